Background: an optimization exercise with open tools, aiming at small area, a short achievable clock period and few clock cycles. Do not read the settings as production practice.
Function was checked by simulation only, so behaviour that the tests miss may differ from the original.
Runs are listed by start time; runs that overlapped did not see each other's results, and the first one shown may already differ from the original design.
Some runs may be left out. An edit can pass the tests and still lose a function that they never use.

**design/flow/constraint.sdc**
```tcl
create_clock -name core_clock -period 8.0 [get_ports {clk}]
set_input_delay 1.6000 -clock core_clock [delete_from_list [all_inputs] [get_ports {clk}]]
set_output_delay 1.6000 -clock core_clock [all_outputs]
set_load 0.01 [all_outputs]
```
**design/flow/config.mk**
```make
export PLATFORM = sky130hd
export DESIGN_NAME = grid_astar_path_search_unit
export DESIGN_NICKNAME = grid_astar_path_search_unit
export VERILOG_FILES = /design/flow/design.v
export SDC_FILE = /design/flow/constraint.sdc
export NUM_CORES = 4
export LEC_CHECK = 0
export CAP_MARGIN = 20
export CORE_MARGIN = 2
export CORE_UTILIZATION = 40
export SLEW_MARGIN = 20
```
**design/flow/design.v**
```verilog
package gaps_pkg;
  localparam int CELL_W = 6;
  localparam int COST_W = 7;
  localparam int CNT_W  = 7;
  localparam int OPEN_W = COST_W + CELL_W;
  localparam logic FUNC_WRITE  = 1'b0;
  localparam logic FUNC_SEARCH = 1'b1;
  localparam logic [1:0] DIR_COL_INC = 2'd0;
  localparam logic [1:0] DIR_ROW_INC = 2'd1;
  localparam logic [1:0] DIR_COL_DEC = 2'd2;
  localparam logic [1:0] DIR_ROW_DEC = 2'd3;
  typedef enum logic [4:0] {
    ST_IDLE, ST_INIT, ST_SCAN_RD, ST_SCAN_CMP, ST_POP_RD, ST_POP_WR, ST_G_RD, ST_G_LD,
    ST_NB_CHK, ST_NB_WALL, ST_LS_RD, ST_LS_CMP, ST_LS_GRD, ST_LS_GCMP, ST_ADD,
    ST_NB_NEXT, ST_PATH_PUSH, ST_PATH_RD, ST_PATH_NX, ST_EMIT_RD, ST_EMIT_LD,
    ST_EMIT_OUT, ST_NOPATH
  } state_t;
  typedef enum logic [4:0] {
    OP_NONE, OP_ACCEPT, OP_INIT, OP_SCAN_RD, OP_SCAN_CMP, OP_POP_RD, OP_POP_WR,
    OP_G_RD, OP_G_LD, OP_NB_CHK, OP_NB_WALL, OP_LS_RD, OP_LS_NEXT, OP_LS_GRD,
    OP_UPDATE, OP_ADD, OP_NB_NEXT, OP_PUSH, OP_PATH_RD, OP_PATH_NX, OP_EMIT_RD,
    OP_EMIT_LD, OP_EMIT_NEXT, OP_NOPATH_LD
  } op_t;
  typedef struct packed {
    logic wr_item;
    logic in_grid;
    logic scan_end;
    logic is_goal;
    logic nb_out;
    logic blocked;
    logic nb_last;
    logic open_empty;
    logic ls_end;
    logic ls_hit;
    logic improve;
    logic room;
    logic path_done;
    logic emit_last;
  } stat_t;
  typedef struct packed {
    logic       func;
    logic [2:0] cell_row;
    logic [2:0] cell_col;
    logic       blocked;
    logic [2:0] start_row;
    logic [2:0] start_col;
    logic [2:0] goal_row;
    logic [2:0] goal_col;
  } in_item_t;
  function automatic logic [3:0] manhattan(logic [CELL_W-1:0] a, logic [CELL_W-1:0] b);
    logic [2:0] dr;
    logic [2:0] dc;
    dr = (a[5:3] > b[5:3]) ? 3'(a[5:3] - b[5:3]) : 3'(b[5:3] - a[5:3]);
    dc = (a[2:0] > b[2:0]) ? 3'(a[2:0] - b[2:0]) : 3'(b[2:0] - a[2:0]);
    manhattan = {1'b0, dr} + {1'b0, dc};
  endfunction
endpackage
module gaps_ctrl (
  input  logic  clk,
  input  logic  rst_n,
  input  logic  in_valid,
  input  logic  out_ready,
  input  gaps_pkg::stat_t st,
  output gaps_pkg::op_t   op,
  output logic  in_ready,
  output logic  out_valid
);
  gaps_pkg::state_t state_r, state_nxt;
  always_ff @(posedge clk) begin
    if (!rst_n) begin
      state_r <= gaps_pkg::ST_IDLE;
    end else begin
      state_r <= state_nxt;
    end
  end
  always_comb begin
    state_nxt = state_r;
    unique case (state_r)
      gaps_pkg::ST_IDLE: begin
        if (in_valid && !st.wr_item) begin
          state_nxt = st.in_grid ? gaps_pkg::ST_INIT : gaps_pkg::ST_NOPATH;
        end
      end
      gaps_pkg::ST_INIT:     state_nxt = gaps_pkg::ST_SCAN_RD;
      gaps_pkg::ST_SCAN_RD:  state_nxt = gaps_pkg::ST_SCAN_CMP;
      gaps_pkg::ST_SCAN_CMP: state_nxt = st.scan_end ? gaps_pkg::ST_POP_RD : gaps_pkg::ST_SCAN_RD;
      gaps_pkg::ST_POP_RD:   state_nxt = gaps_pkg::ST_POP_WR;
      gaps_pkg::ST_POP_WR:   state_nxt = st.is_goal ? gaps_pkg::ST_PATH_PUSH : gaps_pkg::ST_G_RD;
      gaps_pkg::ST_G_RD:     state_nxt = gaps_pkg::ST_G_LD;
      gaps_pkg::ST_G_LD:     state_nxt = gaps_pkg::ST_NB_CHK;
      gaps_pkg::ST_NB_CHK:   state_nxt = st.nb_out ? gaps_pkg::ST_NB_NEXT : gaps_pkg::ST_NB_WALL;
      gaps_pkg::ST_NB_WALL:  state_nxt = st.blocked ? gaps_pkg::ST_NB_NEXT : gaps_pkg::ST_LS_RD;
      gaps_pkg::ST_LS_RD:    state_nxt = st.ls_end ? gaps_pkg::ST_ADD : gaps_pkg::ST_LS_CMP;
      gaps_pkg::ST_LS_CMP:   state_nxt = st.ls_hit ? gaps_pkg::ST_LS_GRD : gaps_pkg::ST_LS_RD;
      gaps_pkg::ST_LS_GRD:   state_nxt = gaps_pkg::ST_LS_GCMP;
      gaps_pkg::ST_LS_GCMP:  state_nxt = gaps_pkg::ST_NB_NEXT;
      gaps_pkg::ST_ADD:      state_nxt = gaps_pkg::ST_NB_NEXT;
      gaps_pkg::ST_NB_NEXT: begin
        if (!st.nb_last) begin
          state_nxt = gaps_pkg::ST_NB_CHK;
        end else begin
          state_nxt = st.open_empty ? gaps_pkg::ST_NOPATH : gaps_pkg::ST_SCAN_RD;
        end
      end
      gaps_pkg::ST_PATH_PUSH: state_nxt = st.path_done ? gaps_pkg::ST_EMIT_RD : gaps_pkg::ST_PATH_RD;
      gaps_pkg::ST_PATH_RD:   state_nxt = gaps_pkg::ST_PATH_NX;
      gaps_pkg::ST_PATH_NX:   state_nxt = gaps_pkg::ST_PATH_PUSH;
      gaps_pkg::ST_EMIT_RD:   state_nxt = gaps_pkg::ST_EMIT_LD;
      gaps_pkg::ST_EMIT_LD:   state_nxt = gaps_pkg::ST_EMIT_OUT;
      gaps_pkg::ST_EMIT_OUT: begin
        if (out_ready) begin
          state_nxt = st.emit_last ? gaps_pkg::ST_IDLE : gaps_pkg::ST_EMIT_RD;
        end
      end
      gaps_pkg::ST_NOPATH:    state_nxt = gaps_pkg::ST_EMIT_OUT;
      default:      state_nxt = gaps_pkg::ST_IDLE;
    endcase
  end
  always_comb begin
    op        = gaps_pkg::OP_NONE;
    in_ready  = 1'b0;
    out_valid = 1'b0;
    unique case (state_r)
      gaps_pkg::ST_IDLE: begin
        in_ready = 1'b1;
        if (in_valid) begin
          op = gaps_pkg::OP_ACCEPT;
        end
      end
      gaps_pkg::ST_INIT:      op = gaps_pkg::OP_INIT;
      gaps_pkg::ST_SCAN_RD:   op = gaps_pkg::OP_SCAN_RD;
      gaps_pkg::ST_SCAN_CMP:  op = gaps_pkg::OP_SCAN_CMP;
      gaps_pkg::ST_POP_RD:    op = gaps_pkg::OP_POP_RD;
      gaps_pkg::ST_POP_WR:    op = gaps_pkg::OP_POP_WR;
      gaps_pkg::ST_G_RD:      op = gaps_pkg::OP_G_RD;
      gaps_pkg::ST_G_LD:      op = gaps_pkg::OP_G_LD;
      gaps_pkg::ST_NB_CHK:    op = gaps_pkg::OP_NB_CHK;
      gaps_pkg::ST_NB_WALL:   op = gaps_pkg::OP_NB_WALL;
      gaps_pkg::ST_LS_RD:     op = gaps_pkg::OP_LS_RD;
      gaps_pkg::ST_LS_CMP:    op = st.ls_hit ? gaps_pkg::OP_NONE : gaps_pkg::OP_LS_NEXT;
      gaps_pkg::ST_LS_GRD:    op = gaps_pkg::OP_LS_GRD;
      gaps_pkg::ST_LS_GCMP:   op = st.improve ? gaps_pkg::OP_UPDATE : gaps_pkg::OP_NONE;
      gaps_pkg::ST_ADD:       op = st.room ? gaps_pkg::OP_ADD : gaps_pkg::OP_NONE;
      gaps_pkg::ST_NB_NEXT:   op = gaps_pkg::OP_NB_NEXT;
      gaps_pkg::ST_PATH_PUSH: op = gaps_pkg::OP_PUSH;
      gaps_pkg::ST_PATH_RD:   op = gaps_pkg::OP_PATH_RD;
      gaps_pkg::ST_PATH_NX:   op = gaps_pkg::OP_PATH_NX;
      gaps_pkg::ST_EMIT_RD:   op = gaps_pkg::OP_EMIT_RD;
      gaps_pkg::ST_EMIT_LD:   op = gaps_pkg::OP_EMIT_LD;
      gaps_pkg::ST_EMIT_OUT: begin
        out_valid = 1'b1;
        if (out_ready) begin
          op = gaps_pkg::OP_EMIT_NEXT;
        end
      end
      gaps_pkg::ST_NOPATH:    op = gaps_pkg::OP_NOPATH_LD;
      default:      op = gaps_pkg::OP_NONE;
    endcase
  end
endmodule
module gaps_dp #(
  parameter int GRID_SIDE = 8
) (
  input  logic       clk,
  input  logic       rst_n,
  input  gaps_pkg::op_t        op,
  input  gaps_pkg::in_item_t   in_item,
  output gaps_pkg::stat_t      st,
  output logic [2:0] out_row,
  output logic [2:0] out_col,
  output logic       out_found,
  output logic       out_last
);
  localparam logic [3:0]       SIDE  = 4'(GRID_SIDE);
  localparam logic [gaps_pkg::CNT_W-1:0] CELLS = gaps_pkg::CNT_W'(GRID_SIDE * GRID_SIDE);
  logic              wall_mem [64];
  logic [63:0]       wall_vld_r;
  logic              wall_rd_r;
  logic [gaps_pkg::OPEN_W-1:0] open_mem [64];
  logic [gaps_pkg::OPEN_W-1:0] open_rd_r;
  logic [gaps_pkg::COST_W-1:0] g_mem [64];
  logic [gaps_pkg::COST_W-1:0] g_rd_r;
  logic [gaps_pkg::CELL_W-1:0] from_mem [64];
  logic [gaps_pkg::CELL_W-1:0] from_rd_r;
  logic [gaps_pkg::CELL_W-1:0] stack_mem [64];
  logic [gaps_pkg::CELL_W-1:0] stack_rd_r;
  logic [63:0]       closed_r;
  logic [gaps_pkg::CELL_W-1:0] start_r, goal_r, best_cell_r, cur_r, n_r, p_r;
  logic [5:0]        best_idx_r;
  logic [gaps_pkg::COST_W-1:0] best_f_r, gcur_r, ng_r, nf_r;
  logic [gaps_pkg::CNT_W-1:0]  i_r, count_r, j_r, len_r, k_r;
  logic [1:0]        d_r;
  logic [2:0]        out_row_r, out_col_r;
  logic              out_found_r, out_last_r;
  logic [gaps_pkg::CELL_W-1:0] wall_wa;
  logic              wall_we;
  logic [gaps_pkg::CELL_W-1:0] open_wa, open_ra;
  logic [gaps_pkg::OPEN_W-1:0] open_wd;
  logic              open_we;
  logic [gaps_pkg::CELL_W-1:0] g_wa, g_ra;
  logic [gaps_pkg::COST_W-1:0] g_wd;
  logic              g_we;
  logic [gaps_pkg::CELL_W-1:0] from_wa, from_wd;
  logic              from_we;
  logic [gaps_pkg::CELL_W-1:0] stack_ra;
  logic [gaps_pkg::CELL_W-1:0] nb_key;
  logic              nb_out;
  logic [gaps_pkg::COST_W-1:0] ng_c, nf_c;
  logic [gaps_pkg::CNT_W-1:0]  emit_idx;
  assign wall_wa = {in_item.cell_row, in_item.cell_col};
  assign wall_we = (op == gaps_pkg::OP_ACCEPT) && (in_item.func == gaps_pkg::FUNC_WRITE) &&
                   ({1'b0, in_item.cell_row} < SIDE) && ({1'b0, in_item.cell_col} < SIDE);
  always_comb begin
    nb_key = cur_r;
    nb_out = 1'b0;
    unique case (d_r)
      gaps_pkg::DIR_COL_INC: begin
        nb_out = ({1'b0, cur_r[2:0]} + 4'd1) >= SIDE;
        nb_key = {cur_r[5:3], 3'(cur_r[2:0] + 3'd1)};
      end
      gaps_pkg::DIR_ROW_INC: begin
        nb_out = ({1'b0, cur_r[5:3]} + 4'd1) >= SIDE;
        nb_key = {3'(cur_r[5:3] + 3'd1), cur_r[2:0]};
      end
      gaps_pkg::DIR_COL_DEC: begin
        nb_out = cur_r[2:0] == 3'd0;
        nb_key = {cur_r[5:3], 3'(cur_r[2:0] - 3'd1)};
      end
      gaps_pkg::DIR_ROW_DEC: begin
        nb_out = cur_r[5:3] == 3'd0;
        nb_key = {3'(cur_r[5:3] - 3'd1), cur_r[2:0]};
      end
      default: begin
        nb_out = 1'b1;
      end
    endcase
  end
  assign ng_c     = gaps_pkg::COST_W'(gcur_r + 7'd1);
  assign nf_c     = gaps_pkg::COST_W'(ng_c + {3'd0, gaps_pkg::manhattan(n_r, goal_r)});
  assign emit_idx = gaps_pkg::CNT_W'(len_r - 7'd1 - k_r);
  always_comb begin
    open_we = 1'b0;
    open_wa = '0;
    open_wd = '0;
    g_we    = 1'b0;
    g_wa    = n_r;
    g_wd    = ng_r;
    from_we = 1'b0;
    from_wa = n_r;
    from_wd = cur_r;
    unique case (op)
      gaps_pkg::OP_INIT: begin
        open_we = 1'b1;
        open_wd = {3'd0, gaps_pkg::manhattan(start_r, goal_r), start_r};
        g_we    = 1'b1;
        g_wa    = start_r;
        g_wd    = '0;
        from_we = 1'b1;
        from_wa = start_r;
        from_wd = start_r;
      end
      gaps_pkg::OP_POP_WR: begin
        open_we = 1'b1;
        open_wa = best_idx_r;
        open_wd = open_rd_r;
      end
      gaps_pkg::OP_UPDATE, gaps_pkg::OP_ADD: begin
        open_we = 1'b1;
        open_wa = (op == gaps_pkg::OP_ADD) ? count_r[5:0] : j_r[5:0];
        open_wd = {nf_r, n_r};
        g_we    = 1'b1;
        from_we = 1'b1;
      end
      default: begin
        open_we = 1'b0;
      end
    endcase
  end
  always_comb begin
    unique case (op)
      gaps_pkg::OP_POP_RD: open_ra = 6'(count_r - 7'd1);
      gaps_pkg::OP_LS_RD:  open_ra = j_r[5:0];
      default:   open_ra = i_r[5:0];
    endcase
  end
  assign g_ra     = (op == gaps_pkg::OP_G_RD) ? cur_r : n_r;
  assign stack_ra = emit_idx[5:0];
  always_ff @(posedge clk) begin
    if (wall_we) begin
      wall_mem[wall_wa] <= in_item.blocked;
    end
    wall_rd_r <= wall_mem[nb_key] & wall_vld_r[nb_key];
  end
  always_ff @(posedge clk) begin
    if (!rst_n) begin
      wall_vld_r <= '0;
    end else if (wall_we) begin
      wall_vld_r[wall_wa] <= 1'b1;
    end
  end
  always_ff @(posedge clk) begin
    if (open_we) begin
      open_mem[open_wa] <= open_wd;
    end
    open_rd_r <= open_mem[open_ra];
  end
  always_ff @(posedge clk) begin
    if (g_we) begin
      g_mem[g_wa] <= g_wd;
    end
    g_rd_r <= g_mem[g_ra];
  end
  always_ff @(posedge clk) begin
    if (from_we) begin
      from_mem[from_wa] <= from_wd;
    end
    from_rd_r <= from_mem[p_r];
  end
  always_ff @(posedge clk) begin
    if (op == gaps_pkg::OP_PUSH) begin
      stack_mem[len_r[5:0]] <= p_r;
    end
    stack_rd_r <= stack_mem[stack_ra];
  end
  always_ff @(posedge clk) begin
    if (!rst_n) begin
      count_r  <= '0;
      closed_r <= '0;
    end else begin
      unique case (op)
        gaps_pkg::OP_INIT:   begin
          count_r  <= gaps_pkg::CNT_W'(1);
          closed_r <= '0;
        end
        gaps_pkg::OP_POP_WR: count_r <= gaps_pkg::CNT_W'(count_r - 7'd1);
        gaps_pkg::OP_ADD:    count_r <= gaps_pkg::CNT_W'(count_r + 7'd1);
        gaps_pkg::OP_G_RD:   closed_r[cur_r] <= 1'b1;
        default:   count_r <= count_r;
      endcase
    end
  end
  always_ff @(posedge clk) begin
    unique case (op)
      gaps_pkg::OP_ACCEPT: begin
        start_r <= {in_item.start_row, in_item.start_col};
        goal_r  <= {in_item.goal_row, in_item.goal_col};
      end
      gaps_pkg::OP_INIT: i_r <= '0;
      gaps_pkg::OP_SCAN_CMP: begin
        if ((i_r == '0) || (open_rd_r[gaps_pkg::OPEN_W-1:gaps_pkg::CELL_W] < best_f_r)) begin
          best_idx_r  <= i_r[5:0];
          best_f_r    <= open_rd_r[gaps_pkg::OPEN_W-1:gaps_pkg::CELL_W];
          best_cell_r <= open_rd_r[gaps_pkg::CELL_W-1:0];
        end
        i_r <= gaps_pkg::CNT_W'(i_r + 7'd1);
      end
      gaps_pkg::OP_POP_WR: begin
        cur_r <= best_cell_r;
        p_r   <= goal_r;
        len_r <= '0;
      end
      gaps_pkg::OP_G_LD: begin
        gcur_r <= g_rd_r;
        d_r    <= gaps_pkg::DIR_COL_INC;
      end
      gaps_pkg::OP_NB_CHK: n_r <= nb_key;
      gaps_pkg::OP_NB_WALL: begin
        ng_r <= ng_c;
        nf_r <= nf_c;
        j_r  <= '0;
      end
      gaps_pkg::OP_LS_NEXT: j_r <= gaps_pkg::CNT_W'(j_r + 7'd1);
      gaps_pkg::OP_NB_NEXT: begin
        d_r <= 2'(d_r + 2'd1);
        i_r <= '0;
      end
      gaps_pkg::OP_PUSH: begin
        len_r <= gaps_pkg::CNT_W'(len_r + 7'd1);
        k_r   <= '0;
      end
      gaps_pkg::OP_PATH_NX: p_r <= from_rd_r;
      gaps_pkg::OP_EMIT_LD: begin
        out_row_r   <= stack_rd_r[5:3];
        out_col_r   <= stack_rd_r[2:0];
        out_found_r <= 1'b1;
        out_last_r  <= gaps_pkg::CNT_W'(k_r + 7'd1) == len_r;
      end
      gaps_pkg::OP_EMIT_NEXT: k_r <= gaps_pkg::CNT_W'(k_r + 7'd1);
      gaps_pkg::OP_NOPATH_LD: begin
        out_row_r   <= '0;
        out_col_r   <= '0;
        out_found_r <= 1'b0;
        out_last_r  <= 1'b1;
      end
      default: begin
        i_r <= i_r;
      end
    endcase
  end
  assign st.wr_item    = in_item.func == gaps_pkg::FUNC_WRITE;
  assign st.in_grid    = ({1'b0, in_item.start_row} < SIDE) &&
                         ({1'b0, in_item.start_col} < SIDE) &&
                         ({1'b0, in_item.goal_row} < SIDE) &&
                         ({1'b0, in_item.goal_col} < SIDE);
  assign st.scan_end   = gaps_pkg::CNT_W'(i_r + 7'd1) == count_r;
  assign st.is_goal    = best_cell_r == goal_r;
  assign st.nb_out     = nb_out;
  assign st.blocked    = wall_rd_r | closed_r[n_r];
  assign st.nb_last    = d_r == gaps_pkg::DIR_ROW_DEC;
  assign st.open_empty = count_r == '0;
  assign st.ls_end     = j_r == count_r;
  assign st.ls_hit     = open_rd_r[gaps_pkg::CELL_W-1:0] == n_r;
  assign st.improve    = g_rd_r > ng_r;
  assign st.room       = count_r < CELLS;
  assign st.path_done  = (p_r == start_r) || (gaps_pkg::CNT_W'(len_r + 7'd1) >= CELLS);
  assign st.emit_last  = out_last_r;
  assign out_row   = out_row_r;
  assign out_col   = out_col_r;
  assign out_found = out_found_r;
  assign out_last  = out_last_r;
endmodule
module grid_astar_path_search_unit #(
  parameter int GRID_SIDE = 8
) (
  input  logic       clk,
  input  logic       rst_n,
  input  logic       in_valid,
  output logic       in_ready,
  input  logic       in_func,
  input  logic [2:0] in_cell_row,
  input  logic [2:0] in_cell_col,
  input  logic       in_blocked,
  input  logic [2:0] in_start_row,
  input  logic [2:0] in_start_col,
  input  logic [2:0] in_goal_row,
  input  logic [2:0] in_goal_col,
  output logic       out_valid,
  input  logic       out_ready,
  output logic [2:0] out_path_row,
  output logic [2:0] out_path_col,
  output logic       out_found,
  output logic       out_last
);
  gaps_pkg::op_t      op;
  gaps_pkg::stat_t    st;
  gaps_pkg::in_item_t in_item;
  assign in_item = {in_func, in_cell_row, in_cell_col, in_blocked, in_start_row, in_start_col,
                    in_goal_row, in_goal_col};
  gaps_ctrl u_ctrl (
    .clk       (clk),
    .rst_n     (rst_n),
    .in_valid  (in_valid),
    .out_ready (out_ready),
    .st        (st),
    .op        (op),
    .in_ready  (in_ready),
    .out_valid (out_valid)
  );
  gaps_dp #(.GRID_SIDE(GRID_SIDE)) u_dp (
    .clk       (clk),
    .rst_n     (rst_n),
    .op        (op),
    .in_item   (in_item),
    .st        (st),
    .out_row   (out_path_row),
    .out_col   (out_path_col),
    .out_found (out_found),
    .out_last  (out_last)
  );
endmodule
```
**design/flow/run.sh**
```bash
#!/bin/bash
# synth_recipe.tcl (not shown) runs the flow's synth.tcl, then flattens the netlist and writes it again
# the make line also repeats each setting of config.mk as NAME=value (left out here)
make -C /OpenROAD-flow-scripts/flow DESIGN_CONFIG=/design/flow/config.mk WORK_HOME=/design/flow/orfs CLKGATE_MAP_FILE= SYNTH_SCRIPT=/design/flow/synth_recipe.tcl finish
```
==> results.txt, run 1 <==
Core ar. 240300 um2; post-synthesis sequential area ratio 72.62%; Unique masters post-synth 78; global-route usage over all layers 19.37%; mapped cell area 96570 um2; Yosys top cell by area edfxtp_1; num rows 180; drt pass-1 iters 6; post-synth top area share 69.03%; startpoint types input pin; RSZ-0062 raised after global routing false; I/O pin count 34; initial antenna violation count 3; minimum clock period 5.576 ns; Residual DRC 0; Area after DPL 101500 um2; Final Wtd Congestion 0.8742; HPWL Detailed 147.0 mm; DRT antenna net count 0; fin nets 5749; Max-slew headroom 24.96%; share of the cycle needed by the critical path after routing 69.70%; Mapped Nets 5594; cell area after layout 109600 um2; status finished clean; Final Skew 0.06057 ns; Clock Tree Root clkbuf_16; CTS Buf Count 238; R2R cell count 8; CTS max path bufs 3; Synth Register Bits 2393; Detailed Route WL 240.2 mm; syn_area_per_cell 17.59 um2; hold_buf cts 0; main combinational cell family by area after synthesis multiplexers; first-iteration detailed-routing DRC count 5764; worst endpoint required time 8.48 ns; share of layout cells above drive strength 1 20.84%; Final Non-Filler Cells 9043; post-cts sizing count 0; total grt overflow 0; Max Slew Vio Count 0; Initial Util 40.19%; number of synthesized flops with an enable pin 2220; synth top area cells edfxtp_1 (69%), mux4_2 (11%), dfxtp_1 (3.6%); Hold Violations, Final 0; worst min path class register to register; clock slew at reported path FFs 0.06 ns; # fillers 20230; Min-Delay Path Depth 0; Routed WL per cell 26.56 um; R2R Setup Slk 2.60 ns; Simple-Gate Fraction of Synth Area 5.551%; IO Port Bufs 33; critical-path maximum fanout 20; dpl ws 1.533 ns; Synth async-reset ratio 0%; setup TNS 0 ns; Area Growth Syn to Fin 13.53%; setup repair bufs after CTS 0; xor/xnor cell area share of the yosys netlist 0.8435%; clock tree sinks 2393; Setup-failing EPs final 0; height of the die 495.4 um; post-synthesis compound-gate area fraction 4.423%; multiplexer area fraction after synthesis 13.55%; DIE AREA 245400 um2; Setup WS post-layout 2.424 ns; Adder-Cell Fraction of Synth Area 1.161%; synth warn 2; largest net degree at the start of global routing 147; Clk Latency, worst-skew pair 0.88 ns; Max Cap Violations 0; vias per inst 5.690; crit path capture type register; Syn Inst Count 5490; critical path type input pin to register; Peak Freq 0.1793 GHz; H-tree levels 4; main flop type after synthesis edfxtp_1; placed insts 8585; CTS tree done; CP Data Arrival Time 6.06 ns; via count 51450; Slew @ Worst Pin 1.126 ns; vias in the first global route 50920; global-route wire length before repair 351.4 mm; Die Wd 495.4 um
-- synth_stat cells (35+ instances only) --
cell type and number:
a31oi_1 35, nand2_1 323, mux2_2 79, buf_2 60, buf_1 36, nor3_1 55, o211ai_1 57, dfxtp_1 173
ha_1 64, and3_1 51, a21oi_1 79, nand3_1 121, a22oi_1 76, mux4_2 456, clkbuf_1 175, xnor2_1 57
a32oi_1 35, edfxtp_1 2220, xor2_1 36, o22ai_1 66, nand4_1 59, inv_1 88, o21ai_0 72, nor2_1 443
mux2i_1 192
-- metal layers --
metal | track usage [%] | vias up | wire length [um]
li1 | - | 22240 | -
met1 | 27.55 | 26850 | 102800
met2 | 30.65 | 1974 | 113800
met3 | 3.138 | 388 | 16230
met4 | 6.015 | 0 | 7344
met5 | 0 | - | 0
-- metrics by stage --
stage / util (%) / hold slack, ns
2_1_floorplan: - / 0.4082
4_1_cts: 45.55 / 0.4352
5_1_grt: 45.62 / 0.4382
3_5_place_dp: 42.22 / 0.4455
6_report: 45.62 / 0.4334
3_3_place_gp: 42.19 / 0.4398
-- logic make-up after synthesis --
logic type,count (synthesis)
multiplexers,727
XOR/XNOR,93
AO/OA/AOI/OAI,608
adder cells (fa/ha/maj),80
AND/OR/NAND/NOR,1186
buffers and inverters,403
flip-flops,2393
-- area by class of cell --
class / count / area (um2) / area share, %
clock inverter: 146 / 1588 / 1.448
antenna: 3 / 7.507 / 0.006848
timing repair buffer: 227 / 1924 / 1.755
multi-input combinational: 2694 / 25250 / 23.03
tap: 3185 / 3985 / 3.635
clock buffer: 304 / 6411 / 5.848
inverter: 91 / 342.8 / 0.3127
sequential: 2393 / 70130 / 63.96
-- registers in the layout (all words and copies together), names as in the netlist, 7 cells and up --
name and count:
u_dp.open_rd_r 13, u_dp.stack_mem 384, u_dp.gcur_r 7, u_dp.j_r 7
u_dp.wall_vld_r 64, u_dp.len_r 7, u_dp.nf_r 7, u_dp.count_r 7
u_dp.wall_mem 64, u_dp.open_mem 832, u_dp.g_rd_r 7, u_dp.g_mem 448
u_dp.best_f_r 7, u_dp.i_r 7, u_dp.ng_r 7, u_dp.closed_r 64
u_dp.k_r 7, u_dp.from_mem 384
-- worst max-delay path, cell delays in order --
cell             delay (ns)
clkdlybuf4s50_1        0.58
nand2b_1               0.15
a21boi_1               0.08
o21a_1                 0.27
or4_1                  0.57
a31oi_4                0.54
a22oi_1                0.20
buf_4                  0.24
nand3b_1               0.71
nor2_1                 1.08
-- final timing paths --
check,startpoint,end
hold reg to reg,u_dp.best_cell_r[2],u_dp.cur_r[2]
setup / recovery,out_ready,u_dp.open_mem[20][12]
setup reg to reg,u_ctrl.state_r[2],u_dp.open_rd_r[6]
hold / removal,u_dp.best_cell_r[2],u_dp.cur_r[2]
-- layout by cell type (no fill, tap or decap), types with 78 or more instances in the layout --
| cell | count |
|---|---|
| nor2_1 | 415 |
| nand2_1 | 321 |
| a21oi_1 | 78 |
| mux2i_1 | 191 |
| mux4_2 | 456 |
| nand3_1 | 121 |
| clkbuf_16 | 244 |
| edfxtp_1 | 2220 |
| mux2_2 | 79 |
| buf_4 | 183 |
| inv_1 | 82 |
| dfxtp_1 | 173 |
Testbench counts, summed over its fixed seeds: cycles 227,777.
Power of run 1 is not shown: the default activity estimate is doubtful for this run.
==> run 2: changes to the inputs <==
==> design/flow/design.v (replaced) <==
package gaps_pkg;
  localparam int NENT = 43;
  localparam logic [1:0] DIR_E = 2'd0;   
  localparam logic [1:0] DIR_S = 2'd1;   
  localparam logic [1:0] DIR_W = 2'd2;   
  localparam logic [1:0] DIR_N = 2'd3;   
  function automatic logic [5:0] step(logic [5:0] c, logic [1:0] d);
    case (d)
      2'd0:    step = {c[5:3], 3'(c[2:0] + 3'd1)};
      2'd1:    step = {3'(c[5:3] + 3'd1), c[2:0]};
      2'd2:    step = {c[5:3], 3'(c[2:0] - 3'd1)};
      default: step = {3'(c[5:3] - 3'd1), c[2:0]};
    endcase
  endfunction
endpackage
module grid_astar_path_search_unit #(
  parameter int GRID_SIDE = 8
) (
  input  logic       clk,
  input  logic       rst_n,
  input  logic       in_valid,
  output logic       in_ready,
  input  logic       in_func,
  input  logic [2:0] in_cell_row,
  input  logic [2:0] in_cell_col,
  input  logic       in_blocked,
  input  logic [2:0] in_start_row,
  input  logic [2:0] in_start_col,
  input  logic [2:0] in_goal_row,
  input  logic [2:0] in_goal_col,
  output logic       out_valid,
  input  logic       out_ready,
  output logic [2:0] out_path_row,
  output logic [2:0] out_path_col,
  output logic       out_found,
  output logic       out_last
);
  localparam int NE = gaps_pkg::NENT;
  typedef enum logic [2:0] {S_IDLE, S_STEP, S_POP, S_UPD, S_TRACE, S_EMIT} state_t;
  state_t      state;
  logic [63:0] wall;
  logic [63:0] sb1;             
  logic [63:0] sb0;             
  logic [1:0]  par [64];        
  logic [5:0]  eid [NE];        
  logic        ecl [NE];        
  logic [5:0]  cnt;
  logic        fb;              
  logic [5:0]  cur, start, goal;
  logic [1:0]  cdir;
  logic [3:0]  pend;
  logic [5:0]  scan;
  logic        wr_v, wr_b;
  logic [5:0]  wr_a;
  logic [5:0]  out_cell;
  logic        out_v, out_f, out_l;
  logic [63:0] cur_oh;
  logic [63:0] n_oh [4];
  logic [63:0] avail, hi;
  logic [5:0]  nb [4];
  logic [3:0]  nlow, app, upd, wrn, nval;
  logic [3:0]  nlcls;
  always_comb begin
    cur_oh = 64'd1 << cur;
    for (int c = 0; c < 64; c++) begin
      n_oh[0][c] = (c % 8 != 0) ? cur_oh[(c + 63) % 64] : 1'b0;
      n_oh[1][c] = (c >= 8)     ? cur_oh[(c + 56) % 64] : 1'b0;
      n_oh[2][c] = (c % 8 != 7) ? cur_oh[(c + 1) % 64]  : 1'b0;
      n_oh[3][c] = (c < 56)     ? cur_oh[(c + 8) % 64]  : 1'b0;
    end
    avail = ~wall & ~sb1 & ~sb0;
    hi    = sb1 & (sb0 ^ {64{fb}});
    for (int d = 0; d < 4; d++) nb[d] = gaps_pkg::step(cur, 2'(d));
    nlow[0] = goal[2:0] > cur[2:0];
    nlow[1] = goal[5:3] > cur[5:3];
    nlow[2] = goal[2:0] < cur[2:0];
    nlow[3] = goal[5:3] < cur[5:3];
    for (int d = 0; d < 4; d++) begin
      app[d]   = |(n_oh[d] & avail);
      upd[d]   = nlow[d] && |(n_oh[d] & hi);
      wrn[d]   = app[d] || upd[d];
      nlcls[d] = nlow[d] ? fb : !fb;
      nval[d]  = app[d] ? nlcls[d] : fb;
    end
  end
  logic [6:0] acmp [4];
  logic [2:0] napp;
  logic [6:0] bank [4];
  logic [3:0] bvld;
  logic [6:0] alast;
  logic       anya;
  logic [1:0] ra;               
  logic [5:0] ida;
  always_comb begin
    napp = '0;
    for (int r = 0; r < 4; r++) acmp[r] = '0;
    anya = 1'b0;
    ra   = '0;
    ida  = '0;
    for (int d = 0; d < 4; d++) begin
      if (app[d]) begin
        acmp[napp[1:0]] = {nb[d], nlcls[d]};
        if (nlow[d] && !anya) begin
          anya = 1'b1;
          ra   = napp[1:0];
          ida  = nb[d];
        end
        napp = 3'(napp + 3'd1);
      end
    end
    alast = acmp[2'(napp[1:0] - 2'd1)];
    for (int b = 0; b < 4; b++) begin
      bank[b] = acmp[2'(2'(b) - cnt[1:0])];
      bvld[b] = {1'b0, 2'(2'(b) - cnt[1:0])} < napp;
    end
  end
  logic [NE-1:0] vld, low, sele, win;
  logic          anye;
  logic [5:0]    pop_id;
  logic [5:0]    rd_idx;
  logic [5:0]    rd_id;
  logic          rd_cl;
  always_comb begin
    for (int i = 0; i < NE; i++) begin
      vld[i] = 6'(i) < cnt;
      win[i] = !vld[i] && (7'(i) < 7'(cnt) + 7'd4);
      low[i] = vld[i] && (ecl[i] == fb);
    end
    anye = |low;
    sele = '0;
    for (int i = NE - 1; i >= 0; i--) if (low[i]) sele = NE'(1) << i;
    pop_id = '0;
    for (int i = 0; i < NE; i++) pop_id = pop_id | (sele[i] ? eid[i] : 6'd0);
    rd_idx = (state == S_UPD) ? scan : 6'(cnt - 6'd1);
    rd_id  = '0;
    rd_cl  = 1'b0;
    for (int i = 0; i < NE; i++) begin
      if (rd_idx == 6'(i)) begin
        rd_id = eid[i];
        rd_cl = ecl[i];
      end
    end
  end
  logic          cnt_nz, s_app, tot_nz;
  logic [1:0]    rs;
  logic [NE-1:0] s_oh;
  logic [6:0]    last_new;
  logic [5:0]    nxt_id;
  logic          nxt_flip;
  always_comb begin
    cnt_nz   = cnt != '0;
    tot_nz   = cnt_nz || (napp != '0);
    s_app    = !anye && (anya || !cnt_nz);
    rs       = anya ? ra : 2'd0;
    nxt_flip = !anye && !anya;
    for (int i = 0; i < NE; i++) begin
      s_oh[i] = anye ? sele[i] : ((i == 0) && !anya && cnt_nz);
      if (s_app && win[i] && (2'(6'(i) - cnt) == rs)) s_oh[i] = 1'b1;
    end
    last_new = (napp != '0) ? alast : {rd_id, rd_cl};
    if (anye)             nxt_id = pop_id;
    else if (anya)        nxt_id = ida;
    else if (cnt_nz)      nxt_id = eid[0];
    else                  nxt_id = acmp[0][6:1];
  end
  logic [3:0] hit;
  always_comb begin
    for (int d = 0; d < 4; d++) hit[d] = pend[d] && (rd_id == nb[d]);
  end
  logic [1:0] pdir;
  logic       at_goal, at_start, gwall;
  assign pdir     = par[cur];
  assign at_goal  = cur == goal;
  assign at_start = cur == start;
  assign gwall    = wall[goal];
  logic trace_step, expand, merged_pop;
  assign trace_step = (state == S_TRACE) || ((state == S_STEP) && at_goal);
  assign expand     = (state == S_STEP) && !at_goal && !gwall;
  assign merged_pop = expand && !(|upd) && tot_nz;
  always_ff @(posedge clk) begin
    if (!rst_n) begin
      wall <= '0;
      wr_v <= 1'b0;
    end else begin
      wr_v <= in_valid && in_ready && (in_func == 1'b0);
      if (wr_v) wall[wr_a] <= wr_b;
    end
    wr_a <= {in_cell_row, in_cell_col};
    wr_b <= in_blocked;
  end
  always_ff @(posedge clk) begin
    for (int c = 0; c < 64; c++) begin
      if (!rst_n || (state == S_IDLE)) begin
        sb1[c] <= 1'b0;
        sb0[c] <= 1'b0;
      end else if (expand) begin
        if (cur_oh[c]) begin
          sb1[c] <= 1'b0;
          sb0[c] <= 1'b1;
        end else if (|{n_oh[3][c] & wrn[3], n_oh[2][c] & wrn[2], n_oh[1][c] & wrn[1],
                       n_oh[0][c] & wrn[0]}) begin
          sb1[c] <= 1'b1;
          sb0[c] <= |{n_oh[3][c] & nval[3], n_oh[2][c] & nval[2], n_oh[1][c] & nval[1],
                      n_oh[0][c] & nval[0]};
        end
      end
    end
  end
  always_ff @(posedge clk) begin
    for (int c = 0; c < 64; c++) begin
      if (expand && (|{n_oh[3][c] & wrn[3], n_oh[2][c] & wrn[2], n_oh[1][c] & wrn[1],
                       n_oh[0][c] & wrn[0]})) begin
        par[c] <= {n_oh[0][c] | n_oh[1][c], n_oh[1][c] | n_oh[3][c]};
      end else if (trace_step && cur_oh[c]) begin
        par[c] <= cdir;
      end
    end
  end
  always_ff @(posedge clk) begin
    for (int i = 0; i < NE; i++) begin
      if (state == S_POP) begin
        if (sele[i] || (!anye && i == 0)) begin
          eid[i] <= rd_id;
          ecl[i] <= rd_cl;
        end
      end else if (expand) begin
        if (merged_pop && s_oh[i]) begin
          eid[i] <= last_new[6:1];
          ecl[i] <= last_new[0];
        end else if (win[i] && bvld[i % 4]) begin
          eid[i] <= bank[i % 4][6:1];
          ecl[i] <= bank[i % 4][0];
        end
      end else if (state == S_UPD) begin
        if ((scan == 6'(i)) && (|hit)) ecl[i] <= fb;
      end
    end
  end
  always_ff @(posedge clk) begin
    if (!rst_n) begin
      state <= S_IDLE;
      out_v <= 1'b0;
      cnt   <= '0;
    end else begin
      unique case (state)
        S_IDLE: begin
          if (in_valid && in_func) begin
            start <= {in_start_row, in_start_col};
            goal  <= {in_goal_row, in_goal_col};
            cur   <= {in_start_row, in_start_col};
            cnt   <= '0;
            fb    <= 1'b0;
            state <= S_STEP;
          end
        end
        S_STEP: begin
          if (at_goal) begin
          end else if (gwall || !(tot_nz || (|upd))) begin
            out_cell <= '0;
            out_f    <= 1'b0;
            out_l    <= 1'b1;
            out_v    <= 1'b1;
            state    <= S_EMIT;
          end else if (|upd) begin
            cnt   <= 6'(cnt + 6'(napp));
            pend  <= upd;
            scan  <= '0;
            state <= S_UPD;
          end else begin
            cnt <= 6'(cnt + 6'(napp) - 6'd1);
            cur <= nxt_id;
            if (nxt_flip) fb <= !fb;
          end
        end
        S_POP: begin
          if (cnt == '0) begin
            out_cell <= '0;
            out_f    <= 1'b0;
            out_l    <= 1'b1;
            out_v    <= 1'b1;
            state    <= S_EMIT;
          end else begin
            cur <= anye ? pop_id : eid[0];
            cnt <= 6'(cnt - 6'd1);
            if (!anye) fb <= !fb;
            state <= S_STEP;
          end
        end
        S_UPD: begin
          pend <= pend & ~hit;
          scan <= 6'(scan + 6'd1);
          if (((pend & ~hit) == '0) || (scan == 6'(NE - 1))) state <= S_POP;
        end
        S_TRACE: begin
        end
        S_EMIT: begin
          if (out_ready) begin
            if (out_l) begin
              out_v <= 1'b0;
              state <= S_IDLE;
            end else begin
              out_cell <= cur;
              out_l    <= cur == goal;
              cur      <= gaps_pkg::step(cur, pdir);
            end
          end
        end
        default: state <= S_IDLE;
      endcase
      if (trace_step) begin
        if (at_start) begin
          out_cell <= cur;
          out_f    <= 1'b1;
          out_l    <= at_goal;
          out_v    <= 1'b1;
          cur      <= gaps_pkg::step(cur, cdir);
          state    <= S_EMIT;
        end else begin
          cur   <= gaps_pkg::step(cur, pdir);
          cdir  <= pdir ^ 2'd2;
          state <= S_TRACE;
        end
      end
    end
  end
  assign in_ready     = (state == S_IDLE);
  assign out_valid    = out_v;
  assign out_path_row = out_cell[5:3];
  assign out_path_col = out_cell[2:0];
  assign out_found    = out_f;
  assign out_last     = out_l;
endmodule
--- a/design/flow/config.mk
+++ b/design/flow/config.mk
@@ -7,2 +7,3 @@
 export LEC_CHECK = 0
+export ABC_AREA = 1
 export CAP_MARGIN = 20
==> run 2 against run 1 <==
Compared with the run above: worst hold slack improved by 0.050 ns; largest cell class is now multi-input combinational cells; final area shrank 46%; synthesized area shrank 47%; register-to-register slack worse by 2.3 ns; critical path depth grew 10; highest routed layer is now met5.
==> results.txt, run 2 <==
status finished clean; H-tree levels 3 (-1); hold_buf cts 0 (unchanged); Max-slew headroom 16.07% (-8.9 points); number of synthesized flops with an enable pin 467 (-79%); critical path type register to register; Area Growth Syn to Fin 14.83%; setup TNS 0 ns (unchanged); mapped cell area 51230 um2 (-47%); worst endpoint required time 8.42 ns (-0.06 ns); worst path buffer plus inverter count 4 (+2); CTS Buf Count 87 (-63%); num rows 131 (-27%); post-cts sizing count 0 (unchanged); share of the cycle needed by the critical path after routing 96.75% (+27 points); Setup-failing EPs final 0 (unchanged); drt pass-1 iters 6 (unchanged); share of layout cells above drive strength 1 11.35% (-9.5 points); Die Wd 361.9 um (-27%); Largest regs eid x258, par x128; Slowest cell on crit path a221oi_1; synth warn 8 (+6); initial antenna violation count 11 (+8); Detailed Route WL 324.8 mm (+35%); critical-path maximum fanout 20 (unchanged); Hold Violations, Final 0 (unchanged); Final Skew 0.04894 ns (-0.01163 ns); Crit path max-delay family simple AND/OR/NAND/NOR gates; total grt overflow 0 (unchanged); CTS max path bufs 3 (unchanged); Slew @ Worst Pin 1.247 ns (+0.1218 ns); synth top area cells edfxtp_1 (27%), nand2_1 (10%), dfxtp_1 (8.2%); largest reg by FF count eid; global-route wire length before repair 447.0 mm (+27%); largest net degree at the start of global routing 148 (+0.68%); Syn Inst Count 7247 (+32%); Largest register FFs 258 (-69%); global-route usage over all layers 47.99% (+29 points); vias in the first global route 57000 (+12%); Mapped Nets 7326 (+31%); Peak Freq 0.1292 GHz (-28%); Clk Latency, worst-skew pair 0.75 ns (-0.13 ns); DRT antenna net count 0 (unchanged); Routed WL per cell 35.61 um (+34%); startpoint types register; IO Port Bufs 33 (unchanged); CTS tree done; dominant cell by count in the synthesized netlist nand2_1; Clock Tree Root clkbuf_16; CP Data Arrival Time 8.16 ns (+2.10 ns); vias per inst 6.725 (+18%); Synth Register Bits 678 (-72%); HPWL Detailed 243.4 mm (+66%); DIE AREA 131000 um2 (-47%); worst min path class register to register; crit path capture type register; Yosys top cell by area edfxtp_1; Worst path max stage delay 0.89 ns (-0.19 ns); height of the die 361.9 um (-27%); syn_area_per_cell 7.069 um2 (-60%); setup repair bufs after CTS 0 (unchanged); first-iteration detailed-routing DRC count 9501 (+65%); post-synthesis sequential area ratio 35.62% (-37 points); via count 61340 (+19%); fin nets 7460 (+30%); cell mode on critical path nand2_1; Max Slew Vio Count 0 (unchanged); Initial Util 40.22% (about the same); most frequent cells after synthesis nand2_1 (1373), inv_1 (849), nor2_1 (825); clock tree sinks 678 (-72%); Residual DRC 0 (unchanged); clock slew at reported path FFs 0.06 ns (about the same); I/O pin count 34 (unchanged); RSZ-0062 raised after global routing false; R2R Setup Slk 0.26 ns (-2.34 ns); main flop type after synthesis edfxtp_1; most frequent cells in the layout nand2_1 (1365), inv_1 (841), nor2_1 (817); CP Cell Sequence ha_1, ha_1, nand2_1, nor2_1, buf_4, nand2_1, nand2_1, a221oi_1, o2111ai_1, nor4_1, nand4_1, nand2_1, inv_1, nor2_4, inv_2, buf_4, nand2_1, o31ai_1, a21oi_1, o21ai_0; Final Wtd Congestion 1.137 (+30%); post-synth top area share 27.37% (-42 points); Synth async-reset ratio 0% (unchanged); Core ar. 127400 um2 (-47%); commonest non-fill, non-tap cell in the layout nand2_1; Unique masters post-synth 78 (unchanged); Max Cap Violations 0 (unchanged); minimum clock period 7.740 ns (+2.165 ns)
==> run 2: changes by cell type after synthesis, sizes merged, moves of 192 or more <==
cell	before	now
inv	89	950
o21ai	78	636
a21oi	79	432
edfxtp	2220	467
o221ai	5	306
nand2	323	1386
mux4	456	0
mux2i	192	0
nor2	443	866
o22ai	66	262
==> run 2: area by class of cell <==
type,count,area (um2)
Inverter,978,3692
Clock buffer,115,2449
Multi-Input combinational cell,5192,27990
Sequential cell,678,18250
Antenna cell,6,15.01
Clock inverter,46,474.2
Tap cell,1662,2079
Timing Repair Buffer,444,3877
Fill cell,13160,68530
==> run 2: kinds of logic (layout without fill, tap and decap cells) <==
family | count (synthesis) | in the layout | share of synthesized area [%]
buffers and inverters | 1377 | 1583 | 10.38
adder cells (fa/ha/maj) | 55 | 55 | 1.358
other | 0 | 6 | 0
XOR/XNOR | 31 | 31 | 0.5813
flip-flops | 678 | 678 | 35.62
AO/OA/AOI/OAI | 2170 | 2170 | 27.68
AND/OR/NAND/NOR | 2936 | 2936 | 24.38
==> run 2: tightest hold or removal path: stages, from the launching register on <==
cell	delay [ns]
dfxtp_1	0.32
inv_1	0.06
a211oi_1	0.06
==> run 2: routing by layer <==
layer  up-vias  GRT usage [%]  wire length, um  part of all wire, %
met5         -              0               79                0.024
met4        10          44.34            37820                   12
met3      1397          12.07            35350                   11
met2      4661          74.47           140200                   43
met1     29200          54.16           111300                   34
li1      26070              -                -                    -
==> run 2: worst paths after layout <==
check | startpoint | to | depth (start not counted)
min reg2reg | sb1[9] | sb1[9] | 2
max | cur[0] | par[60][1] | 20
min | sb1[9] | sb1[9] | 2
max reg2reg | cur[0] | par[60][1] | 20
==> run 2: per-stage QoR <==
step / instance area [um2] / setup WS, ns / utilization, % / hold WS (ns) / std cells
floorplan: 51230 / 2.499 / - / 0.4520 / 7247
global placement: 55830 / 0.8443 / 43.84 / 0.4650 / 8952
detailed placement: 55860 / 0.8576 / 43.86 / 0.4696 / 8953
CTS: 58780 / 0.8019 / 46.16 / 0.4798 / 9114
global route: 58810 / 0.1890 / 46.18 / 0.5026 / 9115
finish: 58820 / 0.2597 / 46.19 / 0.4835 / 9121
Testbench counts for the RTL of run 2, summed over its fixed seeds: cycles 7,537.
Power of run 2 is left out: the tool's default activity adds up to more than one toggle a clock period on the data nets, which glitch-free logic cannot reach.
==> run 3: changes to the inputs <==
--- a/design/flow/design.v
+++ b/design/flow/design.v
@@ -43,3 +43,3 @@
   logic [63:0] sb0;             
-  logic [1:0]  par [64];        
+  logic [63:0] par1, par0;      
   logic [5:0]  eid [NE];        
@@ -56,5 +56,7 @@
   logic        out_v, out_f, out_l;
-  logic [63:0] cur_oh;
-  logic [63:0] n_oh [4];
+  logic [7:0]  rsel, csel, hE, hW, vS, vN;
   logic [63:0] avail, hi;
+  logic [7:0]  av_r, av_s, av_n, hi_r, hi_s, hi_n;
+  logic [7:0]  p1_r, p1_s, p1_n, p0_r, p0_s, p0_n;
+  logic [1:0]  pnb [4];         
   logic [5:0]  nb [4];
@@ -63,11 +65,40 @@
   always_comb begin
-    cur_oh = 64'd1 << cur;
-    for (int c = 0; c < 64; c++) begin
-      n_oh[0][c] = (c % 8 != 0) ? cur_oh[(c + 63) % 64] : 1'b0;
-      n_oh[1][c] = (c >= 8)     ? cur_oh[(c + 56) % 64] : 1'b0;
-      n_oh[2][c] = (c % 8 != 7) ? cur_oh[(c + 1) % 64]  : 1'b0;
-      n_oh[3][c] = (c < 56)     ? cur_oh[(c + 8) % 64]  : 1'b0;
-    end
+    rsel = 8'd1 << cur[5:3];
+    csel = 8'd1 << cur[2:0];
+    hE   = {csel[6:0], 1'b0};
+    hW   = {1'b0, csel[7:1]};
+    vS   = {rsel[6:0], 1'b0};
+    vN   = {1'b0, rsel[7:1]};
     avail = ~wall & ~sb1 & ~sb0;
     hi    = sb1 & (sb0 ^ {64{fb}});
+    av_r = '0; av_s = '0; av_n = '0;
+    hi_r = '0; hi_s = '0; hi_n = '0;
+    p1_r = '0; p1_s = '0; p1_n = '0;
+    p0_r = '0; p0_s = '0; p0_n = '0;
+    for (int r = 0; r < 8; r++) begin
+      av_r = av_r | ({8{rsel[r]}} & avail[r*8 +: 8]);
+      av_s = av_s | ({8{vS[r]}}   & avail[r*8 +: 8]);
+      av_n = av_n | ({8{vN[r]}}   & avail[r*8 +: 8]);
+      hi_r = hi_r | ({8{rsel[r]}} & hi[r*8 +: 8]);
+      hi_s = hi_s | ({8{vS[r]}}   & hi[r*8 +: 8]);
+      hi_n = hi_n | ({8{vN[r]}}   & hi[r*8 +: 8]);
+      p1_r = p1_r | ({8{rsel[r]}} & par1[r*8 +: 8]);
+      p1_s = p1_s | ({8{vS[r]}}   & par1[r*8 +: 8]);
+      p1_n = p1_n | ({8{vN[r]}}   & par1[r*8 +: 8]);
+      p0_r = p0_r | ({8{rsel[r]}} & par0[r*8 +: 8]);
+      p0_s = p0_s | ({8{vS[r]}}   & par0[r*8 +: 8]);
+      p0_n = p0_n | ({8{vN[r]}}   & par0[r*8 +: 8]);
+    end
+    app[0] = |(av_r & hE);
+    app[1] = |(av_s & csel);
+    app[2] = |(av_r & hW);
+    app[3] = |(av_n & csel);
+    upd[0] = |(hi_r & hE);
+    upd[1] = |(hi_s & csel);
+    upd[2] = |(hi_r & hW);
+    upd[3] = |(hi_n & csel);
+    pnb[0] = {|(p1_r & hE), |(p0_r & hE)};
+    pnb[1] = {|(p1_s & csel), |(p0_s & csel)};
+    pnb[2] = {|(p1_r & hW), |(p0_r & hW)};
+    pnb[3] = {|(p1_n & csel), |(p0_n & csel)};
     for (int d = 0; d < 4; d++) nb[d] = gaps_pkg::step(cur, 2'(d));
@@ -78,4 +109,3 @@
     for (int d = 0; d < 4; d++) begin
-      app[d]   = |(n_oh[d] & avail);
-      upd[d]   = nlow[d] && |(n_oh[d] & hi);
+      upd[d]   = upd[d] && nlow[d];
       wrn[d]   = app[d] || upd[d];
@@ -169,7 +199,12 @@
   end
-  logic [1:0] pdir;
-  logic       at_goal, at_start, gwall;
-  assign pdir     = par[cur];
+  logic [1:0] pa, pb;
+  logic [5:0] tb_cell, tc_cell;
+  logic       at_goal, at_start, b_start, gwall;
+  assign pa = {|(p1_r & csel), |(p0_r & csel)};
+  assign tb_cell  = gaps_pkg::step(cur, pa);
+  assign pb       = pnb[pa];
+  assign tc_cell  = gaps_pkg::step(tb_cell, pb);
   assign at_goal  = cur == goal;
   assign at_start = cur == start;
+  assign b_start  = tb_cell == start;
   assign gwall    = wall[goal];
@@ -179,2 +214,13 @@
   assign merged_pop = expand && !(|upd) && tot_nz;
+  logic [3:0] pw;
+  logic [7:0] hwr, vwr, hval, vval;
+  always_comb begin
+    for (int d = 0; d < 4; d++) begin
+      pw[d] = expand ? wrn[d] : (trace_step && !at_start && (pa == 2'(d)));
+    end
+    hwr  = (hE & {8{pw[0]}}) | (hW & {8{pw[2]}});
+    vwr  = (vS & {8{pw[1]}}) | (vN & {8{pw[3]}});
+    hval = (hE & {8{nval[0]}}) | (hW & {8{nval[2]}});
+    vval = (vS & {8{nval[1]}}) | (vN & {8{nval[3]}});
+  end
   always_ff @(posedge clk) begin
@@ -190,17 +236,25 @@
   end
+  logic [7:0] nwr_r [8];
+  logic [7:0] nv_r [8];
+  logic [7:0] np1_r [8];
+  logic [7:0] np0_r [8];
+  logic [7:0] cur_r [8];
+  always_comb begin
+    for (int r = 0; r < 8; r++) begin
+      nwr_r[r] = ({8{rsel[r]}} & hwr) | ({8{vwr[r]}} & csel);
+      nv_r[r]  = ({8{rsel[r]}} & hval) | ({8{vval[r]}} & csel);
+      np1_r[r] = ({8{rsel[r]}} & hE) | ({8{vS[r]}} & csel);
+      np0_r[r] = {8{vwr[r]}} & csel;
+      cur_r[r] = {8{rsel[r]}} & csel;
+    end
+  end
   always_ff @(posedge clk) begin
-    for (int c = 0; c < 64; c++) begin
-      if (!rst_n || (state == S_IDLE)) begin
-        sb1[c] <= 1'b0;
-        sb0[c] <= 1'b0;
+    for (int r = 0; r < 8; r++) begin
+      if (!rst_n || (state == S_IDLE) || (state == S_EMIT)) begin
+        sb1[r*8 +: 8] <= '0;
+        sb0[r*8 +: 8] <= '0;
       end else if (expand) begin
-        if (cur_oh[c]) begin
-          sb1[c] <= 1'b0;
-          sb0[c] <= 1'b1;
-        end else if (|{n_oh[3][c] & wrn[3], n_oh[2][c] & wrn[2], n_oh[1][c] & wrn[1],
-                       n_oh[0][c] & wrn[0]}) begin
-          sb1[c] <= 1'b1;
-          sb0[c] <= |{n_oh[3][c] & nval[3], n_oh[2][c] & nval[2], n_oh[1][c] & nval[1],
-                      n_oh[0][c] & nval[0]};
-        end
+        sb1[r*8 +: 8] <= (sb1[r*8 +: 8] & ~cur_r[r] & ~nwr_r[r]) | (nwr_r[r] & ~cur_r[r]);
+        sb0[r*8 +: 8] <= (sb0[r*8 +: 8] & ~cur_r[r] & ~nwr_r[r]) | cur_r[r] |
+                         (nwr_r[r] & nv_r[r] & ~cur_r[r]);
       end
@@ -209,9 +263,9 @@
   always_ff @(posedge clk) begin
-    for (int c = 0; c < 64; c++) begin
-      if (expand && (|{n_oh[3][c] & wrn[3], n_oh[2][c] & wrn[2], n_oh[1][c] & wrn[1],
-                       n_oh[0][c] & wrn[0]})) begin
-        par[c] <= {n_oh[0][c] | n_oh[1][c], n_oh[1][c] | n_oh[3][c]};
-      end else if (trace_step && cur_oh[c]) begin
-        par[c] <= cdir;
-      end
+    for (int r = 0; r < 8; r++) begin
+      par1[r*8 +: 8] <= (par1[r*8 +: 8] & ~nwr_r[r] & ~({8{trace_step}} & cur_r[r])) |
+                        (nwr_r[r] & np1_r[r]) |
+                        ({8{trace_step & cdir[1]}} & cur_r[r] & ~nwr_r[r]);
+      par0[r*8 +: 8] <= (par0[r*8 +: 8] & ~nwr_r[r] & ~({8{trace_step}} & cur_r[r])) |
+                        (nwr_r[r] & np0_r[r]) |
+                        ({8{trace_step & cdir[0]}} & cur_r[r] & ~nwr_r[r]);
     end
@@ -246,10 +300,2 @@
         S_IDLE: begin
-          if (in_valid && in_func) begin
-            start <= {in_start_row, in_start_col};
-            goal  <= {in_goal_row, in_goal_col};
-            cur   <= {in_start_row, in_start_col};
-            cnt   <= '0;
-            fb    <= 1'b0;
-            state <= S_STEP;
-          end
         end
@@ -303,3 +349,3 @@
               out_l    <= cur == goal;
-              cur      <= gaps_pkg::step(cur, pdir);
+              cur      <= gaps_pkg::step(cur, pa);
             end
@@ -309,2 +355,10 @@
       endcase
+      if (in_valid && in_ready && in_func) begin
+        start <= {in_start_row, in_start_col};
+        goal  <= {in_goal_row, in_goal_col};
+        cur   <= {in_start_row, in_start_col};
+        cnt   <= '0;
+        fb    <= 1'b0;
+        state <= S_STEP;
+      end
       if (trace_step) begin
@@ -317,5 +371,11 @@
           state    <= S_EMIT;
+        end else if (b_start) begin
+          out_cell <= tb_cell;
+          out_f    <= 1'b1;
+          out_l    <= 1'b0;
+          out_v    <= 1'b1;
+          state    <= S_EMIT;
         end else begin
-          cur   <= gaps_pkg::step(cur, pdir);
-          cdir  <= pdir ^ 2'd2;
+          cur   <= tc_cell;
+          cdir  <= pb ^ 2'd2;
           state <= S_TRACE;
@@ -325,3 +385,3 @@
   end
-  assign in_ready     = (state == S_IDLE);
+  assign in_ready     = (state == S_IDLE) || (out_v && out_l && out_ready);
   assign out_valid    = out_v;
--- a/design/flow/config.mk
+++ b/design/flow/config.mk
@@ -10,3 +10,4 @@
 export CORE_MARGIN = 2
-export CORE_UTILIZATION = 40
+export CORE_UTILIZATION = 65
+export SETUP_SLACK_MARGIN = 3.5
 export SLEW_MARGIN = 20
==> run 3 against run 2 <==
Compared with the run above: the run now fails in global routing; synthesized cell count increased by 7.5%; synthesized area increased by 2.6%.
==> results.txt, run 3 <==
main flop type after synthesis edfxtp_1; Synth async-reset ratio 0% (unchanged); number of synthesized flops with an enable pin 340 (-27%); mapped cell area 52580 um2 (+2.6%); I/O pin count 34 (unchanged); Clock Tree Root clkbuf_16; post-synthesis sequential area ratio 32.29% (-3.3 points); Synth Register Bits 678 (unchanged); height of the die 288.4 um (-20%); syn_area_per_cell 6.750 um2 (-4.5%); num rows 104 (-21%); Simple-Gate Fraction of Synth Area 26.72% (+2.3 points); Die Wd 288.4 um (-20%); Mapped Nets 7876 (+7.5%); IO Port Bufs 33 (unchanged); main combinational cell family by area after synthesis compound AO/OA/AOI/OAI gates; dpl ws 0.3402 ns (-0.5174 ns); HPWL Detailed 201.5 mm (-17%); post-synthesis compound-gate area fraction 27.70% (about the same); post-synth top area share 19.42% (-8.0 points); total grt overflow 951; Stop stage global routing; CTS Buf Count 77 (-11%); Syn Inst Count 7790 (+7.5%); H-tree levels 3 (unchanged); most frequent cells after synthesis nand2_1 (1722), inv_1 (936), nor2_1 (826); Initial Util 65.49% (+25 points); dominant cell by count in the synthesized netlist nand2_1; Yosys top cell by area edfxtp_1; Unique masters post-synth 80 (+2.6%); xor/xnor cell area share of the yosys netlist 0.8162% (+0.23 points); global-route wire length before repair 551.6 mm; status stopped before the end; synth warn 12 (+4); multiplexer area fraction after synthesis 0.01904% (+0.019 points); clock tree sinks 678 (unchanged); global-route usage over all layers 88.17%; vias in the first global route 80870; Adder-Cell Fraction of Synth Area 1.518% (+0.16 points); largest net degree at the start of global routing 187; error that ended the run [ERROR GRT-0116] Global routing finished with congestion. Check the congestion regions in the DRC Viewer.; synth top area cells edfxtp_1 (19%), dfxtp_1 (13%), nand2_1 (12%); CTS max path bufs 3 (unchanged); Final Wtd Congestion 1.276 (+12%)
==> run 3: changes by cell type after synthesis, sizes merged, moves of 30 or more <==
| cell | delta |
|---|---|
| inv | +69 |
| nand2 | +350 |
| buf | +62 |
| a22oi | -37 |
| a21oi | +49 |
| nor3 | -44 |
| o22ai | +43 |
| dfxtp | +127 |
| o21ai | -116 |
| o221ai | +60 |
| a31oi | +30 |
| nand3 | +93 |
| edfxtp | -127 |
==> run 3: what timing repair did <==
item	in CTS
setup endpoints to repair	908
cloned	72
hold buffers	0
setup buffers	432
pin swaps	320
gates resized for setup	1551
==> run 3: per-layer routing <==
metal	overflow	track usage [%]
met1	133	90.43
met2	356	96.38
met3	129	81.16
met4	317	80.83
met5	16	67.50
==> run 3: how the worst max path moves through the flow <==
| stage | endpoint | slack [ns] | depth (start not counted) |
|---|---|---|---|
| after detailed placement | ecl[3] | 0.34 | 37 |
| after CTS | ecl[36] | 2.38 | 41 |
| after global placement | ecl[3] | 0.24 | 37 |
| after floorplan | ecl[42] | 2.81 | 38 |
==> run 3: kinds of logic after synthesis <==
| group | count (synthesis) |
|---|---|
| and+or+nand+nor | 3327 |
| AOI/OAI and AO/OA | 2203 |
| buffers and inverters | 1476 |
| DFF | 678 |
| adders and majority gates | 62 |
| xor gates and xnor gates | 43 |
| muxes | 1 |
==> run 3: metrics by stage <==
stage,area [um2],std cells
floorplan,53050,7790
global placement,54700,8651
detailed placement,54710,8652
CTS,69370,9298
Testbench counts for the RTL of run 3, summed over its fixed seeds: cycles 6,816.
==> run 4: changes to the inputs <==
--- a/design/flow/design.v
+++ b/design/flow/design.v
@@ -6,8 +6,18 @@
   localparam logic [1:0] DIR_N = 2'd3;   
+  function automatic logic [2:0] inc3(logic [2:0] x);
+    inc3 = {x[2] ^ (x[1] & x[0]), x[1] ^ x[0], ~x[0]};
+  endfunction
+  function automatic logic [2:0] dec3(logic [2:0] x);
+    dec3 = {x[2] ^ (~x[1] & ~x[0]), ~(x[1] ^ x[0]), ~x[0]};
+  endfunction
+  function automatic logic gt3(logic [2:0] a, logic [2:0] b);
+    gt3 = (a[2] & ~b[2]) |
+          (~(a[2] ^ b[2]) & ((a[1] & ~b[1]) | (~(a[1] ^ b[1]) & a[0] & ~b[0])));
+  endfunction
   function automatic logic [5:0] step(logic [5:0] c, logic [1:0] d);
     case (d)
-      2'd0:    step = {c[5:3], 3'(c[2:0] + 3'd1)};
-      2'd1:    step = {3'(c[5:3] + 3'd1), c[2:0]};
-      2'd2:    step = {c[5:3], 3'(c[2:0] - 3'd1)};
-      default: step = {3'(c[5:3] - 3'd1), c[2:0]};
+      2'd0:    step = {c[5:3], inc3(c[2:0])};
+      2'd1:    step = {inc3(c[5:3]), c[2:0]};
+      2'd2:    step = {c[5:3], dec3(c[2:0])};
+      default: step = {dec3(c[5:3]), c[2:0]};
     endcase
@@ -60,2 +70,6 @@
   logic [7:0]  p1_r, p1_s, p1_n, p0_r, p0_s, p0_n;
+  logic [7:0]  acol [8];
+  logic [7:0]  hcol [8];
+  logic [7:0]  p1col [8];
+  logic [7:0]  p0col [8];
   logic [1:0]  pnb [4];         
@@ -73,19 +87,21 @@
     hi    = sb1 & (sb0 ^ {64{fb}});
-    av_r = '0; av_s = '0; av_n = '0;
-    hi_r = '0; hi_s = '0; hi_n = '0;
-    p1_r = '0; p1_s = '0; p1_n = '0;
-    p0_r = '0; p0_s = '0; p0_n = '0;
-    for (int r = 0; r < 8; r++) begin
-      av_r = av_r | ({8{rsel[r]}} & avail[r*8 +: 8]);
-      av_s = av_s | ({8{vS[r]}}   & avail[r*8 +: 8]);
-      av_n = av_n | ({8{vN[r]}}   & avail[r*8 +: 8]);
-      hi_r = hi_r | ({8{rsel[r]}} & hi[r*8 +: 8]);
-      hi_s = hi_s | ({8{vS[r]}}   & hi[r*8 +: 8]);
-      hi_n = hi_n | ({8{vN[r]}}   & hi[r*8 +: 8]);
-      p1_r = p1_r | ({8{rsel[r]}} & par1[r*8 +: 8]);
-      p1_s = p1_s | ({8{vS[r]}}   & par1[r*8 +: 8]);
-      p1_n = p1_n | ({8{vN[r]}}   & par1[r*8 +: 8]);
-      p0_r = p0_r | ({8{rsel[r]}} & par0[r*8 +: 8]);
-      p0_s = p0_s | ({8{vS[r]}}   & par0[r*8 +: 8]);
-      p0_n = p0_n | ({8{vN[r]}}   & par0[r*8 +: 8]);
+    for (int k = 0; k < 8; k++) begin
+      for (int r = 0; r < 8; r++) begin
+        acol[k][r]  = avail[r*8+k];
+        hcol[k][r]  = hi[r*8+k];
+        p1col[k][r] = par1[r*8+k];
+        p0col[k][r] = par0[r*8+k];
+      end
+      av_r[k] = |(rsel & acol[k]);
+      av_s[k] = |(vS & acol[k]);
+      av_n[k] = |(vN & acol[k]);
+      hi_r[k] = |(rsel & hcol[k]);
+      hi_s[k] = |(vS & hcol[k]);
+      hi_n[k] = |(vN & hcol[k]);
+      p1_r[k] = |(rsel & p1col[k]);
+      p1_s[k] = |(vS & p1col[k]);
+      p1_n[k] = |(vN & p1col[k]);
+      p0_r[k] = |(rsel & p0col[k]);
+      p0_s[k] = |(vS & p0col[k]);
+      p0_n[k] = |(vN & p0col[k]);
     end
@@ -104,6 +120,6 @@
     for (int d = 0; d < 4; d++) nb[d] = gaps_pkg::step(cur, 2'(d));
-    nlow[0] = goal[2:0] > cur[2:0];
-    nlow[1] = goal[5:3] > cur[5:3];
-    nlow[2] = goal[2:0] < cur[2:0];
-    nlow[3] = goal[5:3] < cur[5:3];
+    nlow[0] = gaps_pkg::gt3(goal[2:0], cur[2:0]);
+    nlow[1] = gaps_pkg::gt3(goal[5:3], cur[5:3]);
+    nlow[2] = gaps_pkg::gt3(cur[2:0], goal[2:0]);
+    nlow[3] = gaps_pkg::gt3(cur[5:3], goal[5:3]);
     for (int d = 0; d < 4; d++) begin
@@ -115,3 +131,3 @@
   end
-  logic [6:0] acmp [4];
+  logic [5:0] acmp0;            
   logic [2:0] napp;
@@ -121,31 +137,55 @@
   logic       anya;
-  logic [1:0] ra;               
   logic [5:0] ida;
+  logic [1:0] pfx [4];          
+  logic [3:0] bsel [4];         
+  logic [3:0] flow;             
+  logic [3:0] isl;              
+  logic [3:0] sbank;            
+  logic [1:0] c2;
+  logic [1:0] boff [4];
   always_comb begin
-    napp = '0;
-    for (int r = 0; r < 4; r++) acmp[r] = '0;
-    anya = 1'b0;
-    ra   = '0;
-    ida  = '0;
+    c2      = cnt[1:0];
+    for (int b = 0; b < 4; b++) boff[b] = 2'(2'(b) - c2);    
+    pfx[0]  = 2'd0;
+    pfx[1]  = {1'b0, app[0]};
+    pfx[2]  = {app[0] & app[1], app[0] ^ app[1]};
+    pfx[3]  = {(app[0] & app[1]) | (app[2] & (app[0] | app[1])), app[0] ^ app[1] ^ app[2]};
+    napp    = 3'({1'b0, pfx[3]} + {2'b0, app[3]});
     for (int d = 0; d < 4; d++) begin
-      if (app[d]) begin
-        acmp[napp[1:0]] = {nb[d], nlcls[d]};
-        if (nlow[d] && !anya) begin
-          anya = 1'b1;
-          ra   = napp[1:0];
-          ida  = nb[d];
-        end
-        napp = 3'(napp + 3'd1);
-      end
+      for (int b = 0; b < 4; b++) bsel[d][b] = app[d] && (pfx[d] == boff[b]);
     end
-    alast = acmp[2'(napp[1:0] - 2'd1)];
+    flow[0] = app[0] & nlow[0];
+    flow[1] = app[1] & nlow[1] & ~(app[0] & nlow[0]);
+    flow[2] = app[2] & nlow[2] & ~(app[0] & nlow[0]) & ~(app[1] & nlow[1]);
+    flow[3] = app[3] & nlow[3] & ~(app[0] & nlow[0]) & ~(app[1] & nlow[1]) & ~(app[2] & nlow[2]);
+    anya    = |(app & nlow);
+    isl[3]  = app[3];
+    isl[2]  = app[2] & ~app[3];
+    isl[1]  = app[1] & ~app[2] & ~app[3];
+    isl[0]  = app[0] & ~app[1] & ~app[2] & ~app[3];
+    ida     = '0;
+    alast   = '0;
     for (int b = 0; b < 4; b++) begin
-      bank[b] = acmp[2'(2'(b) - cnt[1:0])];
-      bvld[b] = {1'b0, 2'(2'(b) - cnt[1:0])} < napp;
+      bank[b]  = '0;
+      bvld[b]  = 1'b0;
+      sbank[b] = 1'b0;
     end
+    for (int d = 0; d < 4; d++) begin
+      ida   = ida | ({6{flow[d]}} & nb[d]);
+      alast = alast | ({7{isl[d]}} & {nb[d], nlcls[d]});
+      for (int b = 0; b < 4; b++) begin
+        bank[b]  = bank[b] | ({7{bsel[d][b]}} & {nb[d], nlcls[d]});
+        bvld[b]  = bvld[b] | bsel[d][b];
+        sbank[b] = sbank[b] | (bsel[d][b] & (anya ? flow[d] : (pfx[d] == 2'd0)));
+      end
+    end
+    acmp0 = {6{app[0]}} & nb[0] | {6{app[1] & ~app[0]}} & nb[1] |
+            {6{app[2] & ~app[1] & ~app[0]}} & nb[2] | {6{app[3] & ~app[2] & ~app[1] & ~app[0]}} & nb[3];
   end
-  logic [NE-1:0] vld, low, sele, win;
+  logic [NE-1:0] vld, low, sele, win, pre, lowpre, rd_oh, eclv;
+  logic [NE-1:0] eidb [6];
   logic          anye;
   logic [5:0]    pop_id;
-  logic [5:0]    rd_idx;
+  logic [NE:0]   cnt_oh;
+  logic [NE-1:0] sfx;
   logic [5:0]    rd_id;
@@ -153,5 +193,14 @@
   always_comb begin
+    for (int i = 0; i <= NE; i++) cnt_oh[i] = cnt == 6'(i);
+    sfx = cnt_oh[NE:1];
+    for (int l = 0; (1 << l) < NE; l++) begin
+      for (int i = 0; i < NE; i++) begin
+        if ((((NE - 1 - i) >> l) % 2 == 1)) sfx[i] = sfx[i] | sfx[NE - (((NE - 1 - i) >> l) << l)];
+      end
+    end
+    vld = sfx;
     for (int i = 0; i < NE; i++) begin
-      vld[i] = 6'(i) < cnt;
-      win[i] = !vld[i] && (7'(i) < 7'(cnt) + 7'd4);
+      win[i] = cnt_oh[i] | ((i >= 1) ? cnt_oh[(i + NE) % (NE + 1)] : 1'b0) |
+               ((i >= 2) ? cnt_oh[(i + NE - 1) % (NE + 1)] : 1'b0) |
+               ((i >= 3) ? cnt_oh[(i + NE - 2) % (NE + 1)] : 1'b0);
       low[i] = vld[i] && (ecl[i] == fb);
@@ -159,18 +208,20 @@
     anye = |low;
-    sele = '0;
-    for (int i = NE - 1; i >= 0; i--) if (low[i]) sele = NE'(1) << i;
-    pop_id = '0;
-    for (int i = 0; i < NE; i++) pop_id = pop_id | (sele[i] ? eid[i] : 6'd0);
-    rd_idx = (state == S_UPD) ? scan : 6'(cnt - 6'd1);
-    rd_id  = '0;
-    rd_cl  = 1'b0;
-    for (int i = 0; i < NE; i++) begin
-      if (rd_idx == 6'(i)) begin
-        rd_id = eid[i];
-        rd_cl = ecl[i];
+    pre = low;
+    for (int l = 0; (1 << l) < NE; l++) begin
+      for (int i = 0; i < NE; i++) begin
+        if ((i >> l) % 2 == 1) pre[i] = pre[i] | pre[((i >> l) << l) - 1];
       end
     end
+    lowpre = {pre[NE-2:0], 1'b0};
+    sele   = low & ~lowpre;
+    for (int i = 0; i < NE; i++) rd_oh[i] = (state == S_UPD) ? (scan == 6'(i)) : cnt_oh[i+1];
+    for (int b = 0; b < 6; b++) begin
+      for (int i = 0; i < NE; i++) eidb[b][i] = eid[i][b];
+      pop_id[b] = |(sele & eidb[b]);
+      rd_id[b]  = |(rd_oh & eidb[b]);
+    end
+    for (int i = 0; i < NE; i++) eclv[i] = ecl[i];
+    rd_cl = |(rd_oh & eclv);
   end
   logic          cnt_nz, s_app, tot_nz;
-  logic [1:0]    rs;
   logic [NE-1:0] s_oh;
@@ -180,6 +231,5 @@
   always_comb begin
-    cnt_nz   = cnt != '0;
-    tot_nz   = cnt_nz || (napp != '0);
+    cnt_nz   = !cnt_oh[0];
+    tot_nz   = cnt_nz || (|app);
     s_app    = !anye && (anya || !cnt_nz);
-    rs       = anya ? ra : 2'd0;
     nxt_flip = !anye && !anya;
@@ -187,5 +237,5 @@
       s_oh[i] = anye ? sele[i] : ((i == 0) && !anya && cnt_nz);
-      if (s_app && win[i] && (2'(6'(i) - cnt) == rs)) s_oh[i] = 1'b1;
+      if (s_app && win[i] && sbank[i % 4]) s_oh[i] = 1'b1;
     end
-    last_new = (napp != '0) ? alast : {rd_id, rd_cl};
+    last_new = (|app) ? alast : {rd_id, rd_cl};
     if (anye)             nxt_id = pop_id;
@@ -193,3 +243,3 @@
     else if (cnt_nz)      nxt_id = eid[0];
-    else                  nxt_id = acmp[0][6:1];
+    else                  nxt_id = acmp0;
   end
@@ -288,3 +338,3 @@
       end else if (state == S_UPD) begin
-        if ((scan == 6'(i)) && (|hit)) ecl[i] <= fb;
+        if (rd_oh[i] && (|hit)) ecl[i] <= fb;
       end
--- a/design/flow/config.mk
+++ b/design/flow/config.mk
@@ -10,3 +10,3 @@
 export CORE_MARGIN = 2
-export CORE_UTILIZATION = 65
+export CORE_UTILIZATION = 55
 export SETUP_SLACK_MARGIN = 3.5
==> run 4 against run 3 <==
Compared with the run above: the run again fails in global routing; synthesized cell count rose by 11%; synthesized area rose by 3.7%.
==> results.txt, run 4 <==
Syn Inst Count 8625 (+11%); Die Wd 318.9 um (+11%); mapped cell area 54530 um2 (+3.7%); Final Wtd Congestion 1.169 (-8.4%); HPWL Detailed 209.7 mm (+4.1%); synth top area cells edfxtp_1 (19%), nand2_1 (17%), dfxtp_1 (12%); Synth async-reset ratio 0% (unchanged); synth warn 19 (+7); IO Port Bufs 33 (unchanged); post-synth top area share 18.72% (-0.70 points); number of synthesized flops with an enable pin 340 (unchanged); total grt overflow 5; global-route usage over all layers 67.08%; Area after DPL 56050 um2 (+2.4%); Stop stage global routing; most frequent cells after synthesis nand2_1 (2478), nor2_1 (823), inv_1 (814); Mapped Nets 8701 (+10%); error that ended the run [ERROR GRT-0116] Global routing finished with congestion. Check the congestion regions in the DRC Viewer.; post-synthesis sequential area ratio 31.13% (-1.2 points); dominant cell by count in the synthesized netlist nand2_1; Initial Util 55.49% (-10 points); Clock Tree Root clkbuf_16; placed insts 9594 (+11%); vias in the first global route 69800; height of the die 318.9 um (+11%); main flop type after synthesis edfxtp_1; Yosys top cell by area edfxtp_1; global-route wire length before repair 499.5 mm; hold_buf cts 0 (unchanged); I/O pin count 34 (unchanged); CTS max path bufs 3 (unchanged); syn_area_per_cell 6.323 um2 (-6.3%); Synth Register Bits 678 (unchanged); clock tree sinks 678 (unchanged); largest net degree at the start of global routing 169; H-tree levels 3 (unchanged); status stopped before the end; Unique masters post-synth 77 (-3.8%); num rows 115 (+11%); CTS Buf Count 81 (+5.2%)
-- run 4: cell types whose count changed after synthesis, sizes merged, moves of 40 or more --
cell / delta
a221oi: -87
o221ai: -328
o21ai: +485
nand3: +167
nand4: +40
inv: -183
buf: +81
nand2: +817
a21oi: -67
o211ai: -66
-- run 4: per-stage QoR --
stage | utilization (%) | setup WS (ns)
after floorplan | - | 3.505
after global placement | 57.01 | 1.160
after detailed placement | 57.03 | 1.082
after CTS | 68.50 | 3.145
-- run 4: kinds of logic after synthesis --
| group | after synthesis | share of synthesized area, % |
|---|---|---|
| XOR/XNOR | 76 | 1.221 |
| flip-flops | 678 | 31.13 |
| AO/OA/AOI/OAI | 2089 | 22.36 |
| AND/OR/NAND/NOR | 4344 | 33.64 |
| buffers and inverters | 1386 | 10.42 |
| adder cells (fa/ha/maj) | 52 | 1.234 |
-- run 4: routing by layer --
metal	GRT usage, %	GRT overflow
met1	71.16	0
met2	87.43	1
met3	42.75	0
met4	65.57	4
met5	8.463	0
-- run 4: worst min path at each step --
| stage | start | endpoint | slack, ns |
|---|---|---|---|
| 2_1_floorplan | sb1[15] | sb1[15] | 0.44 |
| 3_3_place_gp | sb1[15] | sb1[15] | 0.46 |
| 3_5_place_dp | wall[61] | wall[61] | 0.47 |
| 4_1_cts | wall[61] | wall[61] | 0.48 |
-- run 4: what timing repair did --
item | in CTS
resized for setup | 1128
setup buffers | 346
gates cloned | 66
pin swaps | 208
endpoints found under the setup margin | 902
Testbench counts for the RTL of run 4, summed over its fixed seeds: cycles 6,816.
==> run 5: changes to the inputs <==
--- a/design/flow/design.v
+++ b/design/flow/design.v
@@ -67,2 +67,3 @@
   logic [7:0]  rsel, csel, hE, hW, vS, vN;
+  logic [7:0]  gcgt, grgt, gclt, grlt;
   logic [63:0] avail, hi;
@@ -79,4 +80,8 @@
   always_comb begin
-    rsel = 8'd1 << cur[5:3];
-    csel = 8'd1 << cur[2:0];
+    for (int r = 0; r < 8; r++) begin
+      gcgt[r] = goal[2:0] > 3'(r);
+      grgt[r] = goal[5:3] > 3'(r);
+      gclt[r] = goal[2:0] < 3'(r);
+      grlt[r] = goal[5:3] < 3'(r);
+    end
     hE   = {csel[6:0], 1'b0};
@@ -120,6 +125,6 @@
     for (int d = 0; d < 4; d++) nb[d] = gaps_pkg::step(cur, 2'(d));
-    nlow[0] = gaps_pkg::gt3(goal[2:0], cur[2:0]);
-    nlow[1] = gaps_pkg::gt3(goal[5:3], cur[5:3]);
-    nlow[2] = gaps_pkg::gt3(cur[2:0], goal[2:0]);
-    nlow[3] = gaps_pkg::gt3(cur[5:3], goal[5:3]);
+    nlow[0] = |(csel & gcgt);
+    nlow[1] = |(rsel & grgt);
+    nlow[2] = |(csel & gclt);
+    nlow[3] = |(rsel & grlt);
     for (int d = 0; d < 4; d++) begin
@@ -138,3 +143,4 @@
   logic [5:0] ida;
-  logic [1:0] pfx [4];          
+  logic [3:0] rk [4];           
+  logic [3:0] bo [4];
   logic [3:0] bsel [4];         
@@ -144,13 +150,18 @@
   logic [1:0] c2;
-  logic [1:0] boff [4];
   always_comb begin
     c2      = cnt[1:0];
-    for (int b = 0; b < 4; b++) boff[b] = 2'(2'(b) - c2);    
-    pfx[0]  = 2'd0;
-    pfx[1]  = {1'b0, app[0]};
-    pfx[2]  = {app[0] & app[1], app[0] ^ app[1]};
-    pfx[3]  = {(app[0] & app[1]) | (app[2] & (app[0] | app[1])), app[0] ^ app[1] ^ app[2]};
-    napp    = 3'({1'b0, pfx[3]} + {2'b0, app[3]});
+    for (int b = 0; b < 4; b++) begin
+      for (int r = 0; r < 4; r++) bo[b][r] = c2 == 2'(b - r);
+    end
+    rk[0] = {3'b000, app[0]};
+    rk[1] = {2'b00, app[1] & app[0], app[1] & ~app[0]};
+    rk[2] = {1'b0, app[2] & app[1] & app[0], app[2] & (app[1] ? ~app[0] : app[0]),
+             app[2] & ~app[1] & ~app[0]};
+    rk[3] = {app[3] & app[2] & app[1] & app[0],
+             app[3] & (app[2] ? (app[1] ? ~app[0] : app[0]) : (app[1] & app[0])),
+             app[3] & (app[2] ? (~app[1] & ~app[0]) : (app[1] ? ~app[0] : app[0])),
+             app[3] & ~app[2] & ~app[1] & ~app[0]};
+    napp    = 3'(app[0] + app[1] + app[2] + app[3]);
     for (int d = 0; d < 4; d++) begin
-      for (int b = 0; b < 4; b++) bsel[d][b] = app[d] && (pfx[d] == boff[b]);
+      for (int b = 0; b < 4; b++) bsel[d][b] = |(rk[d] & bo[b]);
     end
@@ -178,3 +189,3 @@
         bvld[b]  = bvld[b] | bsel[d][b];
-        sbank[b] = sbank[b] | (bsel[d][b] & (anya ? flow[d] : (pfx[d] == 2'd0)));
+        sbank[b] = sbank[b] | (bsel[d][b] & (anya ? flow[d] : rk[d][0]));
       end
@@ -205,5 +216,4 @@
                ((i >= 3) ? cnt_oh[(i + NE - 2) % (NE + 1)] : 1'b0);
-      low[i] = vld[i] && (ecl[i] == fb);
+      low[i] = ecl[i] == fb;    
     end
-    anye = |low;
     pre = low;
@@ -215,3 +225,4 @@
     lowpre = {pre[NE-2:0], 1'b0};
-    sele   = low & ~lowpre;
+    sele   = low & ~lowpre & vld;
+    anye   = |sele;
     for (int i = 0; i < NE; i++) rd_oh[i] = (state == S_UPD) ? (scan == 6'(i)) : cnt_oh[i+1];
@@ -250,4 +261,4 @@
   logic [1:0] pa, pb;
-  logic [5:0] tb_cell, tc_cell;
-  logic       at_goal, at_start, b_start, gwall;
+  logic [5:0] tb_cell, tc_cell, sec_s;
+  logic       at_goal, at_start, b_start, gwall;    
   assign pa = {|(p1_r & csel), |(p0_r & csel)};
@@ -256,5 +267,5 @@
   assign tc_cell  = gaps_pkg::step(tb_cell, pb);
-  assign at_goal  = cur == goal;
   assign at_start = cur == start;
   assign b_start  = tb_cell == start;
+  assign sec_s    = gaps_pkg::step(cur, cdir);
   assign gwall    = wall[goal];
@@ -342,2 +353,40 @@
   end
+  logic [5:0] cur_n, goal_n;
+  always_comb begin
+    cur_n = cur;
+    unique case (state)
+      S_STEP: if (!at_goal && !gwall && tot_nz && !(|upd)) cur_n = nxt_id;
+      S_POP:  if (!cnt_oh[0]) cur_n = anye ? pop_id : eid[0];
+      S_EMIT: if (!(out_v && out_ready && out_l) && (!out_v || out_ready)) cur_n = gaps_pkg::step(cur, pa);
+      default: cur_n = cur;
+    endcase
+    goal_n = goal;
+    if (in_valid && in_ready && in_func) begin
+      cur_n  = {in_start_row, in_start_col};
+      goal_n = {in_goal_row, in_goal_col};
+    end
+    if (trace_step) begin
+      if ((at_start || b_start) && at_goal) begin
+        cur_n = cur;
+      end else if (at_start || b_start) begin
+        if (!out_v || out_ready) begin
+          cur_n = at_start ? gaps_pkg::step(sec_s, pnb[cdir]) : gaps_pkg::step(cur, cdir);
+        end else begin
+          cur_n = at_start ? sec_s : cur;
+        end
+      end else begin
+        cur_n = tc_cell;
+      end
+    end
+  end
+  always_ff @(posedge clk) begin
+    if (rst_n) begin
+      cur     <= cur_n;
+      at_goal <= cur_n == goal_n;
+      for (int r = 0; r < 8; r++) begin
+        rsel[r] <= cur_n[5:3] == 3'(r);
+        csel[r] <= cur_n[2:0] == 3'(r);
+      end
+    end
+  end
   always_ff @(posedge clk) begin
@@ -366,3 +415,2 @@
             cnt <= 6'(cnt + 6'(napp) - 6'd1);
-            cur <= nxt_id;
             if (nxt_flip) fb <= !fb;
@@ -378,3 +426,2 @@
           end else begin
-            cur <= anye ? pop_id : eid[0];
             cnt <= 6'(cnt - 6'd1);
@@ -390,13 +437,12 @@
         S_TRACE: begin
+          if (out_v && out_ready) out_v <= 1'b0;
         end
         S_EMIT: begin
-          if (out_ready) begin
-            if (out_l) begin
-              out_v <= 1'b0;
-              state <= S_IDLE;
-            end else begin
-              out_cell <= cur;
-              out_l    <= cur == goal;
-              cur      <= gaps_pkg::step(cur, pa);
-            end
+          if (out_v && out_ready && out_l) begin
+            out_v <= 1'b0;
+            state <= S_IDLE;
+          end else if (!out_v || out_ready) begin
+            out_cell <= cur;
+            out_l    <= cur == goal;
+            out_v    <= 1'b1;
           end
@@ -408,3 +454,2 @@
         goal  <= {in_goal_row, in_goal_col};
-        cur   <= {in_start_row, in_start_col};
         cnt   <= '0;
@@ -414,10 +459,9 @@
       if (trace_step) begin
-        if (at_start) begin
+        if (at_start && at_goal) begin
           out_cell <= cur;
           out_f    <= 1'b1;
-          out_l    <= at_goal;
+          out_l    <= 1'b1;
           out_v    <= 1'b1;
-          cur      <= gaps_pkg::step(cur, cdir);
           state    <= S_EMIT;
-        end else if (b_start) begin
+        end else if (b_start && at_goal) begin
           out_cell <= tb_cell;
@@ -427,4 +471,16 @@
           state    <= S_EMIT;
+        end else if (at_start || b_start) begin
+          if (!out_v || out_ready) begin
+            out_cell <= at_start ? sec_s : cur;
+            out_l    <= at_start && (sec_s == goal);
+            out_v    <= 1'b1;
+          end
+          state <= S_EMIT;
         end else begin
-          cur   <= tc_cell;
+          if (at_goal) begin
+            out_cell <= start;
+            out_f    <= 1'b1;
+            out_l    <= 1'b0;
+            out_v    <= 1'b1;
+          end
           cdir  <= pb ^ 2'd2;
--- a/design/flow/config.mk
+++ b/design/flow/config.mk
@@ -10,4 +10,4 @@
 export CORE_MARGIN = 2
-export CORE_UTILIZATION = 55
-export SETUP_SLACK_MARGIN = 3.5
+export CORE_UTILIZATION = 40
+export SETUP_SLACK_MARGIN = 4
 export SLEW_MARGIN = 20
==> run 5 against run 4 <==
Compared with the run above: the run now finishes clean; synthesized cell count up 11%; synthesized area rose by 6.8%.
==> results.txt, run 5 <==
Final Non-Filler Cells 12150; clock slew at reported path FFs 0.06 ns; Core ar. 144000 um2; Largest register FFs 258; Setup WS post-layout 3.272 ns; global-route usage over all layers 49.54%; critical-path maximum fanout 6; vias per inst 6.511; via count 79090; worst endpoint required time 8.44 ns; Max Cap Violations 0; DRT antenna net count 0; Hold Violations, Final 0; CTS max path bufs 3 (unchanged); HP Start wall[43]; worst path buffer plus inverter count 8; main flop type after synthesis edfxtp_1; Slowest cell on crit path dfxtp_4; placed insts 11180 (+17%); initial antenna violation count 18; Unique masters post-synth 75 (-2.6%); Syn Inst Count 9584 (+11%); dpl ws 1.254 ns (+0.1719 ns); HPWL Detailed 244.2 mm (+16%); most frequent cells in the layout nand2_1 (2710), nor2_1 (836), inv_1 (628); post-synth top area share 21.10% (+2.4 points); vias in the first global route 70080; Final Wtd Congestion 1.082 (-7.4%); global-route wire length before repair 526.1 mm; Synth async-reset ratio 0% (unchanged); Routed WL per cell 32.44 um; startpoint types register; Final Skew 0.03821 ns; RSZ-0062 raised after global routing true; num rows 139 (+21%); Die Wd 385.5 um (+21%); mapped cell area 58220 um2 (+6.8%); setup TNS 0 ns; dominant cell by count in the synthesized netlist nand2_1; CTS tree done; DIE AREA 148600 um2; commonest non-fill, non-tap cell in the layout nand2_1; Mapped Nets 9641 (+11%); Yosys top cell by area nand2_1; Worst path max stage delay 0.41 ns; largest net degree at the start of global routing 82; drt pass-1 iters 9; post-synthesis sequential area ratio 30.04% (-1.1 points); synth warn 19 (unchanged); crit path capture type register; H-tree levels 3 (unchanged); Peak Freq 0.2115 GHz; first-iteration detailed-routing DRC count 12620; critical path type register to register; status finished clean; Detailed Route WL 394.1 mm; Initial Util 40.43% (-15 points); crit path from cnt[0]; fin nets 10210; Max Slew Vio Count 0; CP Data Arrival Time 5.17 ns; CTS Buf Count 92 (+14%); most frequent cells after synthesis nand2_1 (3273), nor2_1 (1049), nand3_1 (822); Slew @ Worst Pin 1.348 ns; total grt overflow 0; Clock Tree Root clkbuf_16; share of the cycle needed by the critical path after routing 59.09%; Residual DRC 0; Area Growth Syn to Fin 40.87%; number of synthesized flops with an enable pin 357 (+5.0%); I/O pin count 34 (unchanged); Max-slew headroom 10.15%; Crit Reg-Reg Startpoint cnt[0]; Clk Latency, worst-skew pair 0.77 ns; syn_area_per_cell 6.075 um2 (-3.9%); Crit path max-delay family simple AND/OR/NAND/NOR gates; Setup-failing EPs final 0; clock tree sinks 695 (+2.5%); largest reg by FF count eid; IO Port Bufs 33 (unchanged); share of layout cells above drive strength 1 29.21%; synth top area cells nand2_1 (21%), edfxtp_1 (18%), dfxtp_1 (12%); height of the die 385.5 um (+21%); worst min path class register to register; Synth Register Bits 695 (+2.5%); minimum clock period 4.728 ns
==> run 5: cell count changes after synthesis, sizes merged, moves of 90 or more <==
| cell | delta |
|---|---|
| nor2 | +229 |
| nand2 | +798 |
| nand3 | +342 |
| o22ai | -134 |
| nor3 | -140 |
| nand4 | +127 |
| a21oi | -90 |
==> run 5: area by class of cell <==
| cell class | count | area (um2) |
|---|---|---|
| Multi-Input combinational cell | 7613 | 44420 |
| Clock inverter | 51 | 655.6 |
| Fill cell | 13720 | 61990 |
| Inverter | 791 | 3372 |
| Timing Repair Buffer | 953 | 11050 |
| Clock buffer | 119 | 2504 |
| Antenna cell | 17 | 42.54 |
| Tap cell | 1903 | 2381 |
| Timing Repair inverter | 5 | 68.82 |
| Sequential cell | 695 | 17520 |
==> run 5: kinds of logic (layout without fill, tap and decap cells) <==
kind of cell	count (synthesis)	after routing	share of synthesized area, %
adder cells (fa/ha/maj)	33	33	0.7479
flip-flops	695	695	30.04
AO/OA/AOI/OAI	1779	1780	17.04
buffers and inverters	1311	1919	9.666
other	0	17	0
XOR/XNOR	88	88	1.401
AND/OR/NAND/NOR	5678	5712	41.11
==> run 5: worst paths after layout <==
check | to | slack [ns] | depth (start not counted)
max | eid[12][1] | 3.27 | 25
min | wall[43] | 0.48 | 2
max reg2reg | eid[12][1] | 3.27 | 25
min reg2reg | wall[43] | 0.48 | 2
==> run 5: timing repair <==
action | 4_1_cts | 5_1_grt
hold endpoints to repair | 0 | 0
setup endpoints to repair | 919 | 867
pin swaps | 326 | 420
gates resized for setup | 1617 | 1330
setup buffers | 404 | 275
hold buffers | 0 | 0
gates cloned | 72 | 26
==> run 5: per-layer routing <==
metal	up-vias	track usage [%]	wire (um)
met4	12	46.85	49120
met5	-	0	75
met1	36810	57.20	132100
met2	6707	71.84	159100
met3	2252	16.17	53740
li1	33300	-	-
==> run 5: tightest hold or removal path, delay by kind of cell (launching register included) <==
family         cells  cell delay (ns)
flip-flops         1             0.30
AO/OA/AOI/OAI      2             0.13
==> run 5: through the flow <==
| stage | hold WS, ns | cell area (um2) | util, % |
|---|---|---|---|
| after floorplan | 0.4496 | 58220 | - |
| after global placement | 0.4618 | 60160 | 41.78 |
| after detailed placement | 0.4734 | 60200 | 41.80 |
| after CTS | 0.4814 | 73950 | 51.35 |
| after global routing | 0.5063 | 81970 | 56.92 |
| final | 0.4796 | 82010 | 56.95 |
Testbench counts for the RTL of run 5, summed over its fixed seeds: cycles 6,672.
Power of run 5 is not shown: the default activity estimate is doubtful for this run.
==> run 6: changes to the inputs <==
--- a/design/flow/config.mk
+++ b/design/flow/config.mk
@@ -10,4 +10,4 @@
 export CORE_MARGIN = 2
-export CORE_UTILIZATION = 40
-export SETUP_SLACK_MARGIN = 4
+export CORE_UTILIZATION = 35
+export SETUP_SLACK_MARGIN = 3.5
 export SLEW_MARGIN = 20
==> run 6 against run 5 <==
Compared with the run above: still clean on timing, DRC and antenna; via count fell by 5.2%; final area fell by 13%; die area up 14%.
==> results.txt, run 6 <==
Crit Reg-Reg Startpoint cnt[1]; DRT antenna net count 0 (unchanged); Peak Freq 0.2111 GHz (-0.22%); Final Wtd Congestion 1.054 (-2.6%); global-route usage over all layers 39.86% (-9.7 points); setup TNS 0 ns (unchanged); most frequent cells after synthesis nand2_1 (3273), nor2_1 (1049), nand3_1 (822); Syn Inst Count 9584 (unchanged); Clock Tree Root clkbuf_16; Largest register FFs 258 (unchanged); drt pass-1 iters 12 (+3); critical-path maximum fanout 7 (+1); commonest non-fill, non-tap cell in the layout nand2_1; H-tree levels 3 (unchanged); I/O pin count 34 (unchanged); height of the die 411.9 um (+6.8%); most frequent cells in the layout nand2_1 (3059), nor2_1 (930), nand3_1 (752); Setup-failing EPs final 0 (unchanged); initial antenna violation count 18 (unchanged); R2R cell count 27 (+8.0%); Max Slew Vio Count 0 (unchanged); RSZ-0062 raised after global routing true; Hold Violations, Final 0 (unchanged); dominant cell by count in the synthesized netlist nand2_1; CTS Buf Count 89 (-3.3%); multi-input logic area 38890 um2 (-12%); via count 74940 (-5.2%); critical path type register to register; Slew @ Worst Pin 1.194 ns (-0.1537 ns); Detailed Route WL 356.8 mm (-9.5%); clock tree sinks 695 (unchanged); Residual DRC 0 (unchanged); startpoint types register; Setup WS post-layout 3.262 ns (-0.01041 ns); Max Cap Violations 0 (unchanged); Area after DPL 60310 um2 (+0.19%); DIE AREA 169600 um2 (+14%); HPWL Detailed 240.6 mm (-1.5%); crit path from cnt[1]; hold_buf cts 0 (unchanged); cell area after layout 71300 um2 (-13%); Core ar. 165000 um2 (+15%); IO Port Bufs 33 (unchanged); share of layout cells above drive strength 1 15.80% (-13 points); Die Wd 411.9 um (+6.8%); # fillers 17480 (+27%); first-iteration detailed-routing DRC count 12750 (+1.0%); CTS tree done; main flop type after synthesis edfxtp_1; largest net degree at the start of global routing 91 (+11%); vias in the first global route 65740 (-6.2%); end of the worst register-to-register path eid[4][1]; Routed WL per cell 29.73 um (-8.4%); Clk Latency, worst-skew pair 0.79 ns (+0.02 ns); synth warn 19 (unchanged); Initial Util 35.29% (-5.1 points); mapped cell area 58220 um2 (unchanged); dpl ws 1.564 ns (+0.3108 ns); clock slew at reported path FFs 0.07 ns (about the same); status finished clean; CP Data Arrival Time 5.20 ns (+0.03 ns); Yosys top cell by area nand2_1; Synth Register Bits 695 (unchanged); global-route wire length before repair 486.9 mm (-7.5%); Synth async-reset ratio 0% (unchanged); Max-slew headroom 20.40% (+10 points); fin nets 9775 (-4.2%); crit path capture type register; Area Growth Syn to Fin 22.46%; worst min path class register to register; minimum clock period 4.738 ns (+0.01041 ns); CTS max path bufs 3 (unchanged); Setup crit end eid[4][1]; number of synthesized flops with an enable pin 357 (unchanged); post-synth top area share 21.10% (unchanged); Unique masters post-synth 75 (unchanged); Mapped Nets 9641 (unchanged); worst endpoint required time 8.47 ns (+0.03 ns); largest reg by FF count eid; share of the cycle needed by the critical path after routing 59.22% (+0.13 points); syn_area_per_cell 6.075 um2 (unchanged); vias per inst 6.245 (-4.1%); total grt overflow 0 (unchanged); R2R Setup Slk 3.26 ns (about the same); Final Skew 0.05518 ns (+0.01697 ns); num rows 149 (+7.2%); Reg area 17500 um2 (-0.11%); post-synthesis sequential area ratio 30.04% (unchanged); synth top area cells nand2_1 (21%), edfxtp_1 (18%), dfxtp_1 (12%)
[run 6: cell counts after synthesis]
No cell type changed its count.
[run 6: what timing repair did]
action | 4_1_cts | 5_1_grt
pin swaps | 86 | 113
cloned | 21 | 22
setup endpoints to repair | 914 | 831
setup buffers | 191 | 134
gates resized for setup | 514 | 589
[run 6: cell families after synthesis]
logic type | after synthesis | synth area share (%)
AOI/OAI and AO/OA | 1779 | 17.04
xor gates and xnor gates | 88 | 1.401
adders and majority gates | 33 | 0.7479
buffers and inverters | 1311 | 9.666
DFF | 695 | 30.04
and+or+nand+nor | 5678 | 41.11
[run 6: layout make-up]
| cell class | instances | share of cell area [%] |
|---|---|---|
| Timing Repair inverter | 3 | 0.07371 |
| Multi-Input combinational cell | 7599 | 54.55 |
| Clock inverter | 47 | 0.8687 |
| Sequential cell | 695 | 24.55 |
| Antenna cell | 19 | 0.06669 |
| Timing Repair Buffer | 539 | 8.069 |
| Clock buffer | 118 | 3.529 |
| Tap cell | 2189 | 3.842 |
| Inverter | 791 | 4.452 |
[run 6: metal layers]
layer  track usage [%]  up-vias  routed length [um]
li1                  -    32340                   -
met1             53.66    35360              138900
met2             55.42     6041              141200
met3             13.77     1178               53880
met4             21.07       24               22370
met5            0.8762        -                 424
[run 6: critical path, cell delays in order, from the launching register on]
cell       delay (ns)
dfxtp_4          0.39
inv_4            0.06
ha_4             0.19
buf_12           0.17
o211ai_4         0.28
nand2_4          0.12
nor2_8           0.27
nand2_8          0.25
inv_16           0.17
buf_4            0.13
nand3_4          0.10
nand2_4          0.10
nand2_2          0.06
nor2_4           0.15
nand2_2          0.09
nor2_4           0.26
nand3_4          0.13
buf_12           0.17
clkinv_16        0.09
nand2_8          0.16
buf_12           0.20
a21oi_2          0.09
nand2_1          0.07
nand2_2          0.10
nand2_4          0.10
nand3_1          0.13
nand3_2          0.11
inv_4            0.17
[run 6: stage by stage]
step / hold slack [ns] / util, % / std cells
finish: 0.4992 / 43.21 / 12000
global route: 0.5138 / 43.19 / 11980
CTS: 0.4925 / 40.99 / 11830
detailed placement: 0.4841 / 36.56 / 11450
global placement: 0.4616 / 36.54 / 11450
floorplan: 0.4496 / - / 9584
[run 6: worst min path at each step]
stage                     endpoint      from  depth (start not counted)
after global placement    wall[43]  wall[43]                          2
after CTS                 wall[43]  wall[43]                          2
after floorplan           wall[43]  wall[43]                          2
final                     wall[43]  wall[43]                          2
after detailed placement  wall[43]  wall[43]                          2
after global routing      wall[43]  wall[43]                          2
Power of run 6 is not shown: the default activity estimate is doubtful for this run.
==> run 7: changes to the inputs <==
--- a/design/flow/config.mk
+++ b/design/flow/config.mk
@@ -8,3 +8,3 @@
 export ABC_AREA = 1
-export CAP_MARGIN = 20
+export CAP_MARGIN = 40
 export CORE_MARGIN = 2
@@ -12,2 +12,2 @@
 export SETUP_SLACK_MARGIN = 3.5
-export SLEW_MARGIN = 20
+export SLEW_MARGIN = 30
==> run 7 against run 6 <==
Compared with the run above: critical endpoint is now eid[28][4]; critical path depth decreased by 2; synthesized cell count stayed put; setup slack gained 0.055 ns; die area unchanged; via count shrank 0.23%; sequential share of layout area grew 0.093 points; worst hold slack gained 0.0023 ns.
==> results.txt, run 7 <==
Routed WL per cell 29.76 um (about the same); worst path buffer plus inverter count 6 (-2); Hold Violations, Final 0 (unchanged); commonest non-fill, non-tap cell in the layout nand2_1; syn_area_per_cell 6.075 um2 (unchanged); Clk Latency, worst-skew pair 0.79 ns (about the same); CP Data Arrival Time 5.16 ns (-0.04 ns); status finished clean; Die Wd 411.9 um (unchanged); first-iteration detailed-routing DRC count 12660 (-0.64%); Unique masters post-synth 75 (unchanged); post-synthesis sequential area ratio 30.04% (unchanged); synth top area cells nand2_1 (21%), edfxtp_1 (18%), dfxtp_1 (12%); total grt overflow 0 (unchanged); critical path type register to register; Mapped Nets 9641 (unchanged); Core ar. 165000 um2 (unchanged); Detailed Route WL 357.7 mm (+0.27%); Peak Freq 0.2136 GHz (+1.2%); Area Growth Syn to Fin 21.99%; Synth async-reset ratio 0% (unchanged); cell area after layout 71020 um2 (-0.38%); Clock Tree Root clkbuf_16; startpoint types register; Synth Register Bits 695 (unchanged); Setup-failing EPs final 0 (unchanged); Final Wtd Congestion 1.054 (unchanged); vias per inst 6.220 (-0.40%); crit path capture type register; height of the die 411.9 um (unchanged); DIE AREA 169600 um2 (unchanged); Residual DRC 0 (unchanged); mapped cell area 58220 um2 (unchanged); worst min path class register to register; most frequent cells after synthesis nand2_1 (3273), nor2_1 (1049), nand3_1 (822); via count 74770 (-0.23%); I/O pin count 34 (unchanged); share of the cycle needed by the critical path after routing 58.53% (-0.69 points); Yosys top cell by area nand2_1; CTS max path bufs 3 (unchanged); initial antenna violation count 21 (+3); IO Port Bufs 33 (unchanged); dominant cell by count in the synthesized netlist nand2_1; main flop type after synthesis edfxtp_1; share of layout cells above drive strength 1 14.63% (-1.2 points); global-route usage over all layers 39.66% (-0.19 points); post-synth top area share 21.10% (unchanged); critical-path maximum fanout 8 (+1); Largest register FFs 258 (unchanged); vias in the first global route 65150 (-0.89%); number of synthesized flops with an enable pin 357 (unchanged); Initial Util 35.29% (unchanged); synth warn 19 (unchanged); Slew @ Worst Pin 1.014 ns (-0.1799 ns); Final Skew 0.03973 ns (-0.01545 ns); hold_buf cts 0 (unchanged); CTS tree done; num rows 149 (unchanged); clock slew at reported path FFs 0.06 ns (about the same); Slowest cell on crit path dfxtp_4; Worst path max stage delay 0.38 ns (about the same); RSZ-0062 raised after global routing true; minimum clock period 4.683 ns (-0.05536 ns); Crit path max-delay family simple AND/OR/NAND/NOR gates; clock tree sinks 695 (unchanged); fin nets 9793 (+0.18%); Max-slew headroom 32.39% (+12 points); Syn Inst Count 9584 (unchanged); global-route wire length before repair 484.5 mm (-0.49%); H-tree levels 3 (unchanged); drt pass-1 iters 9 (-3); Area after DPL 60830 um2 (+0.86%); largest reg by FF count eid; worst endpoint required time 8.48 ns (about the same); setup TNS 0 ns (unchanged); HPWL Detailed 244.5 mm (+1.6%); CTS Buf Count 91 (+2.2%); Max Cap Violations 0 (unchanged); largest net degree at the start of global routing 91 (unchanged); Max Slew Vio Count 0 (unchanged); most frequent cells in the layout nand2_1 (3112), nor2_1 (932), nand3_1 (774); DRT antenna net count 0 (unchanged)
## run 7: worst min-delay path, delay by kind of cell (launching register included)
family         cells  cell delay (ns)
AO/OA/AOI/OAI      2             0.13
flip-flops         1             0.32
## run 7: what timing repair did
action / in CTS / in global routing
gates resized for setup: 428 / 476
setup buffers: 118 / 186
cloned: 20 / 23
pin swaps: 58 / 108
setup endpoints to repair: 907 / 833
## run 7: cells by family after synthesis
kind of cell,Yosys count,share of synthesized area [%]
simple gates,5678,41.11
fa+ha+maj,33,0.7479
compound gates,1779,17.04
buf+inv,1311,9.666
xor+xnor,88,1.401
flops,695,30.04
## run 7: cell type report
cell class	count	area, um2
Antenna cell	18	45.04
Clock buffer	118	2459
Clock inverter	53	729.5
Fill cell	17410	93970
Inverter	791	3177
Multi-Input combinational cell	7596	38350
Sequential cell	695	17500
Tap cell	2189	2739
Timing Repair Buffer	557	5942
Timing Repair inverter	4	85.08
## run 7: metrics by stage
step	util [%]	hold slack [ns]	instances	setup slack, ns
3_3_place_gp	36.54	0.4616	11450	1.568
4_1_cts	40.63	0.4896	11790	3.405
6_report	43.05	0.5014	12020	3.317
5_1_grt	43.02	0.5201	12000	3.342
3_5_place_dp	36.87	0.4815	11480	1.623
2_1_floorplan	-	0.4496	9584	3.959
## run 7: worst paths after layout
| kind | startpoint | to | slack [ns] | cells after the start |
|---|---|---|---|---|
| hold reg to reg | wall[35] | wall[35] | 0.50 | 2 |
| hold / removal | wall[35] | wall[35] | 0.50 | 2 |
| setup / recovery | cnt[0] | eid[28][4] | 3.32 | 25 |
| setup reg to reg | cnt[0] | eid[28][4] | 3.32 | 25 |
## run 7: per-layer routing
layer  global-route usage (%)  part of all wire, %
met1                    53.81                   39
met2                    55.30                   39
met3                    13.51                   16
met4                    20.07                  6.4
met5                        0                0.025
Power of run 7 is not shown: the default activity estimate is doubtful for this run.
==> run 8: changes to the inputs <==
--- a/design/flow/config.mk
+++ b/design/flow/config.mk
@@ -8,6 +8,7 @@
 export ABC_AREA = 1
-export CAP_MARGIN = 40
+export CAP_MARGIN = 20
 export CORE_MARGIN = 2
-export CORE_UTILIZATION = 35
-export SETUP_SLACK_MARGIN = 3.5
-export SLEW_MARGIN = 30
+export CORE_UTILIZATION = 40
+export SETUP_SLACK_MARGIN = 3
+export SLEW_MARGIN = 20
+export TNS_END_PERCENT = 5
==> run 8 against run 7 <==
Compared with the run above: worst hold slack got worse by 0.011 ns; clock skew increased by 0.0097 ns; fmax decreased by 11%; synthesized area unchanged; sequential share of layout area increased by 2.2 points; global-route usage increased by 5.5 points; largest cell class unchanged; flip-flop and latch count unchanged.
==> results.txt, run 8 <==
status finished clean; via count 71770 (-4.0%); synth top area cells nand2_1 (21%), edfxtp_1 (18%), dfxtp_1 (12%); Yosys top cell by area nand2_1; vias in the first global route 64710 (-0.67%); Area after DPL 60060 um2 (-1.3%); Final Wtd Congestion 1.084 (+2.8%); Core ar. 144000 um2 (-13%); share of layout cells above drive strength 1 8.974% (-5.7 points); height of the die 385.5 um (-6.4%); Hold Violations, Final 0 (unchanged); DRT antenna net count 0 (unchanged); Slew @ Worst Pin 1.178 ns (+0.1634 ns); CTS tree done; Clk Latency, worst-skew pair 0.75 ns (-0.04 ns); worst min path class register to register; HPWL Detailed 244.5 mm (about the same); CTS Buf Count 88 (-3.3%); crit path capture type register; hold_buf cts 0 (unchanged); synth warn 19 (unchanged); Max-slew headroom 21.50% (-11 points); Clock Tree Root clkbuf_16; critical-path maximum fanout 78 (+70); critical path type register to register; number of synthesized flops with an enable pin 357 (unchanged); CTS max path bufs 3 (unchanged); Setup-failing EPs final 0 (unchanged); setup TNS 0 ns (unchanged); CP Data Arrival Time 5.70 ns (+0.54 ns); initial antenna violation count 17 (-19%); post-synthesis sequential area ratio 30.04% (unchanged); Syn Inst Count 9584 (unchanged); total grt overflow 0 (unchanged); global-route usage over all layers 45.13% (+5.5 points); clock slew at reported path FFs 0.06 ns (about the same); fin nets 9513 (-2.9%); Synth Register Bits 695 (unchanged); IO Port Bufs 33 (unchanged); syn_area_per_cell 6.075 um2 (unchanged); cell area after layout 65180 um2 (-8.2%); Largest register FFs 258 (unchanged); vias per inst 6.272 (+0.83%); DIE AREA 148600 um2 (-12%); minimum clock period 5.268 ns (+0.5853 ns); global-route wire length before repair 480.8 mm (-0.76%); Initial Util 40.43% (+5.1 points); RSZ-0062 raised after global routing true; num rows 139 (-6.7%); largest net degree at the start of global routing 115 (+26%); clock tree sinks 695 (unchanged); startpoint types register; cell mode on critical path nand2_1; Peak Freq 0.1898 GHz (-11%); CP Cell Sequence buf_12, nand3_1, nand2_1, nor2_1, nand2_1, nand2_1, nand2_1, nor2_1, nand2_2, buf_4, nor2_2, nand2_1, o21ai_1, inv_1, nand2_1, inv_1, nand3_1, buf_4, nand2_1, nand3_1, nand3_1, inv_1; Routed WL per cell 30.39 um (+2.1%); Residual DRC 0 (unchanged); Synth async-reset ratio 0% (unchanged); share of the cycle needed by the critical path after routing 65.85% (+7.3 points); H-tree levels 3 (unchanged); Min Hold Slack 0.4907 ns (-0.01068 ns); commonest non-fill, non-tap cell in the layout nand2_1; Unique masters post-synth 75 (unchanged); Max Slew Vio Count 0 (unchanged); main flop type after synthesis edfxtp_1; drt pass-1 iters 6 (-3); mapped cell area 58220 um2 (unchanged); first-iteration detailed-routing DRC count 10130 (-20%); post-synth top area share 21.10% (unchanged); Final Skew 0.04948 ns (+0.009746 ns); Worst path max stage delay 0.47 ns (+0.09 ns); Area Growth Syn to Fin 11.95%; most frequent cells after synthesis nand2_1 (3273), nor2_1 (1049), nand3_1 (822); Max Cap Violations 0 (unchanged); most frequent cells in the layout nand2_1 (3211), nor2_1 (998), nand3_1 (805); Detailed Route WL 347.7 mm (-2.8%); Mapped Nets 9641 (unchanged); I/O pin count 34 (unchanged); worst endpoint required time 8.43 ns (-0.05 ns); Slowest cell on crit path o21ai_1; Die Wd 385.5 um (-6.4%); dominant cell by count in the synthesized netlist nand2_1; final core utilization 45.26% (+2.2 points); largest reg by FF count eid
## run 8: cell counts after synthesis
No cell type changed its count.
## run 8: layer usage
layer	wire length [um]	up-vias	global-route usage (%)
met5	99	-	0.1300
met4	39040	16	40.78
met3	38520	1523	10.02
met2	146800	5247	68.69
met1	123300	33200	53.11
li1	-	31780	-
## run 8: path summary, 6_finish.rpt
check | to | slack (ns) | cells past startpoint | start
hold reg to reg | wall[43] | 0.49 | 2 | wall[43]
setup reg to reg | eid[31][4] | 2.73 | 22 | rsel[2]
hold / removal | wall[43] | 0.49 | 2 | wall[43]
setup / recovery | eid[31][4] | 2.73 | 22 | rsel[2]
## run 8: kinds of logic (layout without fill, tap and decap cells)
kind of cell	Yosys count	in the layout	share of synthesized area, %
AO/OA/AOI/OAI	1779	1780	17.04
flip-flops	695	695	30.04
adder cells (fa/ha/maj)	33	33	0.7479
AND/OR/NAND/NOR	5678	5681	41.11
other	0	13	0
XOR/XNOR	88	88	1.401
buffers and inverters	1311	1250	9.666
## run 8: cell type report
type	instances	area, um2
Timing Repair Buffer	296	2830
Fill cell	15360	78820
Clock buffer	128	2506
Multi-Input combinational cell	7582	36420
Sequential cell	695	17500
Inverter	791	3092
Timing Repair inverter	2	16.27
Clock inverter	33	402.9
Antenna cell	13	32.53
Tap cell	1903	2381
## run 8: timing repair
item / 4_1_cts / 5_1_grt
pin swaps: 19 / 20
resized for setup: 142 / 183
setup buffers: 41 / 49
cloned: 7 / 4
endpoints found under the setup margin: 872 / 865
## run 8: worst max-delay path: cells and delay by family, from the launching register on
family | cells | cell delay [ns]
buffers and inverters | 6 | 1.21
and+or+nand+nor | 15 | 2.66
AOI/OAI and AO/OA | 1 | 0.47
DFF | 1 | 0.41
## run 8: stage by stage
stage,instances,setup slack [ns]
finish,11440,2.732
global route,11430,2.829
CTS,11380,2.740
detailed placement,11170,1.683
global placement,11170,1.728
floorplan,9584,3.959
Power of run 8 is not shown: the default activity estimate is doubtful for this run.
==> run 9: changes to the inputs <==
--- a/design/flow/config.mk
+++ b/design/flow/config.mk
@@ -10,4 +10,4 @@
 export CORE_MARGIN = 2
-export CORE_UTILIZATION = 40
-export SETUP_SLACK_MARGIN = 3
+export CORE_UTILIZATION = 35
+export SETUP_SLACK_MARGIN = 3.5
 export SLEW_MARGIN = 20
==> run 9 against run 8 <==
Compared with the run above: critical path type unchanged; die area grew 14%; flip-flop and latch count unchanged; critical endpoint is now eid[25][3]; global-route usage is 5.3 points lower; via count grew 3.8%; synthesized cell count unchanged; highest routed layer unchanged; still clean; non-clock buffer count grew 181.
==> results.txt, run 9 <==
first-iteration detailed-routing DRC count 12650 (+25%); status finished clean; main combinational cell family by area after synthesis simple AND/OR/NAND/NOR gates; main flop type after synthesis edfxtp_1; number of synthesized flops with an enable pin 357 (unchanged); setup TNS 0 ns (unchanged); fin nets 9708 (+2.0%); Syn Inst Count 9584 (unchanged); RSZ-0062 raised after global routing true; num rows 149 (+7.2%); Final Skew 0.05869 ns (+0.009206 ns); CTS Buf Count 89 (+1.1%); clock tree sinks 695 (unchanged); CTS max path bufs 3 (unchanged); DR WL met3 55.60 mm (+44%); crit path capture type register; Max Slew Vio Count 0 (unchanged); post-synth top area share 21.10% (unchanged); Die Wd 411.9 um (+6.8%); worst endpoint required time 8.58 ns (+0.15 ns); Clock Tree Root clkbuf_16; share of the cycle needed by the critical path after routing 60.67% (-5.2 points); height of the die 411.9 um (+6.8%); Routed WL per cell 29.95 um (-1.5%); drt pass-1 iters 9 (+3); Setup-failing EPs final 0 (unchanged); synth top area cells nand2_1 (21%), edfxtp_1 (18%), dfxtp_1 (12%); CP Data Arrival Time 5.44 ns (-0.26 ns); Mapped Nets 9641 (unchanged); Max Cap Violations 0 (unchanged); largest reg by FF count eid; total grt overflow 0 (unchanged); hold_buf cts 0 (unchanged); Synth Register Bits 695 (unchanged); Unique masters post-synth 75 (unchanged); global-route usage over all layers 39.83% (-5.3 points); critical path type register to register; Residual DRC 0 (unchanged); Area Growth Syn to Fin 19.60%; Crit Reg-Reg Startpoint cnt[4]; mapped cell area 58220 um2 (unchanged); critical-path maximum fanout 20 (-74%); met2 WL 140.4 mm (-4.3%); initial antenna violation count 23 (+6); HPWL Detailed 240.6 mm (-1.6%); DRT antenna net count 0 (unchanged); Simple-Gate Fraction of Synth Area 41.11% (unchanged); I/O pin count 34 (unchanged); H-tree levels 3 (unchanged); largest net degree at the start of global routing 91 (-21%); multiplexer area fraction after synthesis 0% (unchanged); highest routing layer actually used met5; # fillers 17630 (+15%); vias in the first global route 65560 (+1.3%); Core ar. 165000 um2 (+15%); startpoint types register; IO Port Bufs 33 (unchanged); share of layout cells above drive strength 1 13.16% (+4.2 points); Hold Violations, Final 0 (unchanged); most frequent cells after synthesis nand2_1 (3273), nor2_1 (1049), nand3_1 (822); most frequent cells in the layout nand2_1 (3135), nor2_1 (945), nand3_1 (783); worst min path class register to register; clock slew at reported path FFs 0.07 ns (about the same); met1 WL 138.3 mm (+12%); global-route wire length before repair 486.5 mm (+1.2%); R2R cell count 17 (-23%); vias per inst 6.245 (-0.44%); post-synthesis sequential area ratio 30.04% (unchanged); via count 74490 (+3.8%); xor/xnor cell area share of the yosys netlist 1.401% (unchanged); Yosys top cell by area nand2_1; synth warn 19 (unchanged); Slew @ Worst Pin 1.205 ns (+0.02761 ns); Largest register FFs 258 (unchanged); dominant cell by count in the synthesized netlist nand2_1; HP Start wall[52]; Adder-Cell Fraction of Synth Area 0.7479% (unchanged); Clk Latency, worst-skew pair 0.80 ns (+0.05 ns); commonest non-fill, non-tap cell in the layout nand2_1; Peak Freq 0.2060 GHz (+8.5%); Min-Delay Path Depth 2 (unchanged); Final Wtd Congestion 1.054 (-2.7%); Detailed Route WL 357.2 mm (+2.7%); Synth async-reset ratio 0% (unchanged); Max-slew headroom 19.66% (-1.8 points); CTS tree done; Initial Util 35.29% (-5.1 points); post-synthesis compound-gate area fraction 17.04% (unchanged); minimum clock period 4.853 ns (-0.4145 ns); syn_area_per_cell 6.075 um2 (unchanged); DIE AREA 169600 um2 (+14%); crit path from cnt[4]
-- run 9: area by class of cell --
type | instances | area [um2] | share of cell area [%]
Timing Repair inverter | 5 | 67.56 | 0.09704
Sequential cell | 695 | 17500 | 25.13
Clock buffer | 118 | 2516 | 3.614
Inverter | 791 | 3171 | 4.553
Clock inverter | 47 | 619.3 | 0.8895
Tap cell | 2189 | 2739 | 3.934
Multi-Input combinational cell | 7592 | 37980 | 54.54
Antenna cell | 14 | 35.03 | 0.05031
Timing Repair Buffer | 477 | 5006 | 7.190
-- run 9: through the flow --
step	hold WS, ns	util [%]	instances	setup slack, ns	area, um2
floorplan	0.4496	-	9584	3.959	58220
global placement	0.4616	36.54	11450	1.568	60290
detailed placement	0.4841	36.56	11450	1.564	60310
CTS	0.4925	40.77	11800	3.398	67270
global route	0.5138	42.18	11920	3.246	69600
finish	0.4985	42.20	11930	3.147	69630
-- run 9: worst max-delay path, cell delays in order (launching register included) --
cell        delay [ns]
dfxtp_2           0.54
inv_4             0.14
nor2_4            0.51
nand3_1           0.25
nor2_1            0.23
nor2_4            0.11
buf_4             0.19
o21ai_0           0.48
nor2_1            0.12
nand2_1           0.16
nor2_2            0.12
nand3_2           0.14
nand2_1           0.13
nand2_4           0.40
clkinvlp_4        0.52
o21ai_1           0.37
nand2_1           0.10
nand2_1           0.09
-- run 9: per-layer routing --
layer	vias up	GRT usage [%]
met3	1188	13.53
met5	-	0.5936
li1	32160	-
met1	35100	53.93
met2	6016	55.49
met4	18	20.46
-- run 9: cell families after synthesis --
group | after synthesis
AND/OR/NAND/NOR | 5678
AO/OA/AOI/OAI | 1779
buffers and inverters | 1311
flip-flops | 695
XOR/XNOR | 88
adder cells (fa/ha/maj) | 33
-- run 9: final timing paths --
kind	slack [ns]	to
setup / recovery	3.15	eid[25][3]
hold / removal	0.50	wall[52]
setup reg to reg	3.15	eid[25][3]
hold reg to reg	0.50	wall[52]
-- run 9: what timing repair did --
item | 4_1_cts | 5_1_grt
setup buffers | 170 | 97
gates resized for setup | 468 | 318
pin swaps | 80 | 74
setup endpoints to repair | 914 | 851
cloned | 21 | 13
Power of run 9 is not shown: the default activity estimate is doubtful for this run.

==> separate check: timing with driven ports <==
How much do the figures lean on ideal ports? The routed layouts below were timed once more, with nothing changed but the port constraints. Step 1: set_driving_cell puts a clkbuf_16 on clk and a buf_2 on each other input, an assumption about the parent block. Step 2 moves the port delays by t, midway between the first and last clock arrival at a register: inputs arrive t later, outputs are due t later. That takes back most of the time a late clock gives input paths. Three values: ideal, step 1, step 2; two values: the first two.
| run | t, ns | setup slack, ns | worst slew at a driven data input, ns |
|---|---|---|---|
| run 1 | 0.939 | 2.424 / 2.447 / 1.508 | 0.10 |
| run 2 | 0.803 | 0.260 / 0.260 / 0.260 | 0.14 |
| run 5 | 0.839 | 3.272 / 3.272 / 3.272 | 0.05 |
| run 6 | 0.863 | 3.262 / 3.262 / 3.249 | 0.13 |
| run 7 | 0.857 | 3.317 / 3.317 / 3.197 | 0.14 |
| run 8 | 0.809 | 2.732 / 2.732 / 2.732 | 0.07 |
| run 9 | 0.851 | 3.147 / 3.147 / 3.147 | 0.12 |
After both steps every run listed still meets setup and hold. For run 1, which loses most, drivers alone change the setup slack by +0.023 ns; drivers and shift together by -0.916 ns.
